What follows belongs to an exercise in optimizing a design on an open flow for small area; a production flow would make more cautious choices.
Function was checked by simulation only, so behaviour that the tests miss may differ from the original.
The runs stand in the order in which they began. Some may have run side by side, so a run need not build on the results above it, and the first need not be the original design.
Some runs may be left out. An edit can pass the tests and still lose a function that they never use.
Power is estimated from default activity; no workload was simulated.

==> flow/config.mk <==
export PLATFORM = sky130hd
export DESIGN_NAME = mips_regfile
export DESIGN_NICKNAME = mips_regfile
export VERILOG_FILES = /design/flow/design.v
export SDC_FILE = /design/flow/constraint.sdc
export NUM_CORES = 4
export LEC_CHECK = 0
export CAP_MARGIN = 20
export CORE_MARGIN = 2
export CORE_UTILIZATION = 40
export SLEW_MARGIN = 20
==> flow/constraint.sdc <==
create_clock -name core_clock -period 10.0 [get_ports {clk}]
set_input_delay 2.0000 -clock core_clock [delete_from_list [all_inputs] [get_ports {clk}]]
set_output_delay 2.0000 -clock core_clock [all_outputs]
set_load 0.01 [all_outputs]
==> flow/design.v <==
module mips_regfile #(
  parameter int WIDTH = 32,
  parameter int DEPTH = 32
) (
  input  logic             clk,
  input  logic             reset,
  input  logic             reg_write,
  input  logic [4:0]       write_reg,
  input  logic [WIDTH-1:0] write_data,
  input  logic [4:0]       read_reg1,
  input  logic [4:0]       read_reg2,
  output logic [WIDTH-1:0] read_data1,
  output logic [WIDTH-1:0] read_data2
);
  logic [WIDTH-1:0] regs [DEPTH];
  logic wr_live;
  assign wr_live = reg_write && (write_reg != 5'd0) && !reset;
  always_ff @(posedge clk or posedge reset) begin
    if (reset) begin
      for (int i = 0; i < DEPTH; i++) begin
        regs[i] <= '0;
      end
    end else if (wr_live) begin
      regs[write_reg] <= write_data;
    end
  end
  always_comb begin
    read_data1 = '0;
    if (!reset && (read_reg1 != 5'd0)) begin
      read_data1 = regs[read_reg1];
    end
  end
  always_comb begin
    read_data2 = '0;
    if (!reset && (read_reg2 != 5'd0)) begin
      read_data2 = regs[read_reg2];
    end
  end
endmodule
==> flow/run.sh <==
#!/bin/bash
# synth_recipe.tcl (not shown) runs the flow's synth.tcl, then flattens the netlist and writes it again
# the make line also repeats each setting of config.mk as NAME=value (left out here)
make -C /OpenROAD-flow-scripts/flow DESIGN_CONFIG=/design/flow/config.mk WORK_HOME=/design/flow/orfs CLKGATE_MAP_FILE= SYNTH_SCRIPT=/design/flow/synth_recipe.tcl finish
==> impl_table.tex, run 1 <==
\begin{tabular}{lr}
\hline
Metric & Value \\
\hline
\multicolumn{2}{l}{\textbf{Run status}} \\
\quad Outcome & timing/DRC/antenna clean \\
\multicolumn{2}{l}{\textbf{Synthesis}} \\
\quad Number of enable-type register cells in the synthesized netlist & 0 \\
\quad Most used flip-flop cell after synthesis & dfrtp\_1 \\
\quad Post-synth ARST share & 100.0\% \\
\quad Number of flip-flops and latches in the synthesized netlist & 992 \\
\quad Syn Inst Count & 4234 \\
\quad Post-synthesis sequential area ratio & 49.80\% \\
\quad Mapped Area & 49850 um\^{}2 \\
\quad Post-synthesis average cell area & 11.77 um\^{}2 \\
\quad Warning count from the yosys run & 2 \\
\quad Number of nets in the synthesized netlist & 4284 \\
\quad Number of distinct library cell variants in the gate-level netlist after synthesis & 70 \\
\multicolumn{2}{l}{\textbf{CTS}} \\
\quad Setup bufs post-CTS & 0 \\
\quad Post-CTS Resized & 0 \\
\quad Clock tree from TritonCTS & done \\
\quad Root Buffer Master & clkbuf\_16 \\
\quad Clock latency on the worst-skew pair & 0.74 ns \\
\quad Longest Clk Path Bufs & 3 \\
\quad Number of hold buffers added after CTS & 0 \\
\quad Number of sinks on the clock net & 992 \\
\quad Clock buffers created by TritonCTS & 111 \\
\quad Number of H-tree levels & 3 \\
\quad Clock input transition at the sequential cells of the worst setup and hold paths & 0.06 ns \\
\multicolumn{2}{l}{\textbf{STA}} \\
\quad Slew Limit Headroom & 12.54\% \\
\quad Measured slew at the worst slew-check pin & 1.309 ns \\
\quad Unrepaired setup endpoints after global routing & no \\
\quad Final Hold Fails & 0 \\
\quad Setup skew after layout & 0 ns \\
\quad Final period utilization & 91.78\% \\
\quad Count of final max-slew check failures & 0 \\
\quad Number of failing setup endpoints in the final timing report & 0 \\
\quad Max frequency & 109.0 MHz \\
\quad Fin worst setup slack & 0.8223 ns \\
\quad Setup Total Neg Slack & 0 ns \\
\quad Shortest clock period the worst path allows after layout & 9.178 ns \\
\multicolumn{2}{l}{\textbf{Power}} \\
\quad Power Dens Cells & 187.9 nW/um\^{}2 \\
\quad Fraction of power spent switching nets & 28.14\% \\
\quad Combinational fraction of design power & 11.1\% \\
\quad Internal Power & 0.007662 W \\
\quad Pwr Total & 0.01066 W \\
\quad Sw Pwr & 0.003000 W \\
\quad Sequential share of power & 48.1\% \\
\quad Clock share of power & 40.8\% \\
\quad Cell leakage power & 25.10 nW \\
\quad IR drop worst, VDD & 0.0001328 V \\
\multicolumn{2}{l}{\textbf{Drt}} \\
\quad Vias/cell & 7.454 \\
\quad Drt drc & 0 \\
\quad Final routed wirelength across all metal layers & 250900 um \\
\quad Initial DRT Pass Iterations & 9 \\
\quad Vias post-DR & 44260 \\
\quad Final antenna-violating net count & 0 \\
\quad Mean routed wirelength per cell & 42.26 um \\
\quad DRT iter0 DRCs & 9578 \\
\multicolumn{2}{l}{\textbf{Placed design}} \\
\quad Weighted congestion at the end of routability-driven global placement & 0.9942 \\
\quad Pre-CTS worst setup slack & 1.349 ns \\
\quad Cells after DPL & 5715 \\
\quad DPL Wire Length & 146400 um \\
\quad Number of buffers added on ports & 113 \\
\multicolumn{2}{l}{\textbf{Global routing}} \\
\quad First-pass GRT wire length & 343000 um \\
\quad Pin count of the biggest net entering global routing & 156 \\
\quad Grt total ovfl & 0 \\
\quad Antenna violations before repair & 11 \\
\quad GRT Util Overall & 38.50\% \\
\quad Number of global-route vias before repair & 41890 \\
\multicolumn{2}{l}{\textbf{Floorplan}} \\
\quad Die area & 127500 um\^{}2 \\
\quad Vertical die dimension & 357.0 um \\
\quad Num rows & 129 \\
\quad Starting density of the core & 40.32\% \\
\quad Core box area & 123600 um\^{}2 \\
\quad Ports & 114 \\
\quad Die span in x & 357.0 um \\
\multicolumn{2}{l}{\textbf{Finish}} \\
\quad Count of non-filler cells in the finished layout & 5937 \\
\quad Post-synthesis to final-layout area growth & 13.82\% \\
\quad Ratio of cells with drive above 1 in the final layout & 33.96\% \\
\quad Flip-flop count of the largest register, all copies and words added & 992 \\
\quad Top Registers & regs (992) \\
\quad Biggest register & regs \\
\quad Final \#Nets & 4244 \\
\multicolumn{2}{l}{\textbf{Setup path}} \\
\quad Timing startpoint of the critical path & read\_reg2[0] \\
\quad Critical path class & in2out \\
\quad Startpoint class of the critical path & input pin \\
\quad Startpoint of the most critical register-to-register path & regs[19][26] \\
\quad Highest fanout seen on the critical path & 21 \\
\quad Data arrival time at the worst-slack endpoint & 7.18 ns \\
\quad Critical Path Sink Type & primary output \\
\quad Worst path required time & 8.00 ns \\
\multicolumn{2}{l}{\textbf{Min path}} \\
\quad Class of the most critical hold timing path & reg2reg \\
\quad Hold Startpoint & regs[8][13] \\
\multicolumn{2}{l}{\textbf{Job}} \\
\quad Max-cap check violation count & 0 \\
\hline
\end{tabular}
==> critical path, stage by stage <==
cell and delay (ns):
clkdlybuf4s50_1 0.96, nor2_1 1.10, and2_2 0.92, buf_4 0.64, a22oi_1 0.18, nand2_1 0.13, nor2_1 0.04, a31oi_1 0.47
clkdlybuf4s50_1 0.66
==> cell usage after synthesis, types with 8 or more instances <==
library cell  count  area [um^2]
nor3_1           83        415.4
buf_2           194        970.9
nor2_1          119        446.7
mux2i_1          16        160.2
clkbuf_1        159        596.8
nor2_2            8        50.05
a22oi_1         825         6193
nor2b_1          12        75.07
nand4_1         104        650.6
nor4_1           18        112.6
nand2b_1         13        81.33
a2111oi_0        11        96.34
inv_1            10        37.54
buf_1            34        127.6
a22o_1           35        306.5
buf_4            33        247.7
a222oi_1         22        220.2
nand2_1         231        867.1
nor2_4            8        90.09
dfrtp_1         992        24820
a31oi_1          31        193.9
mux2_2          992        11170
and3_1           21        131.4
a221oi_1         20        175.2
a21oi_1          68        340.3
o21ai_0          20        100.1
nand3_1          49        245.2
and2_1           15        93.84
a32oi_1          13        113.9
==> path summary, 6_finish.rpt <==
check / endpoint / slack [ns] / depth (start not counted)
max: read_data2[8] / 0.82 / 9
min: regs[8][13] / 0.54 / 1
max reg2reg: regs[19][26] / 9.07 / 1
min reg2reg: regs[8][13] / 0.54 / 1
max in group asynchronous: regs[2][24] / 5.32 / 5
min in group asynchronous: regs[24][28] / 1.87 / 2
==> cell families (layout without fill, tap and decap cells) <==
| kind of cell | count (synthesis) | count (layout) | synth area share, % |
|---|---|---|---|
| AND/OR/NAND/NOR | 728 | 728 | 7.390 |
| multiplexers | 1012 | 1012 | 22.82 |
| flip-flops | 992 | 992 | 49.80 |
| buffers and inverters | 433 | 489 | 4.026 |
| AO/OA/AOI/OAI | 1069 | 1069 | 15.96 |
| other | 0 | 10 | 0 |
==> stage by stage <==
| step | utilization [%] | hold slack (ns) | instance area [um^2] |
|---|---|---|---|
| CTS | 45.84 | 0.5309 | 56680 |
| global route | 45.87 | 0.5473 | 56720 |
| floorplan | - | 0.4879 | 49860 |
| global placement | 42.73 | 0.5128 | 52830 |
| finish | 45.89 | 0.5354 | 56740 |
| detailed placement | 42.73 | 0.5172 | 52830 |
==> layout by cell type (no fill, tap or decap), drive strengths merged, types with 12 or more instances in the layout <==
cell / count
a31oi: 31
nor4: 18
clkinv: 25
inv: 15
a221oi: 20
nor2b: 13
mux2i: 16
and2: 16
clkbuf: 163
and3: 21
nand4: 104
a22o: 35
nand2: 232
a32oi: 13
o21ai: 22
nand3: 51
a21oi: 68
a222oi: 22
dfrtp: 992
buf: 164
clkdlybuf4s50: 105
a22oi: 825
a2111oi: 12
nor3: 84
mux2: 996
nor2: 137
nand2b: 14
==> power by group through the flow <==
stage / clock network, W / registers [W] / logic [W]
finish: 0.00435 / 0.00512 / 0.00119
global route: 0.00451 / 0.00515 / 0.00125
CTS: 0.00434 / 0.00507 / 0.00116
detailed placement: 0 / 0.00514 / 0.00115
global placement: 0 / 0.00513 / 0.00112
floorplan: 0 / 0.00491 / 0.000800
==> area by class of cell <==
class	instances	area, um^2
Tap cell	1637	2048
Fill cell	11420	66900
Clock inverter	46	528.0
Sequential cell	992	24820
Clock buffer	163	3318
Multi-Input combinational cell	2809	23560
Antenna cell	10	25.02
Timing Repair Buffer	269	2372
Inverter	11	67.56
==> metal layers <==
metal	global-route usage, %	wire, um
met1	49.75	91040
met2	53.63	101100
met3	15.29	37800
met4	24.09	20710
met5	0	178
==> run 2: changes to the inputs <==
==> flow/design.v (replaced) <==
module mips_regfile #(
  parameter int WIDTH = 32,
  parameter int DEPTH = 32
) (
  input  logic             clk,
  input  logic             reset,
  input  logic             reg_write,
  input  logic [4:0]       write_reg,
  input  logic [WIDTH-1:0] write_data,
  input  logic [4:0]       read_reg1,
  input  logic [4:0]       read_reg2,
  output logic [WIDTH-1:0] read_data1,
  output logic [WIDTH-1:0] read_data2
);
  logic [DEPTH-1:1][WIDTH-1:0] regs;
  logic [DEPTH-1:1][WIDTH-1:0] regs_d;
  logic [DEPTH-1:1] valid;
  logic [DEPTH-1:1] we, we_n;
  always_comb begin
    for (int i = 1; i < DEPTH; i++) begin
      we[i]   = reg_write && (write_reg == i[4:0]);
      we_n[i] = !we[i];
    end
  end
  always_ff @(posedge clk or posedge reset) begin
    if (reset) begin
      valid <= '0;
    end else begin
      valid <= valid | we;
    end
  end
  for (genvar i = 1; i < DEPTH; i++) begin : g_row
    mips_regfile_hold #(.W(WIDTH)) u_hold (
      .en(we[i]), .en_n(we_n[i]), .wd(write_data), .q(regs[i]), .d(regs_d[i])
    );
  end
  always_ff @(posedge clk) begin
    for (int i = 1; i < DEPTH; i++) begin
      regs[i] <= regs_d[i];
    end
  end
  logic [DEPTH-1:1] sel1, sel2;
  always_comb begin
    for (int i = 1; i < DEPTH; i++) begin
      sel1[i] = (read_reg1 == i[4:0]) && valid[i];
      sel2[i] = (read_reg2 == i[4:0]) && valid[i];
    end
  end
  mips_regfile_rdport #(.W(WIDTH), .N(DEPTH-1)) u_rd1 (.sel(sel1), .regs(regs), .y(read_data1));
  mips_regfile_rdport #(.W(WIDTH), .N(DEPTH-1)) u_rd2 (.sel(sel2), .regs(regs), .y(read_data2));
endmodule
module mips_regfile_hold #(
  parameter int W = 32
) (
  input  logic         en,
  input  logic         en_n,
  input  logic [W-1:0] wd,
  input  logic [W-1:0] q,
  output logic [W-1:0] d
);
  assign d = ({W{en}} & wd) | ({W{en_n}} & q);
endmodule
module mips_regfile_aoi3 #(
  parameter int W = 32
) (
  input  logic         s0, s1, s2,
  input  logic [W-1:0] d0, d1, d2,
  output logic [W-1:0] y
);
  assign y = ~(({W{s0}} & d0) | ({W{s1}} & d1) | ({W{s2}} & d2));
endmodule
module mips_regfile_aoi1 #(
  parameter int W = 32
) (
  input  logic         s,
  input  logic [W-1:0] d,
  output logic [W-1:0] y
);
  assign y = ~({W{s}} & d);
endmodule
module mips_regfile_or11n #(
  parameter int W = 32
) (
  input  logic [10:0][W-1:0] l,
  output logic [W-1:0]       y
);
  assign y = ~(l[0] & l[1] & l[2] & l[3]) | ~(l[4] & l[5] & l[6] & l[7]) | ~(l[8] & l[9] & l[10]);
endmodule
module mips_regfile_rdport #(
  parameter int W = 32,
  parameter int N = 31
) (
  input  logic [N:1]   sel,
  input  logic [N:1][W-1:0] regs,
  output logic [W-1:0]      y
);
  logic [10:0][W-1:0] l;
  for (genvar g = 0; g < 10; g++) begin : g_aoi
    mips_regfile_aoi3 #(.W(W)) u_aoi (
      .s0(sel[3*g+1]), .s1(sel[3*g+2]), .s2(sel[3*g+3]),
      .d0(regs[3*g+1]), .d1(regs[3*g+2]), .d2(regs[3*g+3]), .y(l[g])
    );
  end
  mips_regfile_aoi1 #(.W(W)) u_aoi_last (.s(sel[31]), .d(regs[31]), .y(l[10]));
  mips_regfile_or11n #(.W(W)) u_or (.l(l), .y(y));
endmodule
--- a/flow/config.mk
+++ b/flow/config.mk
@@ -9,3 +9,4 @@
 export CORE_MARGIN = 2
 export CORE_UTILIZATION = 40
 export SLEW_MARGIN = 20
+export SYNTH_HIERARCHICAL = 1
==> run 2 against run 1 <==
Still clean on timing, DRC and antenna; cell count decreased by 16%; non-clock buffer count decreased by 50; setup slack improved by 1.5 ns; total power increased by 5.7%; clock power increased by 2%; clock skew unchanged; first-iteration DRC count increased by 2.2%; combinational power increased by 7%.
==> impl_table.tex, run 2 <==
\begin{tabular}{lr}
\hline
Metric & Value \\
\hline
\multicolumn{2}{l}{\textbf{Run status}} \\
\quad Outcome & timing/DRC/antenna clean \\
\multicolumn{2}{l}{\textbf{Setup path}} \\
\quad CP dominant cell by count & clkdlybuf4s50\_1 \\
\quad Highest fanout seen on the critical path & 32 \\
\quad Worst reg-to-reg path cell count & 1 \\
\quad Slack of the worst reg-to-reg path & 9.25 ns \\
\quad Logic depth of the worst path, buffers included & 7 \\
\quad Timing startpoint of the critical path & read\_reg2[2] \\
\quad Last element of the critical path & read\_data2[4] \\
\quad Startpoint class of the critical path & input pin \\
\quad Crit-path leading delay family & simple AND/OR/NAND/NOR gates \\
\quad Critical path buffer and inverter count & 2 \\
\quad Cell breakdown of the critical path & clkdlybuf4s50\_1 > nor3b\_1 > and3\_2 > a222oi\_1 > nand4\_1 > or3\_1 > clkdlybuf4s50\_1 \\
\quad Delay contributed by the slowest stage of the critical path & 1.07 ns \\
\quad Critical path class & in2out \\
\quad Data arrival time at the worst-slack endpoint & 5.72 ns \\
\quad Worst r2r dst & valid[17] \\
\quad Crit-path slowest cell & and3\_2 \\
\quad Critical Path Sink Type & primary output \\
\quad Startpoint of the most critical register-to-register path & valid[17] \\
\quad Worst path required time & 8.00 ns \\
\multicolumn{2}{l}{\textbf{Placed design}} \\
\quad Post-place instance area & 42940 um\^{}2 \\
\quad DPL Wire Length & 108000 um \\
\quad Weighted congestion at the end of routability-driven global placement & 0.9370 \\
\quad Number of buffers added on ports & 113 \\
\multicolumn{2}{l}{\textbf{CTS}} \\
\quad Root Buffer Master & clkbuf\_16 \\
\quad Clock latency on the worst-skew pair & 0.72 ns \\
\quad Clock input transition at the sequential cells of the worst setup and hold paths & 0.06 ns \\
\quad Longest Clk Path Bufs & 3 \\
\quad Number of hold buffers added after CTS & 0 \\
\quad Clock tree from TritonCTS & done \\
\quad Post-CTS Resized & 0 \\
\quad Number of H-tree levels & 3 \\
\quad Setup bufs post-CTS & 0 \\
\quad Clock buffers created by TritonCTS & 108 \\
\quad Number of sinks on the clock net & 1023 \\
\multicolumn{2}{l}{\textbf{Drt}} \\
\quad Mean routed wirelength per cell & 38.84 um \\
\quad Drt drc & 0 \\
\quad Routed length on met2 & 78450 um \\
\quad Vias post-DR & 39160 \\
\quad Initial DRT Pass Iterations & 15 \\
\quad Max layer used & met5 \\
\quad DRT iter0 DRCs & 9791 \\
\quad Vias/cell & 7.834 \\
\quad Met3 routed WL & 30230 um \\
\quad Routed metal-1 wirelength & 72410 um \\
\quad Final antenna-violating net count & 0 \\
\quad Final routed wirelength across all metal layers & 194200 um \\
\multicolumn{2}{l}{\textbf{Synthesis}} \\
\quad Synth cell count leaders & dfxtp\_1, a22o\_1, a222oi\_1 \\
\quad Most used flip-flop cell after synthesis & dfxtp\_1 \\
\quad Post-synth ARST share & 3.030\% \\
\quad Post-synthesis average cell area & 11.94 um\^{}2 \\
\quad Syn Inst Count & 3582 \\
\quad Proportion of netlist area held by the largest area contributor & 46.42\% \\
\quad Post-synthesis sequential area ratio & 48.23\% \\
\quad Library cell with the largest summed area after synthesis & dfxtp\_1 \\
\quad Number of flip-flops and latches in the synthesized netlist & 1023 \\
\quad Mapped Area & 42780 um\^{}2 \\
\quad Warning count from the yosys run & 7 \\
\quad Ranking of synthesized cells by area & dfxtp\_1, a22o\_1, a222oi\_1 \\
\quad Most common cell in the synthesized netlist & dfxtp\_1 \\
\quad Number of nets in the synthesized netlist & 3632 \\
\quad Number of enable-type register cells in the synthesized netlist & 0 \\
\quad Number of distinct library cell variants in the gate-level netlist after synthesis & 35 \\
\multicolumn{2}{l}{\textbf{Min path}} \\
\quad Class of the most critical hold timing path & reg2reg \\
\multicolumn{2}{l}{\textbf{Power}} \\
\quad Cell leakage power & 18.92 nW \\
\quad Fraction of power spent switching nets & 26.87\% \\
\quad Sequential share of power & 49.3\% \\
\quad Sw Pwr & 0.003029 W \\
\quad Power Dens Cells & 240.2 nW/um\^{}2 \\
\quad IR drop worst, VDD & 0.0001193 V \\
\quad Internal Power & 0.008243 W \\
\quad Clock share of power & 39.4\% \\
\quad Combinational fraction of design power & 11.3\% \\
\multicolumn{2}{l}{\textbf{STA}} \\
\quad Setup skew after layout & 0 ns \\
\quad Measured slew at the worst slew-check pin & 1.335 ns \\
\quad Count of final max-slew check failures & 0 \\
\quad Setup Total Neg Slack & 0 ns \\
\quad Shortest clock period the worst path allows after layout & 7.722 ns \\
\quad Final period utilization & 77.22\% \\
\quad Unrepaired setup endpoints after global routing & no \\
\quad Max frequency & 129.5 MHz \\
\quad Number of failing setup endpoints in the final timing report & 0 \\
\quad Final Hold Fails & 0 \\
\quad Slew Limit Headroom & 10.97\% \\
\multicolumn{2}{l}{\textbf{Global routing}} \\
\quad Grt total ovfl & 0 \\
\quad First-pass GRT wire length & 269100 um \\
\quad Antenna violations before repair & 5 \\
\quad Number of global-route vias before repair & 36770 \\
\quad Pin count of the biggest net entering global routing & 33 \\
\quad GRT Util Overall & 33.66\% \\
\multicolumn{2}{l}{\textbf{Finish}} \\
\quad Post-route standard cell area excluding fillers & 46930 um\^{}2 \\
\quad Ratio of cells with drive above 1 in the final layout & 13.31\% \\
\quad Post-synthesis to final-layout area growth & 9.701\% \\
\quad Top Registers & regs (992), valid (31) \\
\quad Biggest register & regs \\
\quad Commonest cells after routing, fill and taps aside & dfxtp\_1, a22o\_1, a222oi\_1 \\
\quad Leading cell type in the layout, fill and taps excluded & dfxtp\_1 \\
\quad Final \#Nets & 3565 \\
\quad Flip-flop count of the largest register, all copies and words added & 992 \\
\multicolumn{2}{l}{\textbf{Floorplan}} \\
\quad Vertical die dimension & 331.0 um \\
\quad Die area & 109600 um\^{}2 \\
\quad Core box area & 105700 um\^{}2 \\
\quad Num rows & 119 \\
\quad Starting density of the core & 40.47\% \\
\quad Ports & 114 \\
\quad Die span in x & 331.0 um \\
\multicolumn{2}{l}{\textbf{Job}} \\
\quad Max-cap check violation count & 0 \\
\hline
\end{tabular}
-- run 2: cell count changes after synthesis, moves of 123 or more --
cell,change
dfxtp_1,+992
mux2_2,-992
dfrtp_1,-961
a22o_1,+895
a22oi_1,-825
a222oi_1,+618
buf_6,+311
clkbuf_1,-151
nand2_1,-135
buf_2,-123
-- run 2: layer usage --
metal | vias up | GRT usage (%)
met3 | 839 | 12.52
met2 | 3868 | 47.05
met4 | 8 | 20.38
li1 | 15490 | -
met5 | - | 0.1739
met1 | 18950 | 43.84
-- run 2: final cells by class --
cell class,count,area [um^2]
fillers,9748,58780
flip-flops and latches,1023,20630
multi-input cells,2162,18630
clock buffers,148,3134
repair buffers,219,1987
well taps,1391,1740
clock inverters,53,799.5
diodes,2,5.005
inverters,1,3.754
-- run 2: metrics by stage --
step           cells  setup slack, ns  hold slack [ns]  util, %  total power [W]
2_1_floorplan   3582            4.434           0.4332        -         0.006255
3_3_place_gp    4792            2.563           0.4606    40.57         0.006781
3_5_place_dp    4794            2.528           0.4669    40.62         0.006821
4_1_cts         4995            2.536           0.4809    44.34          0.01120
5_1_grt         4997            2.350           0.4939    44.39          0.01161
6_report        4999            2.278           0.4851    44.40          0.01127
-- run 2: how the worst min path moves through the flow --
stage | slack, ns | cells past startpoint | endpoint | start
global placement | 0.46 | 1 | valid[11] | valid[11]
finish | 0.49 | 1 | valid[22] | valid[22]
global route | 0.49 | 1 | valid[11] | valid[11]
floorplan | 0.43 | 1 | valid[10] | valid[10]
detailed placement | 0.47 | 1 | valid[22] | valid[22]
CTS | 0.48 | 1 | valid[22] | valid[22]
-- run 2: cells by family (layout without fill, tap and decap cells) --
logic type / Yosys count / after routing / synth area share, %
other: 0 / 2 / 0
and+or+nand+nor: 499 / 499 / 6.557
AOI/OAI and AO/OA: 1663 / 1663 / 36.01
buffers and inverters: 397 / 421 / 9.206
DFF: 1023 / 1023 / 48.23
-- run 2: power groups by stage --
stage	registers, W	clock network, W	logic (W)
6_report	0.00556	0.00444	0.00127
5_1_grt	0.00564	0.00462	0.00135
4_1_cts	0.00552	0.00445	0.00124
3_5_place_dp	0.00558	0	0.00124
3_3_place_gp	0.00558	0	0.00120
2_1_floorplan	0.00542	0	0.000834
==> run 3: changes to the inputs <==
--- a/flow/design.v
+++ b/flow/design.v
@@ -16,6 +16,8 @@
   logic [DEPTH-1:1][WIDTH-1:0] regs_d;
   logic [DEPTH-1:1] valid;
   logic [DEPTH-1:1] we, we_n;
+  logic             p;
+  logic [WIDTH-1:0] wx;
   always_comb begin
     for (int i = 1; i < DEPTH; i++) begin
       we[i]   = reg_write && (write_reg == i[4:0]);
@@ -29,9 +31,17 @@
       valid <= valid | we;
     end
   end
+  always_ff @(posedge clk or posedge reset) begin
+    if (reset) begin
+      p <= 1'b0;
+    end else begin
+      p <= !p;
+    end
+  end
+  assign wx = write_data ^ {WIDTH{p}};
   for (genvar i = 1; i < DEPTH; i++) begin : g_row
     mips_regfile_hold #(.W(WIDTH)) u_hold (
-      .en(we[i]), .en_n(we_n[i]), .wd(write_data), .q(regs[i]), .d(regs_d[i])
+      .en(we[i]), .en_n(we_n[i]), .x(wx), .q(regs[i]), .d(regs_d[i])
     );
   end
   always_ff @(posedge clk) begin
@@ -46,19 +56,22 @@
       sel2[i] = (read_reg2 == i[4:0]) && valid[i];
     end
   end
-  mips_regfile_rdport #(.W(WIDTH), .N(DEPTH-1)) u_rd1 (.sel(sel1), .regs(regs), .y(read_data1));
-  mips_regfile_rdport #(.W(WIDTH), .N(DEPTH-1)) u_rd2 (.sel(sel2), .regs(regs), .y(read_data2));
+  logic pp1, pp2;
+  assign pp1 = p && (|sel1);
+  assign pp2 = p && (|sel2);
+  mips_regfile_rdport #(.W(WIDTH), .N(DEPTH-1)) u_rd1 (.sel(sel1), .pp(pp1), .regs(regs), .y(read_data1));
+  mips_regfile_rdport #(.W(WIDTH), .N(DEPTH-1)) u_rd2 (.sel(sel2), .pp(pp2), .regs(regs), .y(read_data2));
 endmodule
 module mips_regfile_hold #(
   parameter int W = 32
 ) (
   input  logic         en,
   input  logic         en_n,
-  input  logic [W-1:0] wd,
+  input  logic [W-1:0] x,
   input  logic [W-1:0] q,
   output logic [W-1:0] d
 );
-  assign d = ({W{en}} & wd) | ({W{en_n}} & q);
+  assign d = ~(({W{en_n}} | x) & ({W{en}} | q));
 endmodule
 module mips_regfile_aoi3 #(
   parameter int W = 32
@@ -78,19 +91,39 @@
 );
   assign y = ~({W{s}} & d);
 endmodule
-module mips_regfile_or11n #(
+module mips_regfile_nand11 #(
   parameter int W = 32
 ) (
   input  logic [10:0][W-1:0] l,
-  output logic [W-1:0]       y
+  output logic [2:0][W-1:0]  h
 );
-  assign y = ~(l[0] & l[1] & l[2] & l[3]) | ~(l[4] & l[5] & l[6] & l[7]) | ~(l[8] & l[9] & l[10]);
+  assign h[0] = ~(l[0] & l[1] & l[2] & l[3]);
+  assign h[1] = ~(l[4] & l[5] & l[6] & l[7]);
+  assign h[2] = ~(l[8] & l[9] & l[10]);
+endmodule
+module mips_regfile_nor3 #(
+  parameter int W = 32
+) (
+  input  logic [2:0][W-1:0] h,
+  output logic [W-1:0]      n
+);
+  assign n = h[0] | h[1] | h[2];
+endmodule
+module mips_regfile_xnor #(
+  parameter int W = 32
+) (
+  input  logic [W-1:0] n,
+  input  logic         pp,
+  output logic [W-1:0] y
+);
+  assign y = n ^ {W{pp}};
 endmodule
 module mips_regfile_rdport #(
   parameter int W = 32,
   parameter int N = 31
 ) (
   input  logic [N:1]   sel,
+  input  logic         pp,
   input  logic [N:1][W-1:0] regs,
   output logic [W-1:0]      y
 );
@@ -102,5 +135,9 @@
     );
   end
   mips_regfile_aoi1 #(.W(W)) u_aoi_last (.s(sel[31]), .d(regs[31]), .y(l[10]));
-  mips_regfile_or11n #(.W(W)) u_or (.l(l), .y(y));
+  logic [2:0][W-1:0] h;
+  logic [W-1:0]      n;
+  mips_regfile_nand11 #(.W(W)) u_nand (.l(l), .h(h));
+  mips_regfile_nor3   #(.W(W)) u_nor  (.h(h), .n(n));
+  mips_regfile_xnor   #(.W(W)) u_xnor (.n(n), .pp(pp), .y(y));
 endmodule
==> run 3 against run 2 <==
Sequential power is 5.4% higher; flip-flop and latch count is 1 higher; final area is 3.7% lower; clock skew is 0.017 ns higher; synthesized cell count is 4.2% higher; global-route usage is 0.55 points lower; core utilization is 0.11 points higher; cell count is 2.9% higher; register-to-register slack worse by 1.7 ns; clock power is 8.8% lower; total power is 2.9% higher; synthesized area is 4.4% lower; largest power group unchanged.
==> impl_table.tex, run 3 <==
\begin{tabular}{lr}
\hline
Metric & Value \\
\hline
\multicolumn{2}{l}{\textbf{Run status}} \\
\quad Outcome & timing/DRC/antenna clean \\
\multicolumn{2}{l}{\textbf{Setup path}} \\
\quad CP dominant cell by count & clkdlybuf4s50\_1 \\
\quad Critical path buffer and inverter count & 3 \\
\quad Crit-path slowest cell & and3\_2 \\
\quad Worst r2r dst & regs[693] \\
\quad Critical Path Sink Type & primary output \\
\quad Slack of the worst reg-to-reg path & 7.57 ns \\
\quad Delay contributed by the slowest stage of the critical path & 1.09 ns \\
\quad Worst path required time & 8.00 ns \\
\quad Critical path class & in2out \\
\quad Worst reg-to-reg path cell count & 4 \\
\quad Crit-path leading delay family & simple AND/OR/NAND/NOR gates \\
\quad Data arrival time at the worst-slack endpoint & 6.47 ns \\
\quad Cell breakdown of the critical path & clkdlybuf4s50\_1 > nor2b\_1 > and3\_2 > nor4\_2 > nand3\_1 > o41a\_2 > buf\_4 > xor2\_1 > clkdlybuf4s50\_1 \\
\quad Startpoint class of the critical path & input pin \\
\quad Highest fanout seen on the critical path & 33 \\
\quad Startpoint of the most critical register-to-register path & p \\
\multicolumn{2}{l}{\textbf{STA}} \\
\quad Number of failing setup endpoints in the final timing report & 0 \\
\quad Count of final max-slew check failures & 0 \\
\quad Final Hold Fails & 0 \\
\quad Max frequency & 118.1 MHz \\
\quad Setup skew after layout & 0.01749 ns \\
\quad Shortest clock period the worst path allows after layout & 8.469 ns \\
\quad Final period utilization & 84.69\% \\
\quad Unrepaired setup endpoints after global routing & no \\
\quad Setup Total Neg Slack & 0 ns \\
\quad Slew Limit Headroom & 15.98\% \\
\quad Measured slew at the worst slew-check pin & 1.260 ns \\
\multicolumn{2}{l}{\textbf{Min path}} \\
\quad Min-Delay Path Depth & 1 \\
\quad Hold Startpoint & regs[542] \\
\quad Class of the most critical hold timing path & reg2reg \\
\quad Worst Hold Path EP & regs[542] \\
\multicolumn{2}{l}{\textbf{CTS}} \\
\quad Clock tree from TritonCTS & done \\
\quad Clock input transition at the sequential cells of the worst setup and hold paths & 0.06 ns \\
\quad Number of H-tree levels & 3 \\
\quad Longest Clk Path Bufs & 3 \\
\quad Number of sinks on the clock net & 1024 \\
\quad Root Buffer Master & clkbuf\_16 \\
\quad Clock latency on the worst-skew pair & 0.70 ns \\
\quad Number of hold buffers added after CTS & 0 \\
\quad Setup bufs post-CTS & 0 \\
\quad Post-CTS Resized & 0 \\
\quad Clock buffers created by TritonCTS & 104 \\
\multicolumn{2}{l}{\textbf{Placed design}} \\
\quad Weighted congestion at the end of routability-driven global placement & 0.9957 \\
\quad Post-place instance area & 41670 um\^{}2 \\
\quad Number of buffers added on ports & 113 \\
\quad Cells after DPL & 4953 \\
\quad DPL Wire Length & 108000 um \\
\multicolumn{2}{l}{\textbf{Synthesis}} \\
\quad Library cell with the largest summed area after synthesis & dfxtp\_1 \\
\quad Post-synthesis average cell area & 10.96 um\^{}2 \\
\quad Post-synthesis sequential area ratio & 50.50\% \\
\quad Proportion of netlist area held by the largest area contributor & 48.54\% \\
\quad Number of enable-type register cells in the synthesized netlist & 0 \\
\quad Post-synth ARST share & 3.125\% \\
\quad Most used flip-flop cell after synthesis & dfxtp\_1 \\
\quad Syn Inst Count & 3732 \\
\quad Number of distinct library cell variants in the gate-level netlist after synthesis & 47 \\
\quad Warning count from the yosys run & 7 \\
\quad Mapped Area & 40910 um\^{}2 \\
\quad Number of nets in the synthesized netlist & 3782 \\
\quad Number of flip-flops and latches in the synthesized netlist & 1024 \\
\quad Synth cell count leaders & dfxtp\_1, o22ai\_1, a222oi\_1 \\
\quad Ranking of synthesized cells by area & dfxtp\_1, a222oi\_1, o22ai\_1 \\
\multicolumn{2}{l}{\textbf{Global routing}} \\
\quad Pin count of the biggest net entering global routing & 35 \\
\quad GRT Util Overall & 33.11\% \\
\quad First-pass GRT wire length & 257700 um \\
\quad Antenna violations before repair & 5 \\
\quad Grt total ovfl & 0 \\
\quad Number of global-route vias before repair & 36030 \\
\multicolumn{2}{l}{\textbf{Finish}} \\
\quad Number of filler cells placed in the layout & 9676 \\
\quad Flip-flop count of the largest register, all copies and words added & 992 \\
\quad Post-synthesis to final-layout area growth & 10.52\% \\
\quad Combined area of the multi-input logic cells & 16980 um\^{}2 \\
\quad Post-route standard cell area excluding fillers & 45210 um\^{}2 \\
\quad Final \#Nets & 3741 \\
\quad Final Util & 44.50\% \\
\quad Top Registers & regs (992), valid (31), p (1) \\
\quad Ratio of cells with drive above 1 in the final layout & 11.29\% \\
\quad Biggest register & regs \\
\quad Count of non-filler cells in the finished layout & 5146 \\
\quad Area occupied by registers & 20660 um\^{}2 \\
\quad Commonest cells after routing, fill and taps aside & o22ai\_1, dfxtp\_1, a222oi\_1 \\
\multicolumn{2}{l}{\textbf{Power}} \\
\quad Sw Pwr & 0.003360 W \\
\quad Fraction of power spent switching nets & 28.96\% \\
\quad Sequential share of power & 50.5\% \\
\quad Combinational fraction of design power & 14.6\% \\
\quad Internal Power & 0.008242 W \\
\quad Cell leakage power & 16.87 nW \\
\quad IR drop worst, VDD & 0.0001459 V \\
\quad Clock share of power & 34.9\% \\
\quad Power Dens Cells & 256.6 nW/um\^{}2 \\
\quad Pwr Total & 0.01160 W \\
\multicolumn{2}{l}{\textbf{Job}} \\
\quad Max-cap check violation count & 0 \\
\multicolumn{2}{l}{\textbf{Floorplan}} \\
\quad Num rows & 117 \\
\quad Starting density of the core & 40.27\% \\
\quad Die span in x & 323.8 um \\
\quad Core box area & 101600 um\^{}2 \\
\quad Ports & 114 \\
\quad Vertical die dimension & 323.8 um \\
\quad Die area & 104800 um\^{}2 \\
\multicolumn{2}{l}{\textbf{Drt}} \\
\quad Routed metal-1 wirelength & 68260 um \\
\quad Drt drc & 0 \\
\quad Vias post-DR & 39180 \\
\quad Final routed wirelength across all metal layers & 181700 um \\
\quad Routed length on met2 & 74040 um \\
\quad Met3 routed WL & 26910 um \\
\quad Final antenna-violating net count & 0 \\
\quad Initial DRT Pass Iterations & 15 \\
\quad DRT iter0 DRCs & 10530 \\
\quad Mean routed wirelength per cell & 35.31 um \\
\quad Vias/cell & 7.614 \\
\quad Max layer used & met5 \\
\hline
\end{tabular}
## run 3: cell count changes after synthesis, moves of 15 or more
| cell | before | now |
|---|---|---|
| o22ai_1 | 0 | 992 |
| a22o_1 | 930 | 7 |
| xor2_1 | 0 | 96 |
| buf_6 | 313 | 222 |
| a22o_2 | 62 | 0 |
| buf_2 | 71 | 130 |
| inv_1 | 1 | 33 |
| a21o_1 | 31 | 0 |
| buf_4 | 2 | 32 |
| nand2b_1 | 2 | 30 |
| nor2_1 | 35 | 19 |
| nand2_1 | 96 | 111 |
## run 3: how the worst max path moves through the flow
| stage | from | end | slack (ns) | cells past startpoint |
|---|---|---|---|---|
| 5_1_grt | read_reg1[2] | read_data1[24] | 1.49 | 8 |
| 2_1_floorplan | read_reg1[1] | read_data1[10] | 4.14 | 9 |
| 4_1_cts | read_reg2[1] | read_data2[0] | 1.72 | 9 |
| 6_report | read_reg2[1] | read_data2[0] | 1.53 | 9 |
| 3_5_place_dp | read_reg2[1] | read_data2[0] | 1.72 | 9 |
| 3_3_place_gp | read_reg1[2] | read_data1[9] | 1.83 | 8 |
## run 3: area by class of cell
cell class	count	share of cell area [%]
diodes	5	0.02767
clock buffers	149	6.664
clock inverters	39	1.137
inverters	33	0.2740
multi-input cells	2274	37.56
flip-flops and latches	1024	45.70
well taps	1368	3.786
repair buffers	254	4.843
## run 3: power groups by stage
| stage | Combinational, W | Sequential [W] | Clock (W) |
|---|---|---|---|
| finish | 0.00169 | 0.00586 | 0.00405 |
| global route | 0.00178 | 0.00597 | 0.00423 |
| global placement | 0.00159 | 0.00587 | 0 |
| detailed placement | 0.00165 | 0.00587 | 0 |
| CTS | 0.00165 | 0.00581 | 0.00406 |
| floorplan | 0.00101 | 0.00570 | 0 |
## run 3: cell families after synthesis
family          Yosys count  share of synthesized area, %
compound gates         1653                         31.25
flops                  1024                         50.50
simple gates            519                         7.053
buf+inv                 434                         8.989
xor+xnor                 96                         2.055
mux                       6                        0.1560
## run 3: metrics by stage
| step | worst slack (ns) | hold slack (ns) |
|---|---|---|
| 2_1_floorplan | 4.139 | 0.4227 |
| 3_3_place_gp | 1.829 | 0.4322 |
| 3_5_place_dp | 1.722 | 0.4414 |
| 4_1_cts | 1.717 | 0.4570 |
| 5_1_grt | 1.495 | 0.4688 |
| 6_report | 1.532 | 0.4609 |
## run 3: worst reg2reg max path, cell delays in order (launching register included)
cell and delay, ns:
dfrtp_4 0.65, buf_4 0.72, xor2_2 0.24, buf_4 0.47
o22ai_1 0.19
## run 3: per-layer routing
layer / track usage, % / vias to the layer above
met2: 46.93 / 3580
met5: 0 / -
li1: - / 16040
met3: 9.721 / 635
met1: 44.08 / 18920
met4: 20.43 / 6
==> run 4: changes to the inputs <==
--- a/flow/config.mk
+++ b/flow/config.mk
@@ -7,6 +7,9 @@
 export LEC_CHECK = 0
 export CAP_MARGIN = 20
 export CORE_MARGIN = 2
-export CORE_UTILIZATION = 40
+export CORE_UTILIZATION = 70
+export CTS_BUF_LIST = sky130_fd_sc_hd__clkbuf_16
+export CTS_CLUSTER_DIAMETER = 80
+export CTS_CLUSTER_SIZE = 24
 export SLEW_MARGIN = 20
 export SYNTH_HIERARCHICAL = 1
==> run 4 against run 3 <==
Flip-flop and latch count stayed put; largest power group unchanged; first-iteration DRC count is 24% higher; hold slack better by 0.0077 ns; final area is 6.2% lower; clock skew is 0.020 ns higher; highest routed layer unchanged; die area is 42% lower; global-route usage is 23 points higher; via count is 6.3% higher; critical path depth stayed put; still clean on timing, DRC and antenna.
==> impl_table.tex, run 4 <==
\begin{tabular}{lr}
\hline
Metric & Value \\
\hline
\multicolumn{2}{l}{\textbf{Finish}} \\
\quad Final Util & 73.48\% \\
\quad Post-synthesis to final-layout area growth & 3.637\% \\
\quad Flip-flop count of the largest register, all copies and words added & 992 \\
\quad Final \#Nets & 3710 \\
\quad Ratio of cells with drive above 1 in the final layout & 7.544\% \\
\quad Biggest register & regs \\
\quad Commonest cells after routing, fill and taps aside & o22ai\_1, dfxtp\_1, a222oi\_1 \\
\quad Top Registers & regs (992), valid (31), p (1) \\
\multicolumn{2}{l}{\textbf{Synthesis}} \\
\quad Post-synthesis sequential area ratio & 50.50\% \\
\quad Post-synth ARST share & 3.125\% \\
\quad Most used flip-flop cell after synthesis & dfxtp\_1 \\
\quad Mapped Area & 40910 um\^{}2 \\
\quad Syn Inst Count & 3732 \\
\quad Number of flip-flops and latches in the synthesized netlist & 1024 \\
\quad Library cell with the largest summed area after synthesis & dfxtp\_1 \\
\quad Number of distinct library cell variants in the gate-level netlist after synthesis & 47 \\
\quad Warning count from the yosys run & 7 \\
\quad Number of enable-type register cells in the synthesized netlist & 0 \\
\quad Post-synthesis average cell area & 10.96 um\^{}2 \\
\quad Ranking of synthesized cells by area & dfxtp\_1, a222oi\_1, o22ai\_1 \\
\quad Proportion of netlist area held by the largest area contributor & 48.54\% \\
\quad Synth cell count leaders & dfxtp\_1, o22ai\_1, a222oi\_1 \\
\quad Number of nets in the synthesized netlist & 3782 \\
\multicolumn{2}{l}{\textbf{Setup path}} \\
\quad Critical path class & in2out \\
\quad CP dominant cell by count & clkdlybuf4s50\_1 \\
\quad Worst r2r dst & regs[986] \\
\quad Worst path required time & 8.00 ns \\
\quad Slack of the worst reg-to-reg path & 7.05 ns \\
\quad Highest fanout seen on the critical path & 21 \\
\quad Critical Path Sink Type & primary output \\
\quad Cell breakdown of the critical path & clkdlybuf4s50\_1 > nor3b\_1 > and3\_1 > buf\_4 > a222oi\_1 > nand4\_1 > or3\_1 > xor2\_1 > clkdlybuf4s50\_1 \\
\quad Startpoint class of the critical path & input pin \\
\quad Data arrival time at the worst-slack endpoint & 6.66 ns \\
\quad Last element of the critical path & read\_data1[25] \\
\quad Startpoint of the most critical register-to-register path & p \\
\quad Critical path buffer and inverter count & 3 \\
\quad Crit-path leading delay family & simple AND/OR/NAND/NOR gates \\
\quad Timing startpoint of the critical path & read\_reg1[2] \\
\quad Worst reg-to-reg path cell count & 4 \\
\quad Crit-path slowest cell & and3\_1 \\
\quad Delay contributed by the slowest stage of the critical path & 1.20 ns \\
\quad Logic depth of the worst path, buffers included & 9 \\
\multicolumn{2}{l}{\textbf{Power}} \\
\quad Combinational fraction of design power & 17.3\% \\
\quad Sequential share of power & 59.5\% \\
\quad Fraction of power spent switching nets & 31.11\% \\
\quad Power Dens Cells & 233.7 nW/um\^{}2 \\
\quad Sw Pwr & 0.003083 W \\
\quad Cell leakage power & 15.93 nW \\
\quad Internal Power & 0.006825 W \\
\quad IR drop worst, VDD & 0.0002031 V \\
\quad Clock share of power & 23.2\% \\
\multicolumn{2}{l}{\textbf{Global routing}} \\
\quad Grt total ovfl & 0 \\
\quad Antenna violations before repair & 29 \\
\quad Pin count of the biggest net entering global routing & 35 \\
\quad First-pass GRT wire length & 253600 um \\
\quad GRT Util Overall & 56.33\% \\
\quad Number of global-route vias before repair & 38780 \\
\multicolumn{2}{l}{\textbf{STA}} \\
\quad Slew Limit Headroom & 3.862\% \\
\quad Setup Total Neg Slack & 0 ns \\
\quad Count of final max-slew check failures & 0 \\
\quad Shortest clock period the worst path allows after layout & 8.659 ns \\
\quad Final hold slack & 0.4686 ns \\
\quad Fin worst setup slack & 1.341 ns \\
\quad Setup skew after layout & 0.03766 ns \\
\quad Max frequency & 115.5 MHz \\
\quad Final period utilization & 86.59\% \\
\quad Final Hold Fails & 0 \\
\quad Number of failing setup endpoints in the final timing report & 0 \\
\quad Measured slew at the worst slew-check pin & 1.442 ns \\
\quad Unrepaired setup endpoints after global routing & no \\
\multicolumn{2}{l}{\textbf{CTS}} \\
\quad Clock tree from TritonCTS & done \\
\quad Longest Clk Path Bufs & 3 \\
\quad Setup bufs post-CTS & 0 \\
\quad Root Buffer Master & clkbuf\_16 \\
\quad Clock input transition at the sequential cells of the worst setup and hold paths & 0.09 ns \\
\quad Number of sinks on the clock net & 1024 \\
\quad Clock latency on the worst-skew pair & 0.69 ns \\
\quad Number of hold buffers added after CTS & 0 \\
\quad Post-CTS Resized & 0 \\
\quad Number of H-tree levels & 2 \\
\quad Clock buffers created by TritonCTS & 49 \\
\multicolumn{2}{l}{\textbf{Drt}} \\
\quad Drt drc & 0 \\
\quad Mean routed wirelength per cell & 40.18 um \\
\quad Initial DRT Pass Iterations & 22 \\
\quad Final antenna-violating net count & 0 \\
\quad DRT iter0 DRCs & 13010 \\
\quad Final routed wirelength across all metal layers & 178900 um \\
\quad Vias/cell & 9.353 \\
\quad Vias post-DR & 41640 \\
\multicolumn{2}{l}{\textbf{Placed design}} \\
\quad Weighted congestion at the end of routability-driven global placement & 1.042 \\
\quad Pre-CTS worst setup slack & 1.621 ns \\
\quad DPL Wire Length & 105100 um \\
\quad Number of buffers added on ports & 113 \\
\multicolumn{2}{l}{\textbf{Min path}} \\
\quad Min-Delay Path Depth & 1 \\
\quad Class of the most critical hold timing path & reg2reg \\
\multicolumn{2}{l}{\textbf{Floorplan}} \\
\quad Core box area & 57700 um\^{}2 \\
\quad Vertical die dimension & 245.7 um \\
\quad Die span in x & 245.7 um \\
\quad Num rows & 88 \\
\quad Ports & 114 \\
\quad Die area & 60390 um\^{}2 \\
\quad Starting density of the core & 70.91\% \\
\multicolumn{2}{l}{\textbf{Run status}} \\
\quad Outcome & timing/DRC/antenna clean \\
\multicolumn{2}{l}{\textbf{Job}} \\
\quad Max-cap check violation count & 0 \\
\hline
\end{tabular}
==> run 4: how the worst min path moves through the flow <==
stage / startpoint / to / slack, ns
after floorplan: regs[158] / regs[158] / 0.42
after global placement: regs[574] / regs[574] / 0.43
after detailed placement: regs[478] / regs[478] / 0.44
after CTS: regs[478] / regs[478] / 0.46
after global routing: regs[990] / regs[990] / 0.48
final: regs[382] / regs[382] / 0.47
==> run 4: power by group through the flow <==
stage | sequential, W | clock [W] | combinational, W
6_report | 0.00589 | 0.00230 | 0.00171
3_3_place_gp | 0.00582 | 0 | 0.00154
3_5_place_dp | 0.00590 | 0 | 0.00161
4_1_cts | 0.00583 | 0.00223 | 0.00162
2_1_floorplan | 0.00570 | 0 | 0.00101
5_1_grt | 0.00597 | 0.00239 | 0.00176
==> run 4: cells by family (layout without fill, tap and decap cells) <==
family | Yosys count | in the layout | share of synthesized area (%)
and+or+nand+nor | 519 | 519 | 7.053
buffers and inverters | 434 | 374 | 8.989
AOI/OAI and AO/OA | 1653 | 1653 | 31.25
muxes | 6 | 6 | 0.1560
other | 0 | 15 | 0
DFF | 1024 | 1024 | 50.50
xor gates and xnor gates | 96 | 96 | 2.055
==> run 4: layout make-up <==
| cell class | instances | area [um^2] |
|---|---|---|
| sequential | 1024 | 20660 |
| timing repair buffer | 278 | 2377 |
| inverter | 33 | 123.9 |
| clock inverter | 12 | 96.34 |
| fill | 4137 | 15300 |
| tap | 765 | 957.2 |
| antenna | 15 | 37.54 |
| clock buffer | 51 | 1276 |
| multi-input combinational | 2274 | 16860 |
==> run 4: routing by layer <==
metal,global-route usage (%),routed length (um)
met1,67.14,55680
met2,74.76,67600
met3,30.21,36700
met4,43.92,18760
met5,2.696,151
==> run 4: stage by stage <==
stage	power, W	instance area, um^2	cells
2_1_floorplan	0.006712	40910	3732
3_3_place_gp	0.007357	40960	4373
3_5_place_dp	0.007513	40960	4373
4_1_cts	0.009678	42330	4436
5_1_grt	0.01013	42380	4444
6_report	0.009908	42400	4452
==> run 5: changes to the inputs <==
==> flow/flow/run.sh (new file) <==
#!/bin/bash
set -euo pipefail
B=sky130_fd_sc_hd__clkbuf_16
bash standard.sh \
  "BUFFER_PORTS_ARGS=-buffer_cell sky130_fd_sc_hd__buf_1" \
  "CTS_ARGS=-sink_clustering_enable -repair_clock_nets -buf_list $B -sink_clustering_size 24 -sink_clustering_max_diameter 80 -dont_use_dummy_load" \
  finish > standard.log 2>&1
==> flow/standard.sh (new file) <==
#!/bin/bash
# synth_recipe.tcl (not shown) runs the flow's synth.tcl, then flattens the netlist and writes it again
# the make line also repeats each setting of config.mk as NAME=value (left out here)
make -C /OpenROAD-flow-scripts/flow DESIGN_CONFIG=/design/flow/config.mk WORK_HOME=/design/flow/orfs CLKGATE_MAP_FILE= SYNTH_SCRIPT=/design/flow/synth_recipe.tcl "${@:-finish}"
--- a/flow/config.mk
+++ b/flow/config.mk
@@ -8,8 +8,5 @@
 export CAP_MARGIN = 20
 export CORE_MARGIN = 2
 export CORE_UTILIZATION = 70
-export CTS_BUF_LIST = sky130_fd_sc_hd__clkbuf_16
-export CTS_CLUSTER_DIAMETER = 80
-export CTS_CLUSTER_SIZE = 24
 export SLEW_MARGIN = 20
 export SYNTH_HIERARCHICAL = 1
removed: flow/run.sh
==> run 5 against run 4 <==
Die area did not move; register-to-register slack improved by 0.38 ns; global-route usage rose by 0.89 points; synthesized area did not move; critical endpoint is now read_data1[5].
==> impl_table.tex, run 5 <==
\begin{tabular}{lr}
\hline
Metric & Value \\
\hline
\multicolumn{2}{l}{\textbf{STA}} \\
\quad Setup skew after layout & 0.03772 ns \\
\quad Setup Total Neg Slack & 0 ns \\
\quad Shortest clock period the worst path allows after layout & 8.083 ns \\
\quad Measured slew at the worst slew-check pin & 1.259 ns \\
\quad Max frequency & 123.7 MHz \\
\quad Final period utilization & 80.83\% \\
\quad Fin worst setup slack & 1.917 ns \\
\quad Unrepaired setup endpoints after global routing & no \\
\quad Number of failing setup endpoints in the final timing report & 0 \\
\quad Count of final max-slew check failures & 0 \\
\quad Final Hold Fails & 0 \\
\quad Slew Limit Headroom & 16.07\% \\
\multicolumn{2}{l}{\textbf{Synthesis}} \\
\quad Post-synthesis average cell area & 10.96 um\^{}2 \\
\quad Arithmetic-cell share of the synthesized area counting full adders, half adders and majority gates & 0\% \\
\quad Ranking of synthesized cells by area & dfxtp\_1, a222oi\_1, o22ai\_1 \\
\quad Warning count from the yosys run & 7 \\
\quad Post-synthesis sequential area ratio & 50.50\% \\
\quad Synth cell count leaders & dfxtp\_1, o22ai\_1, a222oi\_1 \\
\quad Post-synth ARST share & 3.125\% \\
\quad Number of flip-flops and latches in the synthesized netlist & 1024 \\
\quad Number of distinct library cell variants in the gate-level netlist after synthesis & 47 \\
\quad Number of nets in the synthesized netlist & 3782 \\
\quad Proportion of netlist area held by the largest area contributor & 48.54\% \\
\quad Combinational family with the most area after synthesis & compound AO/OA/AOI/OAI gates \\
\quad Most used flip-flop cell after synthesis & dfxtp\_1 \\
\quad Area fraction in and, or, nand and nor cells after synthesis & 7.053\% \\
\quad Area fraction in compound gates after synthesis & 31.25\% \\
\quad Number of enable-type register cells in the synthesized netlist & 0 \\
\quad Mapped Area & 40910 um\^{}2 \\
\quad Share of the synthesized netlist area taken by xor and xnor gates & 2.055\% \\
\quad Syn Inst Count & 3732 \\
\quad Share of synthesized area spent on multiplexers & 0.1560\% \\
\quad Library cell with the largest summed area after synthesis & dfxtp\_1 \\
\multicolumn{2}{l}{\textbf{Setup path}} \\
\quad Cell breakdown of the critical path & buf\_1 > nor2b\_1 > and3\_1 > buf\_4 > a222oi\_1 > nand4\_1 > or3\_1 > xor2\_1 > buf\_1 \\
\quad Worst path required time & 8.00 ns \\
\quad Crit-path slowest cell & and3\_1 \\
\quad CP dominant cell by count & buf\_1 \\
\quad Highest fanout seen on the critical path & 18 \\
\quad Startpoint class of the critical path & input pin \\
\quad Critical Path Sink Type & primary output \\
\quad Data arrival time at the worst-slack endpoint & 6.08 ns \\
\quad Delay contributed by the slowest stage of the critical path & 1.09 ns \\
\quad Critical path class & in2out \\
\quad Slack of the worst reg-to-reg path & 7.43 ns \\
\multicolumn{2}{l}{\textbf{Power}} \\
\quad Cell leakage power & 15.54 nW \\
\quad Pwr Total & 0.009660 W \\
\quad IR drop worst, VDD & 0.0002050 V \\
\quad Power Dens Cells & 232.3 nW/um\^{}2 \\
\multicolumn{2}{l}{\textbf{CTS}} \\
\quad Setup bufs post-CTS & 0 \\
\quad Clock tree from TritonCTS & done \\
\quad Longest Clk Path Bufs & 3 \\
\quad Clock input transition at the sequential cells of the worst setup and hold paths & 0.09 ns \\
\quad Number of H-tree levels & 2 \\
\quad Clock latency on the worst-skew pair & 0.68 ns \\
\quad Number of sinks on the clock net & 1024 \\
\quad Post-CTS Resized & 0 \\
\quad Number of hold buffers added after CTS & 0 \\
\quad Root Buffer Master & clkbuf\_16 \\
\quad Clock buffers created by TritonCTS & 50 \\
\multicolumn{2}{l}{\textbf{Finish}} \\
\quad Top Registers & regs (992), valid (31), p (1) \\
\quad Ratio of cells with drive above 1 in the final layout & 7.282\% \\
\quad Number of filler cells placed in the layout & 4150 \\
\quad Commonest cells after routing, fill and taps aside & o22ai\_1, dfxtp\_1, a222oi\_1 \\
\quad Post-synthesis to final-layout area growth & 1.667\% \\
\quad Count of non-filler cells in the finished layout & 4444 \\
\quad Flip-flop count of the largest register, all copies and words added & 992 \\
\quad Final \#Nets & 3705 \\
\quad Biggest register & regs \\
\multicolumn{2}{l}{\textbf{Run status}} \\
\quad Outcome & timing/DRC/antenna clean \\
\multicolumn{2}{l}{\textbf{Drt}} \\
\quad Routed length on met2 & 68230 um \\
\quad DRT iter0 DRCs & 13970 \\
\quad Mean routed wirelength per cell & 40.85 um \\
\quad Met3 routed WL & 36910 um \\
\quad Final routed wirelength across all metal layers & 181500 um \\
\quad Initial DRT Pass Iterations & 23 \\
\quad Max layer used & met5 \\
\quad Drt drc & 0 \\
\quad Vias/cell & 9.431 \\
\quad Vias post-DR & 41910 \\
\quad Routed metal-1 wirelength & 57800 um \\
\quad Final antenna-violating net count & 0 \\
\multicolumn{2}{l}{\textbf{Placed design}} \\
\quad Weighted congestion at the end of routability-driven global placement & 1.016 \\
\quad Number of buffers added on ports & 113 \\
\quad DPL Wire Length & 103400 um \\
\quad Pre-CTS worst setup slack & 2.446 ns \\
\quad Cells after DPL & 4367 \\
\multicolumn{2}{l}{\textbf{Floorplan}} \\
\quad Die area & 60390 um\^{}2 \\
\quad Die span in x & 245.7 um \\
\quad Vertical die dimension & 245.7 um \\
\quad Num rows & 88 \\
\quad Core box area & 57700 um\^{}2 \\
\quad Starting density of the core & 70.91\% \\
\quad Ports & 114 \\
\multicolumn{2}{l}{\textbf{Job}} \\
\quad Max-cap check violation count & 0 \\
\multicolumn{2}{l}{\textbf{Global routing}} \\
\quad Antenna violations before repair & 37 \\
\quad Number of global-route vias before repair & 39970 \\
\quad GRT Util Overall & 57.22\% \\
\quad Grt total ovfl & 0 \\
\quad First-pass GRT wire length & 257700 um \\
\quad Pin count of the biggest net entering global routing & 35 \\
\multicolumn{2}{l}{\textbf{Min path}} \\
\quad Class of the most critical hold timing path & reg2reg \\
\hline
\end{tabular}
## run 5: metrics by stage
stage	cell area [um^2]	util [%]	hold slack, ns
after global placement	40220	69.70	0.4306
after floorplan	40910	-	0.4227
after CTS	41480	71.90	0.4635
after detailed placement	40230	69.73	0.4435
after global routing	41550	72.01	0.4821
final	41590	72.09	0.4682
## run 5: logic make-up after synthesis
| logic type | after synthesis |
|---|---|
| AO/OA/AOI/OAI | 1653 |
| XOR/XNOR | 96 |
| buffers and inverters | 434 |
| flip-flops | 1024 |
| multiplexers | 6 |
| AND/OR/NAND/NOR | 519 |
## run 5: power by group
part / switching (W) / internal [W] / leakage [nW]
registers: 0.000827 / 0.00507 / 8.88
logic: 0.000920 / 0.000631 / 6.04
clock network: 0.00132 / 0.000893 / 0.616
## run 5: final timing paths
check	to	start	cells past startpoint
worst max register to register	regs[575]	p	4
max in group asynchronous	p	reset	3
worst min register to register	regs[990]	regs[990]	1
worst max-delay path	read_data1[5]	read_reg1[1]	9
worst min-delay path	regs[990]	regs[990]	1
min in group asynchronous	valid[15]	reset	3
## run 5: cell type report
class                   instances  area [um^2]  share of cell area [%]
well taps                     765        957.2                   2.301
clock buffers                  50         1251                   3.008
flip-flops and latches       1024        20660                   49.68
repair buffers                272         1645                   3.956
multi-input cells            2274        16880                   40.60
diodes                         26        65.06                  0.1564
inverters                      33        123.9                  0.2978
## run 5: worst max-delay path, delay by kind of cell
kind            cells  cell delay, ns
simple gates        4            2.75
compound gates      1            0.15
xor+xnor            1            0.18
buf+inv             3            0.99
## run 5: layer usage
metal	track usage (%)	vias to the layer above
met1	69.10	19490
met5	1.471	-
met4	44.46	26
met3	31.11	1504
met2	74.77	5048
li1	-	15840
==> run 6: changes to the inputs <==
--- a/flow/config.mk
+++ b/flow/config.mk
@@ -7,6 +7,6 @@
 export LEC_CHECK = 0
 export CAP_MARGIN = 20
 export CORE_MARGIN = 2
-export CORE_UTILIZATION = 70
+export CORE_UTILIZATION = 45
 export SLEW_MARGIN = 20
 export SYNTH_HIERARCHICAL = 1
==> run 6 against run 5 <==
Still clean; combinational power shrank 4%; non-clock buffer count shrank 37; die area grew 55%; cell count grew 8.0%; setup slack gained 0.034 ns; critical path type unchanged; critical endpoint is now read_data1[0]; largest cell class unchanged.
==> impl_table.tex, run 6 <==
\begin{tabular}{lr}
\hline
Metric & Value \\
\hline
\multicolumn{2}{l}{\textbf{Min path}} \\
\quad Hold Startpoint & regs[990] \\
\quad Worst Hold Path EP & regs[990] \\
\quad Class of the most critical hold timing path & reg2reg \\
\quad Min-Delay Path Depth & 1 \\
\multicolumn{2}{l}{\textbf{Power}} \\
\quad Power Dens Cells & 227.9 nW/um\^{}2 \\
\quad Cell leakage power & 15.38 nW \\
\quad Combinational fraction of design power & 15.6\% \\
\quad Sw Pwr & 0.002957 W \\
\quad IR drop worst, VDD & 0.0001067 V \\
\quad Sequential share of power & 61.0\% \\
\quad Internal Power & 0.006609 W \\
\quad Fraction of power spent switching nets & 30.91\% \\
\quad Clock share of power & 23.4\% \\
\multicolumn{2}{l}{\textbf{CTS}} \\
\quad Clock buffers created by TritonCTS & 51 \\
\quad Root Buffer Master & clkbuf\_16 \\
\quad Setup bufs post-CTS & 0 \\
\quad Clock tree from TritonCTS & done \\
\quad Clock latency on the worst-skew pair & 0.66 ns \\
\quad Post-CTS Resized & 0 \\
\quad Number of hold buffers added after CTS & 0 \\
\quad Longest Clk Path Bufs & 3 \\
\quad Clock input transition at the sequential cells of the worst setup and hold paths & 0.09 ns \\
\quad Number of sinks on the clock net & 1024 \\
\quad Number of H-tree levels & 2 \\
\multicolumn{2}{l}{\textbf{Setup path}} \\
\quad Worst reg-to-reg path cell count & 3 \\
\quad Delay contributed by the slowest stage of the critical path & 0.99 ns \\
\quad Critical Path Sink Type & primary output \\
\quad Worst r2r dst & regs[159] \\
\quad Crit-path leading delay family & simple AND/OR/NAND/NOR gates \\
\quad Critical path buffer and inverter count & 3 \\
\quad Worst path required time & 8.00 ns \\
\quad Startpoint class of the critical path & input pin \\
\quad Startpoint of the most critical register-to-register path & p \\
\quad Data arrival time at the worst-slack endpoint & 6.05 ns \\
\quad Crit-path slowest cell & and3\_2 \\
\quad Cell breakdown of the critical path & buf\_1 > nor2b\_1 > and3\_2 > nor4\_1 > nor4b\_2 > a41oi\_4 > buf\_4 > xor2\_1 > buf\_1 \\
\quad Highest fanout seen on the critical path & 33 \\
\quad Slack of the worst reg-to-reg path & 7.10 ns \\
\quad Critical path class & in2out \\
\quad CP dominant cell by count & buf\_1 \\
\multicolumn{2}{l}{\textbf{Finish}} \\
\quad Flip-flop count of the largest register, all copies and words added & 992 \\
\quad Commonest cells after routing, fill and taps aside & o22ai\_1, dfxtp\_1, a222oi\_1 \\
\quad Top Registers & regs (992), valid (31), p (1) \\
\quad Ratio of cells with drive above 1 in the final layout & 8.156\% \\
\quad Post-synthesis to final-layout area growth & 2.597\% \\
\quad Biggest register & regs \\
\quad Final \#Nets & 3669 \\
\quad Number of filler cells placed in the layout & 8455 \\
\multicolumn{2}{l}{\textbf{Global routing}} \\
\quad Pin count of the biggest net entering global routing & 35 \\
\quad Global routing met3 resource utilization & 11.25\% \\
\quad Grt total ovfl & 0 \\
\quad Global routing's busiest layer & met2 \\
\quad GRT met2 Usage & 50.98\% \\
\quad First-pass GRT wire length & 251400 um \\
\quad Number of global-route vias before repair & 35330 \\
\quad GRT met1 Usage & 47.81\% \\
\quad GRT Util Overall & 35.88\% \\
\quad Antenna violations before repair & 14 \\
\multicolumn{2}{l}{\textbf{Synthesis}} \\
\quad Warning count from the yosys run & 7 \\
\quad Number of enable-type register cells in the synthesized netlist & 0 \\
\quad Post-synthesis sequential area ratio & 50.50\% \\
\quad Ranking of synthesized cells by area & dfxtp\_1, a222oi\_1, o22ai\_1 \\
\quad Proportion of netlist area held by the largest area contributor & 48.54\% \\
\quad Post-synth ARST share & 3.125\% \\
\quad Post-synthesis average cell area & 10.96 um\^{}2 \\
\quad Syn Inst Count & 3732 \\
\quad Most used flip-flop cell after synthesis & dfxtp\_1 \\
\quad Library cell with the largest summed area after synthesis & dfxtp\_1 \\
\quad Synth cell count leaders & dfxtp\_1, o22ai\_1, a222oi\_1 \\
\quad Mapped Area & 40910 um\^{}2 \\
\quad Number of distinct library cell variants in the gate-level netlist after synthesis & 47 \\
\quad Number of nets in the synthesized netlist & 3782 \\
\quad Number of flip-flops and latches in the synthesized netlist & 1024 \\
\multicolumn{2}{l}{\textbf{Drt}} \\
\quad Drt drc & 0 \\
\quad Initial DRT Pass Iterations & 14 \\
\quad Final antenna-violating net count & 0 \\
\quad Mean routed wirelength per cell & 36.88 um \\
\quad DRT iter0 DRCs & 9321 \\
\quad Final routed wirelength across all metal layers & 177000 um \\
\quad Vias/cell & 7.997 \\
\quad Vias post-DR & 38380 \\
\multicolumn{2}{l}{\textbf{Floorplan}} \\
\quad Starting density of the core & 45.45\% \\
\quad Ports & 114 \\
\quad Core box area & 90010 um\^{}2 \\
\quad Num rows & 110 \\
\quad Vertical die dimension & 305.5 um \\
\quad Die area & 93340 um\^{}2 \\
\quad Die span in x & 305.5 um \\
\multicolumn{2}{l}{\textbf{STA}} \\
\quad Measured slew at the worst slew-check pin & 1.285 ns \\
\quad Max frequency & 124.2 MHz \\
\quad Fin worst setup slack & 1.951 ns \\
\quad Number of failing setup endpoints in the final timing report & 0 \\
\quad Shortest clock period the worst path allows after layout & 8.049 ns \\
\quad Final period utilization & 80.49\% \\
\quad Slew Limit Headroom & 14.11\% \\
\quad Count of final max-slew check failures & 0 \\
\quad Unrepaired setup endpoints after global routing & no \\
\quad Setup Total Neg Slack & 0 ns \\
\quad Final Hold Fails & 0 \\
\quad Setup skew after layout & 0.01878 ns \\
\multicolumn{2}{l}{\textbf{Placed design}} \\
\quad Pre-CTS worst setup slack & 2.069 ns \\
\quad Weighted congestion at the end of routability-driven global placement & 1.011 \\
\quad Number of buffers added on ports & 113 \\
\quad DPL Wire Length & 103200 um \\
\multicolumn{2}{l}{\textbf{Job}} \\
\quad Max-cap check violation count & 0 \\
\multicolumn{2}{l}{\textbf{Run status}} \\
\quad Outcome & timing/DRC/antenna clean \\
\hline
\end{tabular}
==> run 6: cell counts after synthesis <==
Identical to the previous run, type by type.
==> run 6: area by class of cell <==
cell class                      instances  area, um^2  share of cell area (%)
Timing Repair Buffer                  235        1340                   3.193
Clock buffer                           51        1276                   3.041
Tap cell                             1176        1471                   3.506
Sequential cell                      1024       20660                   49.23
Multi-Input combinational cell       2274       17080                   40.70
Inverter                               33       123.9                  0.2951
Antenna cell                            6       15.01                 0.03577
==> run 6: worst reg2reg max path: stages (launching register included) <==
cell     delay (ns)
dfrtp_4        0.64
buf_4          0.84
xor2_4         1.04
o22ai_1        0.23
==> run 6: worst max-delay path by stage <==
stage,cells after the start,slack (ns),from,endpoint
6_report,9,1.95,read_reg1[0],read_data1[0]
5_1_grt,9,1.92,read_reg1[0],read_data1[0]
4_1_cts,9,2.07,read_reg1[0],read_data1[0]
3_5_place_dp,9,2.07,read_reg1[0],read_data1[0]
3_3_place_gp,9,2.18,read_reg1[0],read_data1[0]
2_1_floorplan,9,4.14,read_reg1[1],read_data1[10]
==> run 6: cells by family after synthesis <==
logic type / after synthesis / share of synthesized area (%)
buffers and inverters: 434 / 8.989
AND/OR/NAND/NOR: 519 / 7.053
multiplexers: 6 / 0.1560
XOR/XNOR: 96 / 2.055
flip-flops: 1024 / 50.50
AO/OA/AOI/OAI: 1653 / 31.25
==> run 6: power groups by stage <==
| stage | sequential [W] | combinational (W) | clock (W) |
|---|---|---|---|
| 5_1_grt | 0.00594 | 0.00158 | 0.00239 |
| 4_1_cts | 0.00579 | 0.00144 | 0.00224 |
| 3_5_place_dp | 0.00586 | 0.00144 | 0 |
| 2_1_floorplan | 0.00570 | 0.00101 | 0 |
| 6_report | 0.00583 | 0.00149 | 0.00224 |
| 3_3_place_gp | 0.00586 | 0.00138 | 0 |
==> run 6: routing by layer <==
metal,part of all wire [%],vias to the layer above
met3,15,581
li1,-,15800
met4,6.9,16
met1,37,18600
met5,0.053,-
met2,41,3384
==> run 6: through the flow <==
stage | power (W) | std cells | cell area [um^2] | utilization (%) | hold WS [ns]
after floorplan | 0.006712 | 3732 | 40910 | - | 0.4227
after global placement | 0.007244 | 4742 | 40680 | 45.19 | 0.4315
after detailed placement | 0.007303 | 4742 | 40680 | 45.19 | 0.4450
after CTS | 0.009465 | 4793 | 41960 | 46.61 | 0.4647
after global routing | 0.009909 | 4793 | 41960 | 46.61 | 0.4847
final | 0.009566 | 4799 | 41970 | 46.63 | 0.4673
==> run 7: changes to the inputs <==
==> flow/flow/run.sh (replaced) <==
#!/bin/bash
set -euo pipefail
B=sky130_fd_sc_hd__clkbuf_16
bash standard.sh \
  "BUFFER_PORTS_ARGS=-buffer_cell sky130_fd_sc_hd__buf_1" \
  "CTS_ARGS=-sink_clustering_enable -repair_clock_nets -buf_list $B -sink_clustering_size 24 -sink_clustering_max_diameter 80 -dont_use_dummy_load" \
  "RECOVER_POWER=100" \
  finish > standard.log 2>&1
==> run 7 against run 6 <==
Clock skew up 0.0012 ns; flip-flop and latch count did not move; wire length barely moved; critical path depth unchanged; non-clock buffer count did not move; register-to-register slack got worse by 2.1 ns; combinational power about the same; core utilization fell by 0.33 points; cell count did not move; synthesized area unchanged; now fails the layout checks on capacitance limit, slew limit; via count is essentially flat.
==> impl_table.tex, run 7 <==
\begin{tabular}{lr}
\hline
Metric & Value \\
\hline
\multicolumn{2}{l}{\textbf{Drt}} \\
\quad Vias post-DR & 38400 \\
\quad Final routed wirelength across all metal layers & 177000 um \\
\quad Mean routed wirelength per cell & 36.87 um \\
\quad Initial DRT Pass Iterations & 14 \\
\quad DRT iter0 DRCs & 8970 \\
\quad Vias/cell & 8.002 \\
\quad Final antenna-violating net count & 0 \\
\quad Drt drc & 0 \\
\multicolumn{2}{l}{\textbf{STA}} \\
\quad Measured slew at the worst slew-check pin & 3.408 ns \\
\quad Setup skew after layout & 0.01997 ns \\
\quad Final period utilization & 90.33\% \\
\quad Slew Limit Headroom & -128.0\% \\
\quad Number of failing setup endpoints in the final timing report & 0 \\
\quad Count of final max-slew check failures & 1618 \\
\quad Unrepaired setup endpoints after global routing & no \\
\quad Final Hold Fails & 0 \\
\quad Max frequency & 110.7 MHz \\
\quad Shortest clock period the worst path allows after layout & 9.033 ns \\
\quad Setup Total Neg Slack & 0 ns \\
\multicolumn{2}{l}{\textbf{CTS}} \\
\quad Post-CTS Resized & 0 \\
\quad Root Buffer Master & clkbuf\_16 \\
\quad Clock input transition at the sequential cells of the worst setup and hold paths & 0.09 ns \\
\quad Number of sinks on the clock net & 1024 \\
\quad Clock buffers created by TritonCTS & 51 \\
\quad Number of hold buffers added after CTS & 0 \\
\quad Clock tree from TritonCTS & done \\
\quad Number of H-tree levels & 2 \\
\quad Longest Clk Path Bufs & 3 \\
\quad Clock latency on the worst-skew pair & 0.66 ns \\
\quad Setup bufs post-CTS & 0 \\
\multicolumn{2}{l}{\textbf{Power}} \\
\quad Cell leakage power & 15.15 nW \\
\quad Internal Power & 0.006610 W \\
\quad Sequential share of power & 61.0\% \\
\quad Clock share of power & 23.5\% \\
\quad Combinational fraction of design power & 15.5\% \\
\quad IR drop worst, VDD & 0.0001071 V \\
\quad Pwr Total & 0.009570 W \\
\quad Sw Pwr & 0.002959 W \\
\quad Power Dens Cells & 229.6 nW/um\^{}2 \\
\quad Fraction of power spent switching nets & 30.92\% \\
\multicolumn{2}{l}{\textbf{Synthesis}} \\
\quad Number of flip-flops and latches in the synthesized netlist & 1024 \\
\quad Number of enable-type register cells in the synthesized netlist & 0 \\
\quad Proportion of netlist area held by the largest area contributor & 48.54\% \\
\quad Ranking of synthesized cells by area & dfxtp\_1, a222oi\_1, o22ai\_1 \\
\quad Warning count from the yosys run & 7 \\
\quad Number of nets in the synthesized netlist & 3782 \\
\quad Number of distinct library cell variants in the gate-level netlist after synthesis & 47 \\
\quad Mapped Area & 40910 um\^{}2 \\
\quad Post-synthesis sequential area ratio & 50.50\% \\
\quad Post-synth ARST share & 3.125\% \\
\quad Most used flip-flop cell after synthesis & dfxtp\_1 \\
\quad Post-synthesis average cell area & 10.96 um\^{}2 \\
\quad Synth cell count leaders & dfxtp\_1, o22ai\_1, a222oi\_1 \\
\quad Syn Inst Count & 3732 \\
\quad Library cell with the largest summed area after synthesis & dfxtp\_1 \\
\multicolumn{2}{l}{\textbf{Finish}} \\
\quad Commonest cells after routing, fill and taps aside & o22ai\_1, dfxtp\_1, a222oi\_1 \\
\quad Final \#Nets & 3669 \\
\quad Final Util & 46.30\% \\
\quad Biggest register & regs \\
\quad Count of non-filler cells in the finished layout & 4799 \\
\quad Ratio of cells with drive above 1 in the final layout & 6.248\% \\
\quad Flip-flop count of the largest register, all copies and words added & 992 \\
\quad Post-route standard cell area excluding fillers & 41670 um\^{}2 \\
\quad Post-synthesis to final-layout area growth & 1.869\% \\
\quad Top Registers & regs (992), valid (31), p (1) \\
\multicolumn{2}{l}{\textbf{Setup path}} \\
\quad Crit-path slowest cell & and3\_1 \\
\quad Worst path required time & 8.00 ns \\
\quad Startpoint class of the critical path & input pin \\
\quad CP dominant cell by count & clkbuf\_1 \\
\quad Startpoint of the most critical register-to-register path & p \\
\quad Critical Path Sink Type & primary output \\
\quad Data arrival time at the worst-slack endpoint & 7.03 ns \\
\quad Delay contributed by the slowest stage of the critical path & 1.56 ns \\
\quad Timing startpoint of the critical path & read\_reg2[4] \\
\quad Highest fanout seen on the critical path & 33 \\
\quad Cell breakdown of the critical path & clkbuf\_1 > nor3b\_1 > and3\_1 > nor2\_1 > nand3\_1 > o41a\_2 > clkbuf\_1 > xor2\_1 > buf\_1 \\
\quad Critical path class & in2out \\
\multicolumn{2}{l}{\textbf{Floorplan}} \\
\quad Die span in x & 305.5 um \\
\quad Starting density of the core & 45.45\% \\
\quad Vertical die dimension & 305.5 um \\
\quad Die area & 93340 um\^{}2 \\
\quad Core box area & 90010 um\^{}2 \\
\quad Num rows & 110 \\
\quad Ports & 114 \\
\multicolumn{2}{l}{\textbf{Placed design}} \\
\quad Post-place instance area & 40680 um\^{}2 \\
\quad Cells after DPL & 4742 \\
\quad Number of buffers added on ports & 113 \\
\quad DPL Wire Length & 103200 um \\
\quad Weighted congestion at the end of routability-driven global placement & 1.011 \\
\multicolumn{2}{l}{\textbf{Job}} \\
\quad Max-cap check violation count & 52 \\
\multicolumn{2}{l}{\textbf{Min path}} \\
\quad Hold Startpoint & regs[766] \\
\quad Class of the most critical hold timing path & reg2reg \\
\multicolumn{2}{l}{\textbf{Global routing}} \\
\quad Pin count of the biggest net entering global routing & 35 \\
\quad Number of global-route vias before repair & 35330 \\
\quad Grt total ovfl & 0 \\
\quad Antenna violations before repair & 14 \\
\quad First-pass GRT wire length & 251400 um \\
\quad GRT Util Overall & 35.88\% \\
\multicolumn{2}{l}{\textbf{Run status}} \\
\quad Layout Check Failures & capacitance limit, slew limit \\
\quad Outcome & failed layout checks \\
\hline
\end{tabular}
-- run 7: cell count changes in the layout (fill, tap and decap cells not counted), moves of 3 or more --
cell      before  now
nand2_1       88   91
clkbuf_1       0   63
buf_1        113  109
buf_4        122   63
xor2_1        64   67
xor2_4         8    5
nand2_2       23   20
-- run 7: stage by stage --
stage | setup slack, ns | hold slack (ns)
floorplan | 4.139 | 0.4227
detailed placement | 2.069 | 0.4450
CTS | 2.067 | 0.4647
global route | 1.000 | 0.4847
finish | 0.9666 | 0.4650
global placement | 2.177 | 0.4315
-- run 7: layout make-up --
cell class                 count  area, um^2
multi-input combinational   2274       17010
fill                        8536       48340
antenna                        6       15.01
inverter                      33       123.9
tap                         1176        1471
clock buffer                  51        1276
timing repair buffer         235        1119
sequential                  1024       20660
-- run 7: cells by family (layout without fill, tap and decap cells) --
group	after synthesis	in the layout	share of synthesized area [%]
xor+xnor	96	96	2.055
mux	6	6	0.1560
flops	1024	1024	50.50
buf+inv	434	319	8.989
other cells	0	6	0
simple gates	519	519	7.053
compound gates	1653	1653	31.25
-- run 7: path summary, 6_finish.rpt --
| kind | to | slack (ns) | cells past startpoint |
|---|---|---|---|
| min | regs[766] | 0.46 | 1 |
| max | read_data2[0] | 0.97 | 9 |
| min reg2reg | regs[766] | 0.46 | 1 |
| max in group asynchronous | valid[2] | 6.77 | 3 |
| max reg2reg | regs[159] | 5.02 | 3 |
| min in group asynchronous | valid[27] | 2.05 | 3 |
-- run 7: routing by layer --
metal	up-vias	global-route usage, %	share of wire [%]
met5	-	0.2067	0.14
met2	3446	50.98	41
met4	18	20.82	6.7
li1	15780	-	-
met1	18580	47.81	37
met3	572	11.25	15
-- run 7: worst max-delay path: cells and delay by family --
family,cells,cell delay [ns]
buf+inv,3,1.40
compound gates,1,0.82
simple gates,4,2.47
xor+xnor,1,0.32
-- run 7: power by group through the flow --
| stage | logic, W | clock network [W] | registers (W) |
|---|---|---|---|
| after global placement | 0.00138 | 0 | 0.00586 |
| after detailed placement | 0.00144 | 0 | 0.00586 |
| after floorplan | 0.00101 | 0 | 0.00570 |
| after global routing | 0.00157 | 0.00239 | 0.00595 |
| after CTS | 0.00144 | 0.00224 | 0.00579 |
| final | 0.00149 | 0.00225 | 0.00584 |

-- what the ideal ports hide --
The results above use ideal ports. As a check the final layouts listed here were re-extracted and re-timed, cells and wires unchanged. Step 1: set_driving_cell puts a clkbuf_16 on clk and a buf_2 on each other input, an assumption about the parent block. Step 2 also shifts input and output timing later by t, the mid clock arrival at the registers, as if the neighbouring blocks saw the same clock. Slacks: ideal / step 1 / step 2; pairs: ideal / step 1.
| run | t (ns) | slack for setup (ns) | hold WS [ns] | worst setup path after step 2 | worst slew at a driven data input, ns |
|---|---|---|---|---|---|
| run 1 | 0.799 | 0.822 / 0.743 / 0.743 | 0.535 / 0.535 / 0.535 | input to output | 0.17 |
| run 2 | 0.780 | 2.278 / 2.249 / 2.249 | 0.485 / 0.485 / 0.485 | input to output | 0.06 |
| run 3 | 0.757 | 1.532 / 1.498 / 1.498 | 0.461 / 0.461 / 0.461 | input to output | 0.10 |
| run 4 | 0.737 | 1.341 / 1.293 / 1.293 | 0.469 / 0.469 / 0.469 | input to output | 0.18 |
| run 5 | 0.713 | 1.917 / 1.758 / 1.758 | 0.468 / 0.468 / 0.468 | input to output | 0.16 |
| run 6 | 0.707 | 1.951 / 1.909 / 1.909 | 0.467 / 0.467 / 0.467 | input to output | 0.26 |
| run 7 | 0.710 | 0.967 / 0.939 / 0.939 | 0.465 / 0.465 / 0.465 | input to output | 0.25 |
The setup slack of run 5, which loses most, moves by -0.159 ns with the drivers and by -0.159 ns with both steps.
